Background: an optimization exercise with open tools, aiming at small area. Do not read the settings as production practice. In this exercise RTL edits were held to simulation tests only and were not proved equivalent to the original. Order is by start time. A run may have started before the one above it ended, and the first run may already hold edits. Not every run is shown, and edits may drop behaviour that the tests do not exercise. Power and IR drop assume default switching activity.

[flow/config.mk]
export PLATFORM = sky130hd
export DESIGN_NAME = servoRegSystem
export DESIGN_NICKNAME = servoRegSystem
export VERILOG_FILES = /design/flow/design.v
export SDC_FILE = /design/flow/constraint.sdc
export NUM_CORES = 4
export LEC_CHECK = 0
export CAP_MARGIN = 20
export CORE_MARGIN = 2
export CORE_UTILIZATION = 40
export SLEW_MARGIN = 20
[flow/constraint.sdc]
create_clock -name core_clock -period 10.0 [get_ports {clock}]
set_input_delay 2.0000 -clock core_clock [delete_from_list [all_inputs] [get_ports {clock}]]
set_output_delay 2.0000 -clock core_clock [all_outputs]
set_load 0.01 [all_outputs]
[flow/design.v]
package servoRegPkg;
	localparam int DATA_W = 32;
	localparam int ADDR_W = 5;
	localparam int ADC_W = 8;
	localparam int CASE_W = 3;
	localparam int DISPLAY_W = 16;
	localparam int REG_COUNT = 1 << ADDR_W;
	localparam int DISPLAY_LSB = 5;
	typedef logic [DATA_W-1:0] dataT;
	typedef logic [ADDR_W-1:0] regAddrT;
	typedef logic [ADC_W-1:0] adcSampleT;
	typedef logic [CASE_W-1:0] servoCaseT;
	typedef logic [DISPLAY_W-1:0] displayT;
	localparam regAddrT REG_ZERO = 5'd0;
	localparam regAddrT REG_ADC = 5'd1;
	localparam regAddrT REG_SERVO = 5'd2;
	localparam regAddrT REG_DISPLAY = 5'd3;
	localparam regAddrT REG_REST = 5'd5;
	localparam regAddrT REG_ACTIVE = 5'd6;
	localparam regAddrT REG_ADC_READY = 5'd8;
	function automatic logic [31:0] pulseWidthFor(
		input servoCaseT caseIn,
		input logic [31:0] pulseBase,
		input logic [31:0] pulseStep
	);
		pulseWidthFor = pulseBase + {29'd0, caseIn} * pulseStep;
	endfunction
	function automatic logic [31:0] maxPulseWidth(
		input logic [31:0] pulseBase,
		input logic [31:0] pulseStep
	);
		maxPulseWidth = pulseWidthFor(3'b111, pulseBase, pulseStep);
	endfunction
endpackage
`timescale 1ns/1ps
module ioRegFile (
	input logic clock,
	input logic rstN,
	input logic writeEnable,
	input logic clearRegs,
	input servoRegPkg::regAddrT writeAddr,
	input servoRegPkg::regAddrT readAddrA,
	input servoRegPkg::regAddrT readAddrB,
	input servoRegPkg::dataT writeData,
	input servoRegPkg::adcSampleT adcSample,
	input logic rest,
	input logic active,
	input logic adcReady,
	output servoRegPkg::dataT readDataA,
	output servoRegPkg::dataT readDataB,
	output servoRegPkg::servoCaseT servoCase,
	output servoRegPkg::displayT displayWord
);
	servoRegPkg::dataT entries [0:servoRegPkg::REG_COUNT-1];
	function automatic logic isReadOnly(input servoRegPkg::regAddrT idx);
		isReadOnly = (idx == servoRegPkg::REG_ZERO) || (idx == servoRegPkg::REG_ADC)
			|| (idx == servoRegPkg::REG_REST) || (idx == servoRegPkg::REG_ACTIVE)
			|| (idx == servoRegPkg::REG_ADC_READY);
	endfunction
	function automatic servoRegPkg::dataT sampledFor(
		input servoRegPkg::regAddrT idx,
		input servoRegPkg::adcSampleT adcIn,
		input logic restIn,
		input logic activeIn,
		input logic readyIn
	);
		sampledFor = '0;
		case (idx)
			servoRegPkg::REG_ADC: begin
				sampledFor = {{(servoRegPkg::DATA_W-servoRegPkg::ADC_W){1'b0}}, adcIn};
			end
			servoRegPkg::REG_REST: begin
				sampledFor = {{(servoRegPkg::DATA_W-1){1'b0}}, restIn};
			end
			servoRegPkg::REG_ACTIVE: begin
				sampledFor = {{(servoRegPkg::DATA_W-1){1'b0}}, activeIn};
			end
			servoRegPkg::REG_ADC_READY: begin
				sampledFor = {{(servoRegPkg::DATA_W-1){1'b0}}, readyIn};
			end
			default: begin
				sampledFor = '0;
			end
		endcase
	endfunction
	always_ff @(posedge clock or negedge rstN) begin
		if (!rstN) begin
			for (int i = 0; i < servoRegPkg::REG_COUNT; i++) begin
				entries[i] <= '0;
			end
		end else begin
			for (int i = 0; i < servoRegPkg::REG_COUNT; i++) begin
				if (isReadOnly(i[servoRegPkg::ADDR_W-1:0])) begin
					entries[i] <= sampledFor(i[servoRegPkg::ADDR_W-1:0], adcSample, rest, active, adcReady);
				end else if (clearRegs) begin
					entries[i] <= '0;
				end else if (writeEnable && (writeAddr == i[servoRegPkg::ADDR_W-1:0])) begin
					entries[i] <= writeData;
				end
			end
		end
	end
	assign readDataA = entries[readAddrA];
	assign readDataB = entries[readAddrB];
	assign servoCase = entries[servoRegPkg::REG_SERVO][servoRegPkg::CASE_W-1:0];
	assign displayWord = entries[servoRegPkg::REG_DISPLAY][servoRegPkg::DISPLAY_LSB+servoRegPkg::DISPLAY_W-1:servoRegPkg::DISPLAY_LSB];
endmodule
`timescale 1ns/1ps
module servoPwm #(
	parameter int unsigned PERIOD_CYCLES = 500000,
	parameter int unsigned PULSE_BASE = 25000,
	parameter int unsigned PULSE_STEP = 6250
) (
	input logic clock,
	input logic rstN,
	input servoRegPkg::servoCaseT servoCase,
	output logic servoOut
);
	localparam int COUNT_W = $clog2(PERIOD_CYCLES);
	typedef logic [COUNT_W-1:0] countT;
	localparam countT LAST_COUNT = countT'(PERIOD_CYCLES - 1);
	countT frameCount;
	logic frameStart;
	servoRegPkg::servoCaseT latchedCase;
	servoRegPkg::servoCaseT activeCase;
	countT pulseWidth;
	assign frameStart = (frameCount == '0);
	assign activeCase = frameStart ? servoCase : latchedCase;
	assign pulseWidth = countT'(servoRegPkg::pulseWidthFor(activeCase, PULSE_BASE, PULSE_STEP));
	always_ff @(posedge clock or negedge rstN) begin
		if (!rstN) begin
			frameCount <= '0;
		end else if (frameCount == LAST_COUNT) begin
			frameCount <= '0;
		end else begin
			frameCount <= frameCount + countT'(1);
		end
	end
	always_ff @(posedge clock or negedge rstN) begin
		if (!rstN) begin
			latchedCase <= '0;
		end else if (frameStart) begin
			latchedCase <= servoCase;
		end
	end
	always_ff @(posedge clock or negedge rstN) begin
		if (!rstN) begin
			servoOut <= 1'b0;
		end else begin
			servoOut <= (frameCount < pulseWidth);
		end
	end
endmodule
`timescale 1ns/1ps
module sampleTick #(
	parameter int unsigned TICK_DIVIDE = 500
) (
	input logic clock,
	input logic rstN,
	output logic adcReady
);
	localparam int COUNT_W = $clog2(TICK_DIVIDE);
	typedef logic [COUNT_W-1:0] tickCountT;
	localparam tickCountT LAST_COUNT = tickCountT'(TICK_DIVIDE - 1);
	tickCountT tickCount;
	always_ff @(posedge clock or negedge rstN) begin
		if (!rstN) begin
			tickCount <= '0;
			adcReady <= 1'b0;
		end else if (tickCount == LAST_COUNT) begin
			tickCount <= '0;
			adcReady <= 1'b1;
		end else begin
			tickCount <= tickCount + tickCountT'(1);
			adcReady <= 1'b0;
		end
	end
endmodule
`timescale 1ns/1ps
module servoRegSystem #(
	parameter int unsigned PERIOD_CYCLES = 500000,
	parameter int unsigned PULSE_BASE = 25000,
	parameter int unsigned PULSE_STEP = 6250,
	parameter int unsigned TICK_DIVIDE = 500
) (
	input logic clock,
	input logic rstN,
	input logic writeEnable,
	input logic clearRegs,
	input servoRegPkg::regAddrT writeAddr,
	input servoRegPkg::regAddrT readAddrA,
	input servoRegPkg::regAddrT readAddrB,
	input servoRegPkg::dataT writeData,
	input servoRegPkg::adcSampleT adcSample,
	input logic rest,
	input logic active,
	output servoRegPkg::dataT readDataA,
	output servoRegPkg::dataT readDataB,
	output logic servoOut,
	output servoRegPkg::displayT displayWord
);
	logic adcReady;
	servoRegPkg::servoCaseT servoCase;
	ioRegFile ioRegFile_inst (
		.clock(clock),
		.rstN(rstN),
		.writeEnable(writeEnable),
		.clearRegs(clearRegs),
		.writeAddr(writeAddr),
		.readAddrA(readAddrA),
		.readAddrB(readAddrB),
		.writeData(writeData),
		.adcSample(adcSample),
		.rest(rest),
		.active(active),
		.adcReady(adcReady),
		.readDataA(readDataA),
		.readDataB(readDataB),
		.servoCase(servoCase),
		.displayWord(displayWord)
	);
	servoPwm #(
		.PERIOD_CYCLES(PERIOD_CYCLES),
		.PULSE_BASE(PULSE_BASE),
		.PULSE_STEP(PULSE_STEP)
	) servoPwm_inst (
		.clock(clock),
		.rstN(rstN),
		.servoCase(servoCase),
		.servoOut(servoOut)
	);
	sampleTick #(
		.TICK_DIVIDE(TICK_DIVIDE)
	) sampleTick_inst (
		.clock(clock),
		.rstN(rstN),
		.adcReady(adcReady)
	);
endmodule
[flow/run.sh]
#!/bin/bash
# synth_recipe.tcl (not shown) runs the flow's synth.tcl, then flattens the netlist and writes it again
# the make line also repeats each setting of config.mk as NAME=value (left out here)
make -C /OpenROAD-flow-scripts/flow DESIGN_CONFIG=/design/flow/config.mk WORK_HOME=/design/flow/orfs CLKGATE_MAP_FILE= SYNTH_SCRIPT=/design/flow/synth_recipe.tcl finish
==> reports/qor.txt, run 1 <==
status: finished clean
syn avg cell area: 8.42 um^2
DR vias/cell: 7.14
die width: 345 um
CORE AREA: 0.116 mm^2
unrepaired setup endpoints after global routing: no
Clk Latency, worst-skew pair: 0.72 ns
Slew headroom: 13.2%
Starting Density: 40.2%
worst path cell trace: clkdlybuf4s50_1, nand2_1, nor2_4, buf_4, a22oi_1, nand4_1, or3_1, clkdlybuf4s50_1
# rows: 125
CTS Sinks: 908
final hold viol count: 0
GPL Wtd Cong: 0.980
H-tree levels: 3
Power Total: 8.29 mW
# DRC: 0
setup total negative slack: 0 ns
Final Cycle Share: 86.6%
Post-DRT Antenna Nets: 0
top post-synthesis cells by area: dfrtp_1, nand2_1, a21oi_1
Final Setup Violations: 0
filler cell count: 11144
placed insts: 6811
Seq cells post-synth: 908
Post-CTS Hold Buffers: 0
worst reg2reg setup slack: 4.83 ns
Pwr Density: 155 mW/mm^2
DIE AREA: 0.119 mm^2
slowest CP cell: clkdlybuf4s50_1
Worst Tran Pin Value: 1.30 ns
skew final: 0.0279 ns
Net Count, Synth: 5623
cell family contributing the most delay on the critical path: buffers and inverters
Setup CP Type: in2out
share of the synthesized area in the top cell type: 48.8%
Pins Over Slew Limit: 0
worst path buffer plus inverter count: 3
Post-Syn Instances: 5536
CTS tree: done
number of global-route vias before repair: 45909
crit path time final: 8.66 ns
DRT iter0 DRCs: 10312
Critical Path AT: 6.66 ns
leading area contributor after synthesis: dfrtp_1
register area share after synthesis: 48.8%
WL/cell: 37.3 um
# IOs: 142
detailed placement HPWL: 144000 um
global-route wire length before repair: 360000 um
Leakage: 20.8 nW
CP peak stage delay: 1.11 ns
maximum VDD drop: 158 uV
max_cap viols: 0
Synth Warn #: 4
Critical Path RT: 8.00 ns
Root Driver: clkbuf_16
GRT Overall Usage: 42.3%
IO buf count: 141
CTS max path bufs: 3
Synth Cell Area: 0.0466 mm^2
largest net degree at the start of global routing: 221
ratio of cells with drive above 1 in the final layout: 8.72%
Worst setup SP type: input port
Synth Flop Type: dfrtp_1
Worst setup EP type: output pin
CP max FO: 16
Post-CTS Setup Bufs: 0
Area growth syn-to-layout: 14.4%
GRT Residual Overflow: 0
routed vias: 49995
crit-path most repeated cell: clkdlybuf4s50_1
chip height: 345 um
Layout Nets: 5480
final WL: 261000 um
initial antenna violation count: 8
CTS buffer count: 104
post-synth cell types: 61
number of synthesized flops with an enable pin: 0
CTS clk-pin slew, worst paths: 0.06 ns
Post-synth ARST share: 100%
Fmax: 115 MHz
CTS resizes: 0
drt first pass iters: 11
Hold WC Path Type: reg2reg
post-route insts no fill: 7006
-- layer usage --
layer	global-route usage, %	vias up	share of wire [%]
met4	23.6	12	7.7
met2	56.6	4881	38
met3	20.1	1437	17
met5	1.08	-	0.075
met1	55.4	24251	37
li1	-	19414	-
-- stage by stage --
stage                     cell area [um^2]  utilization [%]  hold WS (ns)  setup slack (ns)
after CTS                            53300             46.0         0.355              1.76
after global routing                 53300             46.0         0.367              1.54
after global placement               49800             42.9         0.338              1.67
after detailed placement             49800             43.0         0.341              1.77
after floorplan                      46600                -         0.331              4.26
final                                53300             46.0         0.350              1.34
-- final timing paths --
check,start,to,cells past startpoint
min in group asynchronous,rstN,servoPwm_inst.frameCount[11],1
min,sampleTick_inst.adcReady,ioRegFile_inst.entries[8][0],0
min reg2reg,sampleTick_inst.adcReady,ioRegFile_inst.entries[8][0],0
max reg2reg,servoPwm_inst.frameCount[1],servoPwm_inst.servoOut,19
max in group asynchronous,rstN,ioRegFile_inst.entries[14][10],3
max,readAddrB[4],readDataB[13],8
-- final cells by class --
cell class	instances	area [um^2]	area share [%]
Antenna cell	11	27.5	0.0516
Clock buffer	144	3020	5.66
Clock inverter	40	522	0.978
Inverter	15	56.3	0.106
Multi-Input combinational cell	4062	22300	41.8
Sequential cell	908	22700	42.6
Tap cell	1524	1910	3.58
Timing Repair Buffer	302	2760	5.18
-- state kept, by name (all words and copies together) (netlist names) --
name and flops:
ioRegFile_inst.entries 875, sampleTick_inst.adcReady 1, sampleTick_inst.tickCount 9, servoPwm_inst.frameCount 19
servoPwm_inst.latchedCase 3, servoPwm_inst.servoOut 1
-- synthesized netlist by cell type (all sizes together), types with 23 or more instances --
cell    number
a22oi      326
a222oi      44
nor3        27
or3         26
clkbuf     477
dfrtp      908
a22o       234
nand2     1778
xnor2       23
nand4      128
a221oi     234
ha          25
nor2       112
a21oi      879
buf         74
nand3       78
-- placed cells by master, fill, tap and decap left out, drive strengths merged, types with 14 or more instances in the layout --
| master | synthesis | final |
|---|---|---|
| a22o | 234 | 234 |
| buf | 74 | 167 |
| xor2 | 14 | 14 |
| inv | 15 | 17 |
| or2 | 21 | 21 |
| ha | 25 | 25 |
| nor3 | 27 | 27 |
| nand4 | 128 | 128 |
| a22oi | 326 | 326 |
| a21oi | 879 | 879 |
| xnor2 | 23 | 23 |
| dfrtp | 908 | 908 |
| nor2 | 112 | 112 |
| a221oi | 234 | 234 |
| nand3 | 78 | 78 |
| clkinv | 0 | 23 |
| a222oi | 44 | 44 |
| clkdlybuf4s50 | 0 | 135 |
| clkbuf | 477 | 144 |
| nand2 | 1778 | 1778 |
| nor2b | 15 | 15 |
| or3 | 26 | 26 |
-- cells by family (layout without fill, tap and decap cells) --
family	count (synthesis)	count (layout)	synth area share [%]
buffers and inverters	566	501	4.77
adder cells (fa/ha/maj)	28	28	0.757
flip-flops	908	908	48.8
other	0	11	0
AND/OR/NAND/NOR	2243	2243	20.0
multiplexers	9	9	0.201
AO/OA/AOI/OAI	1745	1745	24.9
XOR/XNOR	37	37	0.695
-- power by group --
part	leakage (nW)	internal, mW	total [mW]	switching, mW
registers	12.6	3.70	3.73	0.0337
clock network	1.74	2.36	4.04	1.69
logic	6.42	0.0830	0.509	0.426
total	20.8	6.14	8.29	2.15
==> run 2: changes to the inputs <==
==> flow/design.v (replaced) <==
package servoRegPkg;
	localparam int DATA_W = 32;
	localparam int ADDR_W = 5;
	localparam int ADC_W = 8;
	localparam int CASE_W = 3;
	localparam int DISPLAY_W = 16;
	localparam int REG_COUNT = 1 << ADDR_W;
	localparam int DISPLAY_LSB = 5;
	typedef logic [DATA_W-1:0] dataT;
	typedef logic [ADDR_W-1:0] regAddrT;
	typedef logic [ADC_W-1:0] adcSampleT;
	typedef logic [CASE_W-1:0] servoCaseT;
	typedef logic [DISPLAY_W-1:0] displayT;
	localparam regAddrT REG_ZERO = 5'd0;
	localparam regAddrT REG_ADC = 5'd1;
	localparam regAddrT REG_SERVO = 5'd2;
	localparam regAddrT REG_DISPLAY = 5'd3;
	localparam regAddrT REG_REST = 5'd5;
	localparam regAddrT REG_ACTIVE = 5'd6;
	localparam regAddrT REG_ADC_READY = 5'd8;
	function automatic logic [31:0] pulseWidthFor(
		input servoCaseT caseIn,
		input logic [31:0] pulseBase,
		input logic [31:0] pulseStep
	);
		pulseWidthFor = pulseBase + {29'd0, caseIn} * pulseStep;
	endfunction
	function automatic logic [31:0] maxPulseWidth(
		input logic [31:0] pulseBase,
		input logic [31:0] pulseStep
	);
		maxPulseWidth = pulseWidthFor(3'b111, pulseBase, pulseStep);
	endfunction
endpackage
`timescale 1ns/1ps
module ioRegFile (
	input logic clock,
	input logic rstN,
	input logic writeEnable,
	input logic clearRegs,
	input servoRegPkg::regAddrT writeAddr,
	input servoRegPkg::regAddrT readAddrA,
	input servoRegPkg::regAddrT readAddrB,
	input servoRegPkg::dataT writeData,
	input servoRegPkg::adcSampleT adcSample,
	input logic rest,
	input logic active,
	input logic adcReady,
	output servoRegPkg::dataT readDataA,
	output servoRegPkg::dataT readDataB,
	output servoRegPkg::servoCaseT servoCase,
	output servoRegPkg::displayT displayWord
);
	localparam logic [31:0] WRITABLE = 32'hFFFF_FE9C;
	servoRegPkg::dataT store [0:31];
	logic [31:0] valid;
	logic [31:0] selA;
	logic [31:0] selB;
	servoRegPkg::adcSampleT adcReg;
	logic restReg;
	logic activeReg;
	always_ff @(posedge clock or negedge rstN) begin
		if (!rstN) begin
			adcReg <= '0;
			restReg <= 1'b0;
			activeReg <= 1'b0;
		end else begin
			adcReg <= adcSample;
			restReg <= rest;
			activeReg <= active;
		end
	end
	for (genvar i = 0; i < 32; i++) begin : g_entry
		if (WRITABLE[i]) begin : g_rw
			logic [31:0] data;
			logic v;
			always_ff @(posedge clock) begin
				if (writeEnable && (writeAddr == i)) begin
					data <= writeData;
				end
			end
			always_ff @(posedge clock or negedge rstN) begin
				if (!rstN) begin
					v <= 1'b0;
				end else if (clearRegs) begin
					v <= 1'b0;
				end else if (writeEnable && (writeAddr == i)) begin
					v <= 1'b1;
				end
			end
			assign store[i] = data;
			assign valid[i] = v;
		end else if (i == 1) begin : g_adc
			assign store[i] = {24'b0, adcReg};
			assign valid[i] = 1'b1;
		end else if (i == 5) begin : g_rest
			assign store[i] = {31'b0, restReg};
			assign valid[i] = 1'b1;
		end else if (i == 6) begin : g_active
			assign store[i] = {31'b0, activeReg};
			assign valid[i] = 1'b1;
		end else if (i == 8) begin : g_tick
			assign store[i] = {31'b0, adcReady};
			assign valid[i] = 1'b1;
		end else begin : g_zero
			assign store[i] = '0;
			assign valid[i] = 1'b0;
		end
		assign selA[i] = valid[i] && (readAddrA == i);
		assign selB[i] = valid[i] && (readAddrB == i);
	end
	logic [26:0] wSelA;
	logic [26:0] wSelB;
	logic [26:0][31:0] wData;
	assign wSelA[0] = selA[2];
	assign wSelB[0] = selB[2];
	assign wData[0] = store[2];
	assign wSelA[1] = selA[3];
	assign wSelB[1] = selB[3];
	assign wData[1] = store[3];
	assign wSelA[2] = selA[4];
	assign wSelB[2] = selB[4];
	assign wData[2] = store[4];
	assign wSelA[3] = selA[7];
	assign wSelB[3] = selB[7];
	assign wData[3] = store[7];
	assign wSelA[4] = selA[9];
	assign wSelB[4] = selB[9];
	assign wData[4] = store[9];
	assign wSelA[5] = selA[10];
	assign wSelB[5] = selB[10];
	assign wData[5] = store[10];
	assign wSelA[6] = selA[11];
	assign wSelB[6] = selB[11];
	assign wData[6] = store[11];
	assign wSelA[7] = selA[12];
	assign wSelB[7] = selB[12];
	assign wData[7] = store[12];
	assign wSelA[8] = selA[13];
	assign wSelB[8] = selB[13];
	assign wData[8] = store[13];
	assign wSelA[9] = selA[14];
	assign wSelB[9] = selB[14];
	assign wData[9] = store[14];
	assign wSelA[10] = selA[15];
	assign wSelB[10] = selB[15];
	assign wData[10] = store[15];
	assign wSelA[11] = selA[16];
	assign wSelB[11] = selB[16];
	assign wData[11] = store[16];
	assign wSelA[12] = selA[17];
	assign wSelB[12] = selB[17];
	assign wData[12] = store[17];
	assign wSelA[13] = selA[18];
	assign wSelB[13] = selB[18];
	assign wData[13] = store[18];
	assign wSelA[14] = selA[19];
	assign wSelB[14] = selB[19];
	assign wData[14] = store[19];
	assign wSelA[15] = selA[20];
	assign wSelB[15] = selB[20];
	assign wData[15] = store[20];
	assign wSelA[16] = selA[21];
	assign wSelB[16] = selB[21];
	assign wData[16] = store[21];
	assign wSelA[17] = selA[22];
	assign wSelB[17] = selB[22];
	assign wData[17] = store[22];
	assign wSelA[18] = selA[23];
	assign wSelB[18] = selB[23];
	assign wData[18] = store[23];
	assign wSelA[19] = selA[24];
	assign wSelB[19] = selB[24];
	assign wData[19] = store[24];
	assign wSelA[20] = selA[25];
	assign wSelB[20] = selB[25];
	assign wData[20] = store[25];
	assign wSelA[21] = selA[26];
	assign wSelB[21] = selB[26];
	assign wData[21] = store[26];
	assign wSelA[22] = selA[27];
	assign wSelB[22] = selB[27];
	assign wData[22] = store[27];
	assign wSelA[23] = selA[28];
	assign wSelB[23] = selB[28];
	assign wData[23] = store[28];
	assign wSelA[24] = selA[29];
	assign wSelB[24] = selB[29];
	assign wData[24] = store[29];
	assign wSelA[25] = selA[30];
	assign wSelB[25] = selB[30];
	assign wData[25] = store[30];
	assign wSelA[26] = selA[31];
	assign wSelB[26] = selB[31];
	assign wData[26] = store[31];
	for (genvar b = 0; b < 32; b++) begin : g_bit
		logic [26:0] dW;
		for (genvar k = 0; k < 27; k++) begin : g_col
			assign dW[k] = wData[k][b];
		end
		if (b == 0) begin : g_b0
			readSlice #(.N(31)) sliceA_inst (.sel({selA[8], selA[6], selA[5], selA[1], wSelA}), .d({store[8][0], store[6][0], store[5][0], store[1][0], dW}), .y(readDataA[b]));
			readSlice #(.N(31)) sliceB_inst (.sel({selB[8], selB[6], selB[5], selB[1], wSelB}), .d({store[8][0], store[6][0], store[5][0], store[1][0], dW}), .y(readDataB[b]));
		end else if (b < 8) begin : g_adc
			readSlice #(.N(28)) sliceA_inst (.sel({selA[1], wSelA}), .d({store[1][b], dW}), .y(readDataA[b]));
			readSlice #(.N(28)) sliceB_inst (.sel({selB[1], wSelB}), .d({store[1][b], dW}), .y(readDataB[b]));
		end else begin : g_hi
			readSlice #(.N(27)) sliceA_inst (.sel(wSelA), .d(dW), .y(readDataA[b]));
			readSlice #(.N(27)) sliceB_inst (.sel(wSelB), .d(dW), .y(readDataB[b]));
		end
	end
	assign servoCase = valid[2] ? store[2][2:0] : 3'b000;
	assign displayWord = valid[3] ? store[3][20:5] : 16'b0;
endmodule
module readSlice #(
	parameter int N = 27
) (
	input logic [N-1:0] sel,
	input logic [N-1:0] d,
	output logic y
);
	assign y = |(sel & d);
endmodule
`timescale 1ns/1ps
module servoPwm (
	input logic clock,
	input logic rstN,
	input logic frameStart,
	input logic [10:0] hi,
	input servoRegPkg::servoCaseT servoCase,
	output logic servoOut
);
	servoRegPkg::servoCaseT latchedCase;
	logic [8:0] widthHi;
	logic hit;
	always_comb begin
		case (latchedCase)
			3'd0: widthHi = 9'd100;
			3'd1: widthHi = 9'd125;
			3'd2: widthHi = 9'd150;
			3'd3: widthHi = 9'd175;
			3'd4: widthHi = 9'd200;
			3'd5: widthHi = 9'd225;
			3'd6: widthHi = 9'd250;
			default: widthHi = 9'd275;
		endcase
	end
	assign hit = &(hi[8:0] | ~widthHi);
	always_ff @(posedge clock or negedge rstN) begin
		if (!rstN) begin
			latchedCase <= '0;
		end else if (frameStart) begin
			latchedCase <= servoCase;
		end
	end
	always_ff @(posedge clock or negedge rstN) begin
		if (!rstN) begin
			servoOut <= 1'b0;
		end else begin
			servoOut <= frameStart | (servoOut & ~hit);
		end
	end
endmodule
`timescale 1ns/1ps
module sampleTick (
	input logic clock,
	input logic rstN,
	output logic adcReady,
	output logic frameStart,
	output logic [10:0] hi
);
	logic [7:0] lo;
	logic started;
	logic loWrap;
	logic hiWrap;
	assign loWrap = &{lo[7:3], lo[0]};
	assign hiWrap = &{hi[10:6], hi[3:0]};
	always_ff @(posedge clock or negedge rstN) begin
		if (!rstN) begin
			lo <= '0;
		end else if (loWrap) begin
			lo <= '0;
		end else begin
			lo <= lo + 8'd1;
		end
	end
	always_ff @(posedge clock or negedge rstN) begin
		if (!rstN) begin
			hi <= '0;
		end else if (loWrap) begin
			if (hiWrap) hi <= '0;
			else hi <= hi + 11'd1;
		end
	end
	always_ff @(posedge clock or negedge rstN) begin
		if (!rstN) begin
			started <= 1'b0;
		end else if (lo[0]) begin
			started <= 1'b1;
		end
	end
	always_ff @(posedge clock or negedge rstN) begin
		if (!rstN) begin
			frameStart <= 1'b1;
		end else begin
			frameStart <= loWrap & hiWrap;
		end
	end
	assign adcReady = started & ~hi[0] & (lo == 8'd1);
endmodule
`timescale 1ns/1ps
module servoRegSystem #(
	parameter int unsigned PERIOD_CYCLES = 500000,
	parameter int unsigned PULSE_BASE = 25000,
	parameter int unsigned PULSE_STEP = 6250,
	parameter int unsigned TICK_DIVIDE = 500
) (
	input logic clock,
	input logic rstN,
	input logic writeEnable,
	input logic clearRegs,
	input servoRegPkg::regAddrT writeAddr,
	input servoRegPkg::regAddrT readAddrA,
	input servoRegPkg::regAddrT readAddrB,
	input servoRegPkg::dataT writeData,
	input servoRegPkg::adcSampleT adcSample,
	input logic rest,
	input logic active,
	output servoRegPkg::dataT readDataA,
	output servoRegPkg::dataT readDataB,
	output logic servoOut,
	output servoRegPkg::displayT displayWord
);
	logic adcReady;
	servoRegPkg::servoCaseT servoCase;
	ioRegFile ioRegFile_inst (
		.clock(clock),
		.rstN(rstN),
		.writeEnable(writeEnable),
		.clearRegs(clearRegs),
		.writeAddr(writeAddr),
		.readAddrA(readAddrA),
		.readAddrB(readAddrB),
		.writeData(writeData),
		.adcSample(adcSample),
		.rest(rest),
		.active(active),
		.adcReady(adcReady),
		.readDataA(readDataA),
		.readDataB(readDataB),
		.servoCase(servoCase),
		.displayWord(displayWord)
	);
	logic frameStart;
	logic [10:0] frameHi;
	servoPwm servoPwm_inst (
		.clock(clock),
		.rstN(rstN),
		.frameStart(frameStart),
		.hi(frameHi),
		.servoCase(servoCase),
		.servoOut(servoOut)
	);
	sampleTick sampleTick_inst (
		.clock(clock),
		.rstN(rstN),
		.adcReady(adcReady),
		.frameStart(frameStart),
		.hi(frameHi)
	);
endmodule
--- a/flow/config.mk
+++ b/flow/config.mk
@@ -9,3 +9,5 @@
 export CORE_MARGIN = 2
-export CORE_UTILIZATION = 40
+export CORE_UTILIZATION = 55
 export SLEW_MARGIN = 20
+export SYNTH_HIERARCHICAL = 1
+export SYNTH_MINIMUM_KEEP_SIZE = 0
==> run 2 against run 1 <==
  * Worst setup slack better by 1.1 ns
  * Critical path depth unchanged
  * Area after synthesis down 18%
  * Highest routed layer unchanged
  * Wire length down 43%
  * Synthesized cell count down 57%
  * Final cell count down 47%
  * First-iteration DRC count down 48%
  * Largest cell class unchanged
  * Non-clock buffer count down 78
  * Global-route usage down 1.0 points
==> reports/qor.txt, run 2 <==
status: finished clean
Final Cycle Share: 75.5% (-11 points)
worst reg2reg setup slack: 8.32 ns (+3.49 ns)
syn avg cell area: 16.1 um^2 (+91%)
share of the synthesized area in the top cell type: 67.8% (+19 points)
top post-synthesis cells by count: edfxtp_1, a22oi_1, nand4_1
initial antenna violation count: 8 (unchanged)
count leader, synth: edfxtp_1
CTS resizes: 0 (unchanged)
Post-synth ARST share: 6.70% (-93 points)
Setup WS pre-CTS: 2.64 ns (+0.872 ns)
CTS buffer count: 95 (-8.7%)
register area share after synthesis: 71.9% (+23 points)
global-route wire length before repair: 205000 um (-43%)
# IOs: 142 (unchanged)
number of synthesized flops with an enable pin: 864 (+864)
DRT iter0 DRCs: 5341 (-48%)
skew final: 0.00374 ns (-0.0242 ns)
Sequential Area: 0.0275 mm^2 (+21%)
CTS tree: done
Hold WS: 0.476 ns (+0.126 ns)
Worst setup SP type: input port
Slew headroom: 13.6% (+0.38 points)
detailed placement HPWL: 78200 um (-46%)
maximum VDD drop: 211 uV (+33%)
number of flip-flops under the largest register name: 864 (-1.3%)
final hold viol count: 0 (unchanged)
CORE AREA: 0.0687 mm^2 (-41%)
fin worst setup slack: 2.45 ns (+1.11 ns)
Worst setup EP type: output pin
GRT Overall Usage: 41.3% (-1.0 points)
Seq cells post-synth: 926 (+2.0%)
IO buf count: 141 (unchanged)
die width: 268 um (-22%)
number of global-route vias before repair: 28119 (-39%)
Pwr Density: 180 mW/mm^2 (+16%)
Post-DRT Antenna Nets: 0 (unchanged)
Post-CTS Setup Bufs: 0 (unchanged)
GRT Residual Overflow: 0 (unchanged)
Clk Latency, worst-skew pair: 0.65 ns (-0.07 ns)
crit path from: readAddrA[0]
reg2reg start: sampleTick_inst.hi[0]
hold endpoint: sampleTick_inst.started
GPL Wtd Cong: 0.930 (-5.1%)
routed vias: 29093 (-42%)
Synth Cell Area: 0.0383 mm^2 (-18%)
Multi-input gate area: 0.0108 mm^2 (-52%)
filler cell count: 4873 (-56%)
CTS max path bufs: 3 (unchanged)
top post-synthesis cells by area: edfxtp_1, a22oi_1, dfrtp_1
CTS clk-pin slew, worst paths: 0.06 ns (about the same)
top flop regs: ioRegFile_inst.g_entry.g_rw.data x864, ioRegFile_inst.g_entry.g_rw.v x27, sampleTick_inst.hi x11
Fmax: 133 MHz (+15%)
Synth Flop Type: edfxtp_1
Critical Path AT: 5.55 ns (-1.11 ns)
worst r2r dst: sampleTick_inst.hi[7]
drt first pass iters: 8 (-3)
Leakage: 14.3 nW (-31%)
setup total negative slack: 0 ns (unchanged)
CTS Sinks: 926 (+2.0%)
post-route insts no fill: 3693 (-47%)
FF-to-FF path depth: 4 (-15)
largest net degree at the start of global routing: 63 (-71%)
Post-Syn Instances: 2378 (-57%)
Starting Density: 55.7% (+15 points)
DP Area: 0.0416 mm^2 (-16%)
hold_sp: sampleTick_inst.started
hold depth: 1 (+1)
# rows: 96 (-23%)
Synth Warn #: 10 (+6)
Post-CTS Hold Buffers: 0 (unchanged)
most flop-heavy register: ioRegFile_inst.g_entry.g_rw.data
Worst Tran Pin Value: 1.30 ns (-0.00255 ns)
ratio of cells with drive above 1 in the final layout: 13.9% (+5.2 points)
H-tree levels: 3 (unchanged)
DR vias/cell: 7.88 (+10%)
Area growth syn-to-layout: 17.0%
commonest non-fill, non-tap cell in the layout: edfxtp_1
Final Setup Violations: 0 (unchanged)
# DRC: 0 (unchanged)
Critical Path RT: 8.00 ns (about the same)
final WL: 148000 um (-43%)
WL/cell: 40.1 um (+7.8%)
Hold WC Path Type: reg2reg
Root Driver: clkbuf_16
leading area contributor after synthesis: edfxtp_1
design area: 0.0448 mm^2 (-16%)
DIE AREA: 0.0717 mm^2 (-40%)
unrepaired setup endpoints after global routing: no
Layout Utilization: 65.1% (+19 points)
Power Total: 8.08 mW (-2.5%)
CP max FO: 19 (+3)
crit path time final: 7.55 ns (-1.11 ns)
Setup CP Type: in2out
most frequent cells in the layout: edfxtp_1, a22oi_1, nand4_1
chip height: 268 um (-22%)
post-synth cell types: 64 (+4.9%)
Pins Over Slew Limit: 0 (unchanged)
max_cap viols: 0 (unchanged)
Net Count, Synth: 2442 (-57%)
placed insts: 3516 (-48%)
Layout Nets: 2746 (-50%)
## run 2: power breakdown
group	total (mW)	leakage, nW	switching [mW]	internal, mW
combinational	0.163	4.16	0.120	0.0431
clock	3.60	1.52	1.51	2.09
sequential	4.31	8.60	0.0247	4.29
## run 2: Yosys stat by module, one instance, submodules excluded, a selection
| module | flip-flops and latches | cell area (um^2) | copies in the design |
|---|---|---|---|
| servoPwm | 4 | 292 | 1 |
| sampleTick | 21 | 1000 | 1 |
| ioRegFile | 901 | 28300 | 1 |
## run 2: critical path, cell delays in order
cell	delay, ns
clkdlybuf4s50_1	0.65
nor3b_1	0.41
and3_2	0.67
buf_4	0.55
a22oi_1	0.20
nand4_1	0.15
or3_1	0.26
clkdlybuf4s50_1	0.59
## run 2: area by class of cell
class | count | area share, %
Sequential cell | 926 | 61.4
Multi-Input combinational cell | 1407 | 24.2
Clock buffer | 120 | 5.71
Timing Repair Buffer | 224 | 4.58
Tap cell | 931 | 2.60
Clock inverter | 55 | 1.27
Inverter | 28 | 0.235
Antenna cell | 2 | 0.0112
## run 2: cells by family (layout without fill, tap and decap cells)
logic type | count (synthesis) | after routing | synth area share, %
buffers and inverters | 45 | 427 | 0.510
other | 0 | 2 | 0
xor gates and xnor gates | 5 | 5 | 0.115
DFF | 926 | 926 | 71.9
and+or+nand+nor | 488 | 488 | 7.86
AOI/OAI and AO/OA | 907 | 907 | 19.4
adders and majority gates | 3 | 3 | 0.0981
muxes | 4 | 4 | 0.118
## run 2: layer usage
layer / global-route usage (%) / vias up / part of all wire, %
li1: - / 11275 / -
met1: 52.2 / 14478 / 34
met2: 63.1 / 2681 / 45
met3: 12.7 / 649 / 15
met4: 24.3 / 10 / 7.0
met5: 0 / - / 0.070
## run 2: worst max-delay path by stage
stage	cells past startpoint	slack, ns	endpoint
global placement	8	2.73	readDataB[6]
global route	8	2.42	readDataA[20]
detailed placement	8	2.64	readDataA[20]
CTS	8	2.60	readDataA[20]
floorplan	7	0.44	readDataA[0]
finish	8	2.45	readDataA[20]
==> run 3: changes to the inputs <==
--- a/flow/design.v
+++ b/flow/design.v
@@ -76,7 +76,11 @@
 			logic v;
-			always_ff @(posedge clock) begin
-				if (writeEnable && (writeAddr == i)) begin
-					data <= writeData;
-				end
-			end
+			logic load;
+			assign load = writeEnable && (writeAddr == i);
+			regEntry entry_inst (
+				.clock(clock),
+				.load(load),
+				.hold(~load),
+				.writeData(writeData),
+				.data(data)
+			);
 			always_ff @(posedge clock or negedge rstN) begin
@@ -86,3 +90,3 @@
 					v <= 1'b0;
-				end else if (writeEnable && (writeAddr == i)) begin
+				end else if (load) begin
 					v <= 1'b1;
@@ -221,3 +225,41 @@
 );
-	assign y = |(sel & d);
+	localparam int G3 = N / 3;
+	localparam int R = N % 3;
+	localparam int NG = G3 + ((R != 0) ? 1 : 0);
+	logic [NG-1:0] groupN;
+	for (genvar g = 0; g < G3; g++) begin : g_grp
+		readGroup #(.M(3)) grp_inst (.sel(sel[3*g +: 3]), .d(d[3*g +: 3]), .yN(groupN[g]));
+	end
+	if (R != 0) begin : g_rem
+		readGroup #(.M(R)) grp_inst (.sel(sel[N-1 -: R]), .d(d[N-1 -: R]), .yN(groupN[NG-1]));
+	end
+	readJoin #(.M(NG)) join_inst (.groupN(groupN), .y(y));
+endmodule
+module readGroup #(
+	parameter int M = 3
+) (
+	input logic [M-1:0] sel,
+	input logic [M-1:0] d,
+	output logic yN
+);
+	assign yN = ~|(sel & d);
+endmodule
+module readJoin #(
+	parameter int M = 9
+) (
+	input logic [M-1:0] groupN,
+	output logic y
+);
+	assign y = ~&groupN;
+endmodule
+module regEntry (
+	input logic clock,
+	input logic load,
+	input logic hold,
+	input servoRegPkg::dataT writeData,
+	output servoRegPkg::dataT data
+);
+	always_ff @(posedge clock) begin
+		data <= ({32{load}} & writeData) | ({32{hold}} & data);
+	end
 endmodule
==> flow/flow/run.sh (new file) <==
#!/bin/bash
# Standard ORFS layout (standard.sh, standard synthesis unchanged) with two
# changes: port buffers are buf_1 instead of the default pick, and clock tree synthesis
# uses clkbuf_8 with larger sink clusters and no dummy loads. Each ORFS step keeps its own log under orfs/logs; make's
# output goes to make_synth.log and make_layout.log here.
set -euo pipefail
CTS="-sink_clustering_enable -repair_clock_nets -dont_use_dummy_load -buf_list sky130_fd_sc_hd__clkbuf_8 -sink_clustering_size 16 -sink_clustering_max_diameter 100"
bash standard.sh synth > make_synth.log 2>&1
bash standard.sh \
	"CTS_ARGS=$CTS" \
	"BUFFER_PORTS_ARGS=-buffer_cell sky130_fd_sc_hd__buf_1" \
	finish > make_layout.log 2>&1
==> flow/standard.sh (new file) <==
#!/bin/bash
# synth_recipe.tcl (not shown) runs the flow's synth.tcl, then flattens the netlist and writes it again
# the make line also repeats each setting of config.mk as NAME=value (left out here)
make -C /OpenROAD-flow-scripts/flow DESIGN_CONFIG=/design/flow/config.mk WORK_HOME=/design/flow/orfs CLKGATE_MAP_FILE= SYNTH_SCRIPT=/design/flow/synth_recipe.tcl "${@:-finish}"
removed: flow/run.sh
==> run 3 against run 2 <==
  * Sequential power is 15% higher
  * Critical path depth is the same
  * Hold slack worse by 0.0029 ns
  * Highest routed layer unchanged
  * Critical endpoint is now readDataA[29]
==> reports/qor.txt, run 3 <==
# rows: 96 (unchanged)
setup total negative slack: 0 ns (unchanged)
H-tree levels: 3 (unchanged)
unrepaired setup endpoints after global routing: no
CP max FO: 17 (-2)
number of synthesized flops with an enable pin: 0 (-100%)
Critical Path AT: 5.23 ns (-0.32 ns)
CTS resizes: 0 (unchanged)
chip height: 266 um (-0.58%)
routed vias: 36399 (+25%)
Slew headroom: 16.2% (+2.6 points)
Worst setup EP type: output pin
status: finished clean
GRT Residual Overflow: 0 (unchanged)
initial antenna violation count: 4 (-4)
Clk Latency, worst-skew pair: 0.72 ns (+0.07 ns)
Layout Utilization: 58.2% (-6.9 points)
skew final: 0.0217 ns (+0.0180 ns)
CORE AREA: 0.0683 mm^2 (-0.52%)
Root Driver: clkbuf_8
most frequent cells in the layout: dfxtp_1, a22o_1, a222oi_1
leading area contributor after synthesis: dfxtp_1
reg2reg start: sampleTick_inst.lo[3]
CTS tree: done
# IOs: 142 (unchanged)
most flop-heavy register: ioRegFile_inst.g_entry.g_rw.entry_inst.data
Layout Nets: 3403 (+24%)
hold depth: 1 (unchanged)
WL/cell: 39.8 um (-0.89%)
CTS max path bufs: 3 (unchanged)
Hold WC Path Type: reg2reg
drt first pass iters: 14 (+6)
Worst setup SP type: input port
number of flip-flops under the largest register name: 864 (unchanged)
commonest non-fill, non-tap cell in the layout: dfxtp_1
Final Setup Violations: 0 (unchanged)
Area growth syn-to-layout: 5.24%
die width: 266 um (-0.58%)
DIE AREA: 0.0708 mm^2 (-1.2%)
Post-Syn Instances: 3170 (+33%)
Synth Flop Type: dfxtp_1
syn avg cell area: 11.9 um^2 (-26%)
Synth Cell Area: 0.0378 mm^2 (-1.2%)
Net Count, Synth: 3234 (+32%)
Post-CTS Hold Buffers: 0 (unchanged)
worst r2r dst: sampleTick_inst.hi[7]
top post-synthesis cells by area: dfxtp_1, a22o_1, a222oi_1
GPL Wtd Cong: 0.952 (+2.4%)
filler cell count: 5707 (+17%)
hold_sp: sampleTick_inst.started
final WL: 168000 um (+13%)
number of global-route vias before repair: 34926 (+24%)
share of the synthesized area in the top cell type: 45.8% (-22 points)
Pins Over Slew Limit: 0 (unchanged)
CTS clk-pin slew, worst paths: 0.09 ns (+0.03 ns)
FF-to-FF path depth: 4 (unchanged)
Worst Tran Pin Value: 1.25 ns (-0.0427 ns)
DRT iter0 DRCs: 8286 (+55%)
post-synth cell types: 61 (-4.7%)
count leader, synth: dfxtp_1
max_cap viols: 0 (unchanged)
Pwr Density: 190 mW/mm^2 (+5.2%)
ratio of cells with drive above 1 in the final layout: 9.44% (-4.5 points)
maximum VDD drop: 123 uV (-42%)
DR vias/cell: 8.62 (+9.4%)
Final Cycle Share: 72.3% (-3.2 points)
CTS Sinks: 926 (unchanged)
Fmax: 138 MHz (+4.4%)
Synth Warn #: 11 (+1)
register area share after synthesis: 49.9% (-22 points)
# DRC: 0 (unchanged)
largest net degree at the start of global routing: 63 (unchanged)
detailed placement HPWL: 94900 um (+21%)
crit path time final: 7.23 ns (-0.316 ns)
hold endpoint: sampleTick_inst.started
global-route wire length before repair: 238000 um (+16%)
GRT Overall Usage: 45.4% (+4.2 points)
Starting Density: 55.3% (-0.37 points)
Post-synth ARST share: 6.70% (unchanged)
Post-CTS Setup Bufs: 0 (unchanged)
final hold viol count: 0 (unchanged)
top post-synthesis cells by count: dfxtp_1, a22o_1, a222oi_1
Critical Path RT: 8.00 ns (about the same)
IO buf count: 141 (unchanged)
worst reg2reg setup slack: 8.51 ns (+0.19 ns)
Leakage: 16.4 nW (+15%)
Post-DRT Antenna Nets: 0 (unchanged)
CTS buffer count: 67 (-29%)
Setup CP Type: in2out
top flop regs: ioRegFile_inst.g_entry.g_rw.entry_inst.data x864, ioRegFile_inst.g_entry.g_rw.v x27, sampleTick_inst.hi x11
Seq cells post-synth: 926 (unchanged)
[run 3: cell count changes in the layout (fill, tap and decap cells not counted), sizes merged, moves of 89 or more]
cell           delta
a22oi           -700
edfxtp          -864
nand2            +89
a222oi          +528
a22o            +814
nand4           -112
clkdlybuf4s50   -140
buf             +199
dfxtp           +864
[run 3: layout make-up]
class | instances | area (um^2) | area share (%)
Tap cell | 882 | 1100 | 2.77
Multi-Input combinational cell | 2030 | 17100 | 42.9
Antenna cell | 3 | 7.51 | 0.0189
Sequential cell | 926 | 18800 | 47.4
Inverter | 31 | 116 | 0.293
Timing Repair Buffer | 283 | 1710 | 4.30
Clock buffer | 67 | 922 | 2.32
[run 3: how the worst max path moves through the flow]
stage                            start            end  slack (ns)  cells past startpoint
final                     readAddrA[3]  readDataA[29]        2.77                      8
after global routing      readAddrA[3]  readDataA[29]        2.83                      8
after CTS                 readAddrA[3]  readDataA[31]        3.05                      8
after detailed placement  readAddrA[3]  readDataA[31]        3.04                      8
after global placement    readAddrA[3]  readDataA[31]        3.07                      8
after floorplan           readAddrA[0]   readDataA[0]        2.56                      6
[run 3: cells by family (layout without fill, tap and decap cells)]
| family | count (synthesis) | in the layout | share of synthesized area, % |
|---|---|---|---|
| adders and majority gates | 3 | 3 | 0.0993 |
| buffers and inverters | 214 | 381 | 5.40 |
| other | 0 | 3 | 0 |
| DFF | 926 | 926 | 49.9 |
| AOI/OAI and AO/OA | 1497 | 1497 | 36.5 |
| xor gates and xnor gates | 6 | 6 | 0.139 |
| muxes | 4 | 4 | 0.119 |
| and+or+nand+nor | 520 | 520 | 7.83 |
[run 3: layer usage]
metal	global-route usage, %	share of wire (%)	routed length [um]	up-vias
met3	15.1	16	26500	830
met4	31.9	8.4	14100	4
met2	65.6	41	69200	3550
met1	57.0	35	58100	17724
met5	0	0.013	21	-
li1	-	-	-	14291
[run 3: report_power, final]
part	total [mW]	internal, mW	switching (mW)
combinational	0.778	0.472	0.306
sequential	4.95	4.38	0.566
clock	1.83	0.606	1.23
[run 3: per-module statistics from Yosys, one instance, submodules excluded, a selection]
module      flip-flops and latches  times used  cell area, um^2  cells
ioRegFile                       37           1             2480    303
regEntry                        32          27              991     70
sampleTick                      21           1             1040     98
servoPwm                         4           1              292     29
[run 3: through the flow]
stage               hold WS (ns)  instance area (um^2)  cells  worst slack [ns]  power (mW)
floorplan                  0.437                 37800   3170              2.56        5.41
global route               0.511                 39800   4220              2.83        7.80
global placement           0.454                 38700   4146              3.07        5.66
finish                     0.473                 39800   4222              2.77        7.56
detailed placement         0.458                 38800   4150              3.04        5.75
CTS                        0.481                 39700   4217              3.05        7.50
[run 3: worst max-delay path, cell delays in order]
cell and delay (ns):
buf_1 0.28, nor3b_1 0.49, and3_1 1.04, buf_4 0.47, a222oi_1 0.17, nand4_1 0.26
or3_1 0.30, buf_1 0.19
==> run 4: changes to the inputs <==
==> flow/flow/run.sh (replaced) <==
#!/bin/bash
# Standard ORFS layout (standard.sh, standard synthesis unchanged) with three
# changes: after floorplan, combinational cells go to their smallest drive strength
# (flow/downsize.tcl; later repair upsizes or buffers where needed); port buffers are buf_1
# instead of the default pick; and clock tree synthesis uses clkbuf_8 with larger sink
# clusters and no dummy loads. Each ORFS step keeps its own log under orfs/logs; make's
# output goes to make_synth.log and make_layout.log here.
set -euo pipefail
HERE=$(pwd)
CTS="-sink_clustering_enable -repair_clock_nets -dont_use_dummy_load -buf_list sky130_fd_sc_hd__clkbuf_8 -sink_clustering_size 14 -sink_clustering_max_diameter 100"
bash standard.sh synth > make_synth.log 2>&1
bash standard.sh \
	"POST_FLOORPLAN_TCL=$HERE/flow/downsize.tcl" \
	"CTS_ARGS=$CTS" \
	"BUFFER_PORTS_ARGS=-buffer_cell sky130_fd_sc_hd__buf_1" \
	finish > make_layout.log 2>&1
==> flow/flow/downsize.tcl (new file) <==
# Before placement: put each combinational cell on the smallest-area variant of its own
# function (same name stem, other drive strength; the strongest of those if several have
# that area); placement's and later repair_design
# upsize or buffer again where slew, capacitance or timing need it. Flip-flops keep their
# cells.
set swapped 0
set saved 0.0
foreach inst [get_cells *] {
  set ref [get_property $inst ref_name]
  if {![regexp {^sky130_fd_sc_hd__([a-z0-9]+)_([0-9]+)$} $ref -> stem drive]} { continue }
  if {[regexp {^(df|edf|sdf|dl|tap|fill|decap|conb|clk)} $stem]} { continue }
  set cur [get_lib_cells */$ref]
  set best $cur
  set best_area [get_property $cur area]
  set best_drive $drive
  foreach cand [get_lib_cells */sky130_fd_sc_hd__${stem}_*] {
    set cname [get_property $cand name]
    if {![regexp "^sky130_fd_sc_hd__${stem}_(\[0-9\]+)\$" $cname -> cdrive]} { continue }
    if {[get_property $cand dont_use]} { continue }
    set a [get_property $cand area]
    if {$a < $best_area - 1e-6 || (abs($a - $best_area) < 1e-6 && $cdrive > $best_drive)} {
      set best $cand; set best_area $a; set best_drive $cdrive
    }
  }
  if {[get_property $best name] ne $ref} {
    set saved [expr {$saved + [get_property $cur area] - $best_area}]
    replace_cell $inst $best
    incr swapped
  }
}
puts "downsize.tcl: swapped $swapped cells, [format %.1f $saved] um2 less"
==> run 4 against run 3 <==
  * Sequential share of layout area increased by 0.066 points
  * Area after synthesis unchanged
  * Clock power rose by 5%
  * Clock-buffer cell count grew 9
  * Still clean
  * Synthesized cell count unchanged
  * Core utilization decreased by 0.081 points
  * Fmax is 6.7% higher
==> reports/qor.txt, run 4 <==
reg2reg start: sampleTick_inst.lo[3]
Final Setup Violations: 0 (unchanged)
placed insts: 4148 (-0.048%)
CTS resizes: 0 (unchanged)
Post-synth ARST share: 6.70% (unchanged)
maximum VDD drop: 122 uV (-0.53%)
Synth Cell Area: 0.0378 mm^2 (unchanged)
detailed placement HPWL: 99800 um (+5.1%)
Critical Path AT: 4.78 ns (-0.45 ns)
GPL Wtd Cong: 0.924 (-3.0%)
most frequent cells in the layout: a22o_1, dfxtp_1, a222oi_1
worst path cell trace: buf_1, and3b_1, and3_1, buf_4, a222oi_1, nand4_1, or3_1, buf_1
Post-CTS Setup Bufs: 0 (unchanged)
count leader, synth: dfxtp_1
hold depth: 1 (unchanged)
Synth Warn #: 11 (unchanged)
DIE AREA: 0.0708 mm^2 (unchanged)
final WL: 177000 um (+5.7%)
initial antenna violation count: 4 (unchanged)
Power Total: 7.64 mW (+1.1%)
# DRC: 0 (unchanged)
post-synth cell types: 61 (unchanged)
final hold viol count: 0 (unchanged)
worst reg2reg setup slack: 8.21 ns (-0.30 ns)
CTS tree: done
CP peak stage delay: 0.99 ns (-0.05 ns)
number of flip-flops under the largest register name: 864 (unchanged)
IO buf count: 141 (unchanged)
most flop-heavy register: ioRegFile_inst.g_entry.g_rw.entry_inst.data
CP max FO: 17 (unchanged)
number of synthesized flops with an enable pin: 0 (unchanged)
FF-to-FF path depth: 4 (unchanged)
Post-CTS Hold Buffers: 0 (unchanged)
drt first pass iters: 17 (+3)
Worst setup EP type: output pin
DRT iter0 DRCs: 9442 (+14%)
slowest CP cell: and3_1
routed vias: 37313 (+2.5%)
GRT Overall Usage: 48.0% (+2.6 points)
Post-DRT Antenna Nets: 0 (unchanged)
Starting Density: 55.3% (unchanged)
hold_sp: sampleTick_inst.started
syn avg cell area: 11.9 um^2 (unchanged)
number of global-route vias before repair: 35744 (+2.3%)
CTS Sinks: 926 (unchanged)
CTS clk-pin slew, worst paths: 0.09 ns (about the same)
Worst Tran Pin Value: 1.23 ns (-0.0244 ns)
leading area contributor after synthesis: dfxtp_1
Pwr Density: 192 mW/mm^2 (+1.2%)
post-route insts no fill: 4229 (+0.17%)
die width: 266 um (unchanged)
register area share after synthesis: 49.9% (unchanged)
Post-Syn Instances: 3170 (unchanged)
chip height: 266 um (unchanged)
global-route wire length before repair: 249000 um (+4.5%)
Setup WS pre-CTS: 3.41 ns (+0.372 ns)
worst r2r dst: sampleTick_inst.hi[5]
Pins Over Slew Limit: 0 (unchanged)
CORE AREA: 0.0683 mm^2 (unchanged)
H-tree levels: 3 (unchanged)
max_cap viols: 0 (unchanged)
Net Count, Synth: 3234 (unchanged)
unrepaired setup endpoints after global routing: no
setup total negative slack: 0 ns (unchanged)
Layout Utilization: 58.1% (-0.081 points)
share of the synthesized area in the top cell type: 45.8% (unchanged)
Fmax: 148 MHz (+6.7%)
Hold WC Path Type: reg2reg
# IOs: 142 (unchanged)
Clk Latency, worst-skew pair: 0.71 ns (about the same)
crit path from: readAddrB[3]
largest net degree at the start of global routing: 63 (unchanged)
fin worst setup slack: 3.22 ns (+0.451 ns)
CTS max path bufs: 3 (unchanged)
DR vias/cell: 8.82 (+2.3%)
Setup CP Type: in2out
skew final: 0.0521 ns (+0.0304 ns)
Synth Flop Type: dfxtp_1
crit path time final: 6.78 ns (-0.451 ns)
GRT Residual Overflow: 0 (unchanged)
top flop regs: ioRegFile_inst.g_entry.g_rw.entry_inst.data x864, ioRegFile_inst.g_entry.g_rw.v x27, sampleTick_inst.hi x11
Leakage: 16.4 nW (about the same)
Hold WS: 0.468 ns (-0.00481 ns)
CTS buffer count: 76 (+13%)
WL/cell: 42.0 um (+5.5%)
DP Area: 0.0387 mm^2 (-0.38%)
Critical Path RT: 8.00 ns (about the same)
Seq cells post-synth: 926 (unchanged)
crit-path most repeated cell: buf_1
Area growth syn-to-layout: 5.09%
ratio of cells with drive above 1 in the final layout: 9.07% (-0.37 points)
top post-synthesis cells by count: dfxtp_1, a22o_1, a222oi_1
Worst setup SP type: input port
Layout Nets: 3408 (+0.15%)
# rows: 96 (unchanged)
status: finished clean
Final Cycle Share: 67.8% (-4.5 points)
Slew headroom: 18.1% (+1.8 points)
Root Driver: clkbuf_8
design area: 0.0397 mm^2 (-0.14%)
hold endpoint: sampleTick_inst.started
top post-synthesis cells by area: dfxtp_1, a22o_1, a222oi_1
[run 4: cell counts after synthesis]
No cell type changed its count.
[run 4: area by class of cell]
cell class / instances / area [um^2]
diodes: 5 / 12.5
clock buffers: 76 / 1050
fillers: 5806 / 28600
inverters: 31 / 116
multi-input cells: 2030 / 16900
flip-flops and latches: 926 / 18800
well taps: 882 / 1100
repair buffers: 279 / 1650
[run 4: worst max-delay path, delay by kind of cell]
| kind | cells | cell delay [ns] |
|---|---|---|
| buffers and inverters | 3 | 0.92 |
| and+or+nand+nor | 4 | 1.70 |
| AOI/OAI and AO/OA | 1 | 0.12 |
[run 4: cell families (layout without fill, tap and decap cells)]
group	count (synthesis)	after routing	share of synthesized area, %
AO/OA/AOI/OAI	1497	1497	36.5
XOR/XNOR	6	6	0.139
adder cells (fa/ha/maj)	3	3	0.0993
buffers and inverters	214	386	5.40
flip-flops	926	926	49.9
multiplexers	4	4	0.119
other	0	5	0
AND/OR/NAND/NOR	520	520	7.83
[run 4: worst max-delay path by stage]
stage	to	slack [ns]	cells past startpoint
after detailed placement	readDataB[31]	3.41	8
after global placement	readDataA[17]	3.21	8
after floorplan	readDataA[0]	2.56	6
after global routing	readDataB[8]	3.24	8
after CTS	readDataB[31]	3.40	8
final	readDataB[15]	3.22	8
[run 4: modules after synthesis, one instance, submodules excluded, excerpt]
| module | cells | times used | cell area [um^2] |
|---|---|---|---|
| regEntry | 70 | 27 | 991 |
| servoPwm | 29 | 1 | 292 |
| ioRegFile | 303 | 1 | 2480 |
| sampleTick | 98 | 1 | 1040 |
[run 4: layer usage]
metal | vias up | GRT usage [%] | part of all wire, %
met5 | - | 0.832 | 0.043
met4 | 6 | 34.4 | 9.0
met3 | 1052 | 19.9 | 17
met2 | 3892 | 66.7 | 40
met1 | 18064 | 59.6 | 34
li1 | 14299 | - | -
[run 4: power by group]
| group | internal [mW] | switching [mW] | leakage, nW |
|---|---|---|---|
| clock network | 0.682 | 1.25 | 0.546 |
| registers | 4.38 | 0.564 | 8.01 |
| logic | 0.461 | 0.303 | 7.82 |
| total | 5.52 | 2.11 | 16.4 |
==> run 5: changes to the inputs <==
--- a/flow/design.v
+++ b/flow/design.v
@@ -76,4 +76,8 @@
 			logic v;
+			logic hit;
 			logic load;
-			assign load = writeEnable && (writeAddr == i);
+			logic hold;
+			assign hit = writeEnable && (writeAddr == i);
+			invDrv holdDrv_inst (.a(hit), .y(hold));
+			invDrv loadDrv_inst (.a(hold), .y(load));
 			regEntry entry_inst (
@@ -81,3 +85,3 @@
 				.load(load),
-				.hold(~load),
+				.hold(hold),
 				.writeData(writeData),
@@ -90,3 +94,3 @@
 					v <= 1'b0;
-				end else if (load) begin
+				end else if (hit) begin
 					v <= 1'b1;
@@ -112,4 +116,9 @@
 		end
-		assign selA[i] = valid[i] && (readAddrA == i);
-		assign selB[i] = valid[i] && (readAddrB == i);
+		if (WRITABLE[i] || i == 1 || i == 5 || i == 6 || i == 8) begin : g_sel
+			invDrv selADrv_inst (.a(~(valid[i] && (readAddrA == i))), .y(selA[i]));
+			invDrv selBDrv_inst (.a(~(valid[i] && (readAddrB == i))), .y(selB[i]));
+		end else begin : g_nosel
+			assign selA[i] = 1'b0;
+			assign selB[i] = 1'b0;
+		end
 	end
@@ -265,2 +274,8 @@
 endmodule
+module invDrv (
+	input logic a,
+	output logic y
+);
+	assign y = ~a;
+endmodule
 `timescale 1ns/1ps
==> run 5 against run 4 <==
  * Final cell count about the same
  * Via count decreased by 4.9%
  * Synthesized cell count increased by 2.5%
  * Worst setup slack got worse by 0.37 ns
  * Clock-buffer cell count unchanged
  * Highest routed layer is now met4
  * Critical endpoint is now readDataB[20]
  * Critical path depth unchanged
==> reports/qor.txt, run 5 <==
status: finished clean
Pwr Density: 196 mW/mm^2 (+1.8%)
most flop-heavy register: ioRegFile_inst.g_entry.g_rw.entry_inst.data
Pins Over Slew Limit: 0 (unchanged)
Final Cycle Share: 71.5% (+3.7 points)
Hold WC Path Type: reg2reg
setup total negative slack: 0 ns (unchanged)
share of the synthesized area in the top cell type: 45.6% (-0.18 points)
detailed placement HPWL: 90700 um (-9.1%)
Critical Path AT: 5.15 ns (+0.37 ns)
Post-CTS Setup Bufs: 0 (unchanged)
max_cap viols: 0 (unchanged)
count leader, synth: dfxtp_1
# rows: 96 (unchanged)
Synth Cell Area: 0.0379 mm^2 (+0.39%)
Leakage: 16.2 nW (-1.1%)
Post-DRT Antenna Nets: 0 (unchanged)
Post-CTS Hold Buffers: 0 (unchanged)
Layout Nets: 3403 (-0.15%)
largest net degree at the start of global routing: 63 (unchanged)
Critical Path RT: 8.00 ns (about the same)
unrepaired setup endpoints after global routing: no
die width: 267 um (+0.19%)
WL/cell: 38.0 um (-9.5%)
GRT Residual Overflow: 0 (unchanged)
Post-synth ARST share: 6.70% (unchanged)
chip height: 267 um (+0.19%)
Root Driver: clkbuf_8
GRT Overall Usage: 43.3% (-4.7 points)
register area share after synthesis: 49.7% (-0.19 points)
Fmax: 140 MHz (-5.1%)
H-tree levels: 3 (unchanged)
Worst Tran Pin Value: 1.19 ns (-0.0419 ns)
Post-Syn Instances: 3250 (+2.5%)
DR vias/cell: 8.40 (-4.8%)
CTS clk-pin slew, worst paths: 0.08 ns (about the same)
CTS resizes: 0 (unchanged)
final WL: 160000 um (-9.6%)
CTS max path bufs: 3 (unchanged)
CP max FO: 32 (+15)
Final Setup Violations: 0 (unchanged)
post-route insts no fill: 4225 (-0.095%)
Worst setup EP type: output pin
Synth Warn #: 11 (unchanged)
DIE AREA: 0.0711 mm^2 (+0.38%)
IO buf count: 141 (unchanged)
CTS tree: done
drt first pass iters: 14 (-3)
slowest CP cell: inv_2
number of global-route vias before repair: 34123 (-4.5%)
skew final: 0.0429 ns (-0.00923 ns)
placed insts: 4143 (-0.12%)
routed vias: 35484 (-4.9%)
Seq cells post-synth: 926 (unchanged)
final hold viol count: 0 (unchanged)
global-route wire length before repair: 230000 um (-7.5%)
number of synthesized flops with an enable pin: 0 (unchanged)
CTS Sinks: 926 (unchanged)
Slew headroom: 20.7% (+2.7 points)
GPL Wtd Cong: 1.01 (+9.5%)
filler cell count: 5901 (+1.6%)
worst path cell trace: buf_1, nor3b_1, nand4_1, inv_2, a222oi_1, nand4_1, or3_1, buf_1
top post-synthesis cells by count: dfxtp_1, a22o_1, a222oi_1
top flop regs: ioRegFile_inst.g_entry.g_rw.entry_inst.data x864, ioRegFile_inst.g_entry.g_rw.v x27, sampleTick_inst.hi x11
leading area contributor after synthesis: dfxtp_1
Clk Latency, worst-skew pair: 0.69 ns (-0.02 ns)
CTS buffer count: 76 (unchanged)
CORE AREA: 0.0685 mm^2 (+0.18%)
most frequent cells in the layout: a22o_1, dfxtp_1, a222oi_1
ratio of cells with drive above 1 in the final layout: 8.60% (-0.47 points)
syn avg cell area: 11.7 um^2 (-2.1%)
post-synth cell types: 61 (unchanged)
DRT iter0 DRCs: 9229 (-2.3%)
maximum VDD drop: 105 uV (-14%)
CP peak stage delay: 0.80 ns (-0.19 ns)
Area growth syn-to-layout: 2.67%
Power Total: 7.63 mW (-0.11%)
# DRC: 0 (unchanged)
# IOs: 142 (unchanged)
initial antenna violation count: 2 (-2)
Worst setup SP type: input port
Setup CP Type: in2out
number of flip-flops under the largest register name: 864 (unchanged)
crit path time final: 7.15 ns (+0.366 ns)
Starting Density: 55.4% (+0.12 points)
Synth Flop Type: dfxtp_1
top post-synthesis cells by area: dfxtp_1, a22o_1, a222oi_1
Net Count, Synth: 3314 (+2.5%)
## run 5: cell count changes after synthesis, moves of 4 or more
cell / change
nand4_1: +16
nand2_1: -18
and4b_1: -5
buf_2: -6
and2_1: -9
and3_1: -50
inv_1: +114
nand3_1: +38
clkbuf_1: +9
nand2b_1: +4
## run 5: metrics by stage
| step | area [um^2] | util, % | hold WS (ns) | worst slack (ns) |
|---|---|---|---|---|
| 3_3_place_gp | 37900 | 55.4 | 0.453 | 3.13 |
| 2_1_floorplan | 37900 | - | 0.437 | 4.33 |
| 5_1_grt | 39000 | 56.9 | 0.508 | 2.81 |
| 4_1_cts | 38900 | 56.9 | 0.490 | 3.08 |
| 6_report | 39000 | 56.9 | 0.486 | 2.85 |
| 3_5_place_dp | 37900 | 55.4 | 0.464 | 3.09 |
## run 5: routing by layer
layer / track usage [%] / part of all wire, % / wire (um) / vias up
met5: 0 / 0 / 0 / -
met4: 28.3 / 7.5 / 12100 / 0
met3: 11.9 / 14 / 22900 / 594
met2: 62.3 / 42 / 66800 / 3317
met1: 56.9 / 37 / 58600 / 17339
li1: - / - / - / 14234
## run 5: path summary, 6_finish.rpt
| path | start | end | slack (ns) | cells after the start |
|---|---|---|---|---|
| setup / recovery | readAddrB[3] | readDataB[20] | 2.85 | 8 |
| hold / removal | sampleTick_inst.started | sampleTick_inst.started | 0.49 | 1 |
| setup reg to reg | sampleTick_inst.lo[4] | sampleTick_inst.hi[5] | 8.26 | 4 |
| hold reg to reg | sampleTick_inst.started | sampleTick_inst.started | 0.49 | 1 |
| max in group asynchronous | rstN | sampleTick_inst.hi[6] | 7.92 | 2 |
| min in group asynchronous | rstN | ioRegFile_inst.g_entry[17].g_rw.v | 1.46 | 2 |
## run 5: final cells by class
class                           count  area [um^2]  share of cell area, %
Antenna cell                        6         15.0                 0.0385
Inverter                          145          544                   1.40
Sequential cell                   926        18800                   48.4
Clock buffer                       76         1050                   2.68
Multi-Input combinational cell   1994        16500                   42.2
Timing Repair Buffer              196          943                   2.42
Tap cell                          882         1100                   2.83
## run 5: cell families (layout without fill, tap and decap cells)
| group | count (synthesis) | count (layout) | share of synthesized area, % |
|---|---|---|---|
| AOI/OAI and AO/OA | 1497 | 1497 | 36.4 |
| DFF | 926 | 926 | 49.7 |
| and+or+nand+nor | 484 | 484 | 7.03 |
| buffers and inverters | 330 | 417 | 6.53 |
| xor gates and xnor gates | 6 | 6 | 0.138 |
| muxes | 4 | 4 | 0.119 |
| adders and majority gates | 3 | 3 | 0.0989 |
| other | 0 | 6 | 0 |
## run 5: Yosys stat by module, one instance, submodules excluded, a selection
| module | cells inside | copies in the design | area [um^2] |
|---|---|---|---|
| ioRegFile | 267 | 1 | 2200 |
| sampleTick | 98 | 1 | 1040 |
| regEntry | 70 | 27 | 991 |
| servoPwm | 29 | 1 | 292 |
| invDrv | 1 | 116 | 3.75 |
## run 5: report_power, final
part	switching (mW)	internal, mW
registers	0.571	4.38
clock network	1.24	0.683
logic	0.294	0.459
total	2.11	5.52
## run 5: worst max-delay path, delay by kind of cell
kind	cells	cell delay (ns)
simple gates	4	1.45
compound gates	1	0.30
buf+inv	3	1.37
==> run 6: changes to the inputs <==
==> flow/flow/run.sh (replaced) <==
#!/bin/bash
# Standard ORFS layout (standard.sh, standard synthesis unchanged) with four
# changes: after floorplan, combinational cells go to their smallest drive strength
# (flow/downsize.tcl; later repair upsizes or buffers where needed); port buffers are buf_1
# instead of the default pick; timing-driven global placement does not keep the buffers
# its early repair_design adds (the repair after placement sizes nets on the final
# placement instead); and clock tree synthesis uses clkbuf_8 with larger sink clusters and
# no dummy loads. Each ORFS step keeps its own log under orfs/logs; make's
# output goes to make_synth.log and make_layout.log here.
set -euo pipefail
HERE=$(pwd)
CTS="-sink_clustering_enable -repair_clock_nets -dont_use_dummy_load -buf_list sky130_fd_sc_hd__clkbuf_8 -sink_clustering_size 14 -sink_clustering_max_diameter 60"
bash standard.sh synth > make_synth.log 2>&1
bash standard.sh \
	"POST_FLOORPLAN_TCL=$HERE/flow/downsize.tcl" \
	"CTS_ARGS=$CTS" \
	"BUFFER_PORTS_ARGS=-buffer_cell sky130_fd_sc_hd__buf_1" \
	GPL_KEEP_OVERFLOW=0 \
	finish > make_layout.log 2>&1
==> run 6 against run 5 <==
  * Clock-buffer cell count is 3 higher
  * Largest power group unchanged
  * Worst setup slack worse by 0.026 ns
  * Still clean
  * Sequential power hardly changed
  * Fmax is 0.36% lower
  * Area after synthesis stayed put
  * Die area stayed put
  * Non-clock buffer count is 54 lower
  * Critical path depth stayed put
  * Power hardly changed
==> reports/qor.txt, run 6 <==
status: finished clean
GPL Wtd Cong: 1.04 (+2.8%)
Synth Warn #: 11 (unchanged)
IO buf count: 141 (unchanged)
Adder-Cell Fraction of Synth Area: 0.0989% (unchanged)
largest net degree at the start of global routing: 35 (-44%)
CORE AREA: 0.0685 mm^2 (unchanged)
largest family of logic cells by synthesized area: compound AO/OA/AOI/OAI gates
Simple-Gate Fraction of Synth Area: 7.03% (unchanged)
Clk Latency, worst-skew pair: 0.71 ns (+0.02 ns)
number of synthesized flops with an enable pin: 0 (unchanged)
Slew headroom: 21.8% (+1.1 points)
initial antenna violation count: 5 (+3)
Final Cycle Share: 71.7% (+0.26 points)
clock network fraction of total power: 25.4% (+0.2 points)
skew final: 0.0258 ns (-0.0171 ns)
design area: 0.0387 mm^2 (-0.80%)
Internal: 5.54 mW (+0.32%)
Hold WS: 0.480 ns (-0.00667 ns)
Starting Density: 55.4% (unchanged)
mux cell area share after synthesis: 0.119% (unchanged)
Setup WS pre-CTS: 3.07 ns (-0.0191 ns)
post-route insts no fill: 4174 (-1.2%)
CTS buffer count: 79 (+3.9%)
unrepaired setup endpoints after global routing: no
final WL: 159000 um (-0.68%)
ratio of cells with drive above 1 in the final layout: 8.19% (-0.41 points)
CTS Sinks: 926 (unchanged)
Final Setup Violations: 0 (unchanged)
hold_sp: sampleTick_inst.started
top post-synthesis cells by count: dfxtp_1, a22o_1, a222oi_1
post-synthesis xor/xnor area fraction: 0.138% (unchanged)
Post-synth ARST share: 6.70% (unchanged)
routed vias: 35523 (+0.11%)
CP max FO: 32 (unchanged)
Switching Share: 27.4% (-0.21 points)
Critical Path AT: 5.17 ns (+0.02 ns)
Post-Syn Instances: 3250 (unchanged)
Post-CTS Setup Bufs: 0 (unchanged)
Post-CTS Hold Buffers: 0 (unchanged)
Setup CP Type: in2out
die width: 267 um (unchanged)
GRT Overall Usage: 43.2% (-0.10 points)
global-route wire length before repair: 230000 um (-0.29%)
Sequential Power Share: 64.8% (about the same)
post-synthesis compound-gate area fraction: 36.4% (unchanged)
setup total negative slack: 0 ns (unchanged)
H-tree levels: 3 (unchanged)
Layout Utilization: 56.5% (-0.45 points)
DP Area: 0.0375 mm^2 (-0.93%)
combinational share of power: 9.7% (-0.2 points)
Leakage: 16.1 nW (-0.80%)
Critical Path RT: 8.00 ns (about the same)
crit path time final: 7.17 ns (+0.0261 ns)
Synth Flop Type: dfxtp_1
Post-DRT Antenna Nets: 0 (unchanged)
# rows: 96 (unchanged)
Seq cells post-synth: 926 (unchanged)
Net Count, Synth: 3314 (unchanged)
Root Driver: clkbuf_8
GRT Residual Overflow: 0 (unchanged)
Pwr Density: 197 mW/mm^2 (+0.84%)
Layout Nets: 3352 (-1.5%)
DR vias/cell: 8.51 (+1.3%)
# DRC: 0 (unchanged)
top flop regs: ioRegFile_inst.g_entry.g_rw.entry_inst.data x864, ioRegFile_inst.g_entry.g_rw.v x27, sampleTick_inst.hi x11
Sequential Area: 0.0188 mm^2 (unchanged)
CTS clk-pin slew, worst paths: 0.08 ns (about the same)
number of flip-flops under the largest register name: 864 (unchanged)
Pins Over Slew Limit: 0 (unchanged)
DRT iter0 DRCs: 10040 (+8.8%)
top post-synthesis cells by area: dfxtp_1, a22o_1, a222oi_1
detailed placement HPWL: 91100 um (+0.49%)
Hold WC Path Type: reg2reg
max_cap viols: 0 (unchanged)
Power Total: 7.63 mW (about the same)
most flop-heavy register: ioRegFile_inst.g_entry.g_rw.entry_inst.data
CTS resizes: 0 (unchanged)
Area growth syn-to-layout: 1.86%
maximum VDD drop: 109 uV (+3.4%)
crit path from: readAddrB[0]
Fmax: 139 MHz (-0.36%)
drt first pass iters: 12 (-2)
Worst setup SP type: input port
Worst setup EP type: output pin
register area share after synthesis: 49.7% (unchanged)
number of global-route vias before repair: 33876 (-0.72%)
count leader, synth: dfxtp_1
Multi-input gate area: 0.0165 mm^2 (unchanged)
Worst Tran Pin Value: 1.17 ns (-0.0145 ns)
final hold viol count: 0 (unchanged)
reg2reg start: sampleTick_inst.hi[3]
CTS tree: done
syn avg cell area: 11.7 um^2 (unchanged)
DIE AREA: 0.0711 mm^2 (unchanged)
# IOs: 142 (unchanged)
share of the synthesized area in the top cell type: 45.6% (unchanged)
post-synth cell types: 61 (unchanged)
CTS max path bufs: 3 (unchanged)
most frequent cells in the layout: a22o_1, dfxtp_1, a222oi_1
placed insts: 4089 (-1.3%)
filler cell count: 5913 (+0.20%)
leading area contributor after synthesis: dfxtp_1
Synth Cell Area: 0.0379 mm^2 (unchanged)
P_sw: 2.09 mW (-0.71%)
chip height: 267 um (unchanged)
WL/cell: 38.2 um (+0.54%)
fin worst setup slack: 2.83 ns (-0.0261 ns)
-- run 6: kinds of logic after synthesis --
| group | Yosys count |
|---|---|
| DFF | 926 |
| AOI/OAI and AO/OA | 1497 |
| adders and majority gates | 3 |
| buffers and inverters | 330 |
| muxes | 4 |
| xor gates and xnor gates | 6 |
| and+or+nand+nor | 484 |
-- run 6: area by class of cell --
class,instances,area share [%]
inverters,145,1.41
well taps,882,2.86
diodes,6,0.0388
flip-flops and latches,926,48.8
clock buffers,79,2.81
multi-input cells,1994,42.6
repair buffers,142,1.53
-- run 6: metal layers --
layer / wire, um / part of all wire (%) / track usage, %
met5: 0 / 0 / 0.139
met2: 66100 / 41 / 61.8
met1: 57800 / 36 / 57.4
met3: 23200 / 15 / 10.9
met4: 12300 / 7.7 / 29.0
-- run 6: power groups by stage --
stage | logic [mW] | clock network [mW] | registers, mW
floorplan | 0.580 | 0 | 4.83
global placement | 0.689 | 0 | 4.93
detailed placement | 0.731 | 0 | 4.98
CTS | 0.733 | 1.95 | 4.91
global route | 0.805 | 2.07 | 5.01
finish | 0.742 | 1.94 | 4.95
-- run 6: path summary, 6_finish.rpt --
path                                                   end  slack, ns  cells past startpoint
worst min-delay path               sampleTick_inst.started       0.48                      1
min in group asynchronous         ioRegFile_inst.adcReg[4]       1.36                      1
max in group asynchronous       sampleTick_inst.frameStart       7.87                      2
worst max register to register       sampleTick_inst.hi[7]       8.23                      4
worst max-delay path                          readDataB[4]       2.83                      8
worst min register to register     sampleTick_inst.started       0.48                      1
-- run 6: worst max-delay path, stage by stage --
cell and delay [ns]:
buf_1 0.33, nor3b_1 0.71, nand3_1 0.19, inv_2 0.80, a222oi_1 0.48, nand4_1 0.29
or3_1 0.19, buf_1 0.17
-- run 6: modules after synthesis (local to each module, per instance), excerpt --
module	flops+latches	cells inside
invDrv	0	1
ioRegFile	37	267
regEntry	32	70
sampleTick	21	98
servoPwm	4	29
==> run 7: changes to the inputs <==
--- a/flow/flow/run.sh
+++ b/flow/flow/run.sh
@@ -11,3 +11,3 @@
 HERE=$(pwd)
-CTS="-sink_clustering_enable -repair_clock_nets -dont_use_dummy_load -buf_list sky130_fd_sc_hd__clkbuf_8 -sink_clustering_size 14 -sink_clustering_max_diameter 60"
+CTS="-sink_clustering_enable -repair_clock_nets -dont_use_dummy_load -buf_list sky130_fd_sc_hd__clkbuf_8 -sink_clustering_size 16 -sink_clustering_max_diameter 60"
 bash standard.sh synth > make_synth.log 2>&1
--- a/flow/config.mk
+++ b/flow/config.mk
@@ -9,3 +9,3 @@
 export CORE_MARGIN = 2
-export CORE_UTILIZATION = 55
+export CORE_UTILIZATION = 65
 export SLEW_MARGIN = 20
==> run 7 against run 6 <==
  * Synthesized cell count did not move
  * Final area fell by 0.63%
  * Register-to-register slack got worse by 0.08 ns
  * Sequential power barely moved
  * Worst setup slack got worse by 0.18 ns
  * Sequential share of layout area rose by 0.31 points
  * First-iteration DRC count rose by 5.7%
  * Clock power fell by 5%
  * Still clean
  * Final cell count fell by 2.9%
==> reports/qor.txt, run 7 <==
DRT iter0 DRCs: 10610 (+5.7%)
worst r2r dst: sampleTick_inst.hi[7]
Fmax: 136 MHz (-2.5%)
Pins Over Slew Limit: 0 (unchanged)
CTS buffer count: 70 (-11%)
share of the synthesized area in the top cell type: 45.6% (unchanged)
Starting Density: 65.8% (+10 points)
final hold viol count: 0 (unchanged)
number of global-route vias before repair: 33739 (-0.40%)
hold depth: 1 (unchanged)
CTS Sinks: 926 (unchanged)
Critical Path AT: 5.35 ns (+0.18 ns)
reg2reg start: sampleTick_inst.hi[3]
Power Total: 7.55 mW (-1.0%)
worst path buffer plus inverter count: 3 (unchanged)
die width: 246 um (-7.9%)
Root Driver: clkbuf_8
GRT Overall Usage: 49.0% (+5.8 points)
Synth Flop Type: dfxtp_1
Worst Tran Pin Value: 1.21 ns (+0.0384 ns)
unrepaired setup endpoints after global routing: no
top flop regs: ioRegFile_inst.g_entry.g_rw.entry_inst.data x864, ioRegFile_inst.g_entry.g_rw.v x27, sampleTick_inst.hi x11
chip height: 246 um (-7.9%)
status: finished clean
worst reg2reg setup slack: 8.15 ns (-0.08 ns)
Switching Share: 27.6% (+0.23 points)
Sequential Power Share: 65.7% (+0.9 points)
top post-synthesis cells by area: dfxtp_1, a22o_1, a222oi_1
Internal: 5.47 mW (-1.4%)
WL/cell: 38.2 um (about the same)
CP max FO: 32 (unchanged)
DR vias/cell: 8.90 (+4.6%)
Post-Syn Instances: 3250 (unchanged)
post-synth cell types: 61 (unchanged)
slowest CP cell: nor3b_1
top post-synthesis cells by count: dfxtp_1, a22o_1, a222oi_1
Net Count, Synth: 3314 (unchanged)
count leader, synth: dfxtp_1
DIE AREA: 0.0603 mm^2 (-15%)
FF-to-FF path depth: 4 (unchanged)
combinational share of power: 10.0% (+0.3 points)
leading area contributor after synthesis: dfxtp_1
Pwr Density: 197 mW/mm^2 (-0.42%)
Leakage: 16.0 nW (-0.34%)
most flop-heavy register: ioRegFile_inst.g_entry.g_rw.entry_inst.data
IO buf count: 141 (unchanged)
P_sw: 2.09 mW (-0.23%)
Worst setup SP type: input port
hold endpoint: sampleTick_inst.started
CTS max path bufs: 3 (unchanged)
Slew headroom: 19.3% (-2.6 points)
Seq cells post-synth: 926 (unchanged)
# rows: 88 (-8.3%)
CTS tree: done
ratio of cells with drive above 1 in the final layout: 7.96% (-0.22 points)
max_cap viols: 0 (unchanged)
Worst setup EP type: output pin
Post-CTS Setup Bufs: 0 (unchanged)
CP peak stage delay: 0.90 ns (+0.10 ns)
Post-CTS Hold Buffers: 0 (unchanged)
GPL Wtd Cong: 1.05 (+0.69%)
skew final: 0.0322 ns (+0.00648 ns)
Synth Cell Area: 0.0379 mm^2 (unchanged)
number of synthesized flops with an enable pin: 0 (unchanged)
Setup CP Type: in2out
drt first pass iters: 12 (unchanged)
Hold WC Path Type: reg2reg
fin worst setup slack: 2.65 ns (-0.182 ns)
hold_sp: sampleTick_inst.started
Area growth syn-to-layout: 1.22%
# IOs: 142 (unchanged)
Post-DRT Antenna Nets: 0 (unchanged)
Final Cycle Share: 73.5% (+1.8 points)
final WL: 155000 um (-2.9%)
Setup WS pre-CTS: 2.93 ns (-0.143 ns)
worst path cell trace: buf_1, nor3b_1, nand4_1, inv_2, a222oi_1, nand4_1, or3_1, buf_1
Clk Latency, worst-skew pair: 0.70 ns (about the same)
detailed placement HPWL: 87900 um (-3.6%)
largest net degree at the start of global routing: 35 (unchanged)
initial antenna violation count: 9 (+4)
CTS clk-pin slew, worst paths: 0.09 ns (about the same)
setup total negative slack: 0 ns (unchanged)
Layout Nets: 3344 (-0.24%)
number of flip-flops under the largest register name: 864 (unchanged)
Final Setup Violations: 0 (unchanged)
Critical Path RT: 8.00 ns (about the same)
crit path time final: 7.35 ns (+0.182 ns)
cell family contributing the most delay on the critical path: simple AND/OR/NAND/NOR gates
H-tree levels: 3 (unchanged)
global-route wire length before repair: 223000 um (-3.0%)
clock network fraction of total power: 24.4% (-1.0 points)
CTS resizes: 0 (unchanged)
maximum VDD drop: 147 uV (+35%)
syn avg cell area: 11.7 um^2 (unchanged)
routed vias: 36065 (+1.5%)
GRT Residual Overflow: 0 (unchanged)
register area share after synthesis: 49.7% (unchanged)
Synth Warn #: 11 (unchanged)
Post-synth ARST share: 6.70% (unchanged)
most frequent cells in the layout: a22o_1, dfxtp_1, a222oi_1
CORE AREA: 0.0577 mm^2 (-16%)
# DRC: 0 (unchanged)
run 7: cell count changes in the layout (fill, tap and decap cells not counted), sizes merged:
cell    previous run  this run
clkbuf            80        72
diode              6         9
run 7: power groups by stage:
stage	combinational, mW	sequential, mW	clock, mW
2_1_floorplan	0.580	4.83	0
3_3_place_gp	0.686	4.92	0
3_5_place_dp	0.735	4.98	0
4_1_cts	0.736	4.91	1.82
5_1_grt	0.805	5.01	1.95
6_report	0.752	4.96	1.84
run 7: layout make-up:
| class | instances | area (um^2) |
|---|---|---|
| antenna | 9 | 22.5 |
| clock buffer | 70 | 963 |
| fill | 4468 | 19300 |
| inverter | 145 | 544 |
| multi-input combinational | 1994 | 16500 |
| sequential | 926 | 18800 |
| tap | 765 | 957 |
| timing repair buffer | 143 | 612 |
run 7: cells by family after synthesis:
kind of cell | count (synthesis) | synth area share (%)
AO/OA/AOI/OAI | 1497 | 36.4
XOR/XNOR | 6 | 0.138
adder cells (fa/ha/maj) | 3 | 0.0989
buffers and inverters | 330 | 6.53
flip-flops | 926 | 49.7
multiplexers | 4 | 0.119
AND/OR/NAND/NOR | 484 | 7.03
run 7: worst max path at each step:
stage | from | to | slack, ns | cells past startpoint
after global routing | readAddrB[3] | readDataB[3] | 2.68 | 8
after floorplan | readAddrA[3] | readDataA[0] | 4.33 | 7
final | readAddrB[0] | readDataB[5] | 2.65 | 8
after CTS | readAddrB[3] | readDataB[0] | 2.89 | 8
after global placement | readAddrB[3] | readDataB[0] | 2.85 | 8
after detailed placement | readAddrB[3] | readDataB[0] | 2.93 | 8
run 7: worst register-to-register path: cells and delay by family (launching register included):
kind	cells	cell delay, ns
flops	1	0.51
compound gates	2	0.36
simple gates	2	0.84
run 7: modules after synthesis, one instance, submodules excluded, excerpt:
module / area [um^2] / flip-flops and latches / times used / cells inside
sampleTick: 1040 / 21 / 1 / 98
invDrv: 3.75 / 0 / 116 / 1
servoPwm: 292 / 4 / 1 / 29
regEntry: 991 / 32 / 27 / 70
ioRegFile: 2200 / 37 / 1 / 267
run 7: through the flow:
| step | std cells | cell area, um^2 | utilization, % | hold slack (ns) |
|---|---|---|---|---|
| floorplan | 3250 | 37900 | - | 0.437 |
| detailed placement | 3973 | 37400 | 64.9 | 0.458 |
| CTS | 4043 | 38400 | 66.5 | 0.479 |
| global route | 4048 | 38400 | 66.6 | 0.506 |
| global placement | 3971 | 37300 | 64.7 | 0.452 |
| finish | 4052 | 38400 | 66.6 | 0.486 |
run 7: per-layer routing:
| layer | global-route usage (%) | vias to the layer above | part of all wire [%] |
|---|---|---|---|
| met3 | 16.0 | 847 | 17 |
| met1 | 63.0 | 17107 | 33 |
| met5 | 0.408 | - | 0.0078 |
| met4 | 33.8 | 2 | 9.0 |
| li1 | - | 14131 | - |
| met2 | 69.6 | 3978 | 40 |

-- what the ideal ports hide --
The results above use ideal ports. As a check the final layouts listed here were re-extracted and re-timed, cells and wires unchanged.
Step 1, drivers: a clkbuf_16 drives clock and a buf_2 each remaining input, both assumed.
Step 2 moves the port delays by t, midway between the first and last clock arrival at a register: inputs arrive t later, outputs are due t later. That takes back most of the time a late clock gives input paths.
a / b / c = ideal ports / drivers / drivers and shift; a / b = the first two.
run	shift t [ns]	slack for setup (ns)	pins driven straight from the clock port
run 1	0.782	1.341 / 1.320 / 1.320	1
run 2	0.720	2.454 / 2.431 / 2.431	1
run 3	0.762	2.770 / 2.744 / 2.744	1
run 4	0.760	3.221 / 3.192 / 3.192	1
run 5	0.756	2.855 / 2.826 / 2.826	1
run 6	0.759	2.829 / 2.801 / 2.801	1
run 7	0.759	2.647 / 2.623 / 2.623	1
After both steps setup and hold are still met in every run listed.
